This is an optimization exercise on Yosys and OpenROAD, whose aim is small area, a short achievable clock period and few clock cycles per item, not a production implementation.
RTL that was checked went through simulation tests only; none was proved equivalent to the original.
The runs stand in the order in which they began. Some may have run side by side, so a run need not build on the results above it, and the first need not be the original design.
Some runs may be left out. An edit can pass the tests and still lose a function that they never use.
The RTL of runs 3 and 4 was laid out without a check of its function.

`design/flow/config.mk`:
```
export PLATFORM = sky130hd
export DESIGN_NAME = soc_top
export DESIGN_NICKNAME = soc_top
export VERILOG_FILES = /design/flow/design.v
export SDC_FILE = /design/flow/constraint.sdc
export NUM_CORES = 4
export LEC_CHECK = 0
export CAP_MARGIN = 20
export CORE_MARGIN = 2
export CORE_UTILIZATION = 40
export PLACE_DENSITY = 0.6
export SLEW_MARGIN = 20
```
`design/flow/constraint.sdc`:
```
create_clock -name core_clock -period 5.0 [get_ports {clock}]
set_input_delay 1.0000 -clock core_clock [delete_from_list [all_inputs] [get_ports {clock}]]
set_output_delay 1.0000 -clock core_clock [all_outputs]
set_load 0.01 [all_outputs]
```
`design/flow/design.v`:
```
`timescale 1ns/1ps
package soc_pkg;
  typedef logic [6:0]  dmi_addr_t;
  typedef logic [31:0] data_t;
  typedef logic [15:0] led_t;
  typedef logic [1:0]  irq_t;
  typedef enum logic [1:0] {
    dmi_op_nop   = 2'd0,
    dmi_op_read  = 2'd1,
    dmi_op_write = 2'd2
  } dmi_op_t;
  typedef enum logic [1:0] {
    dmi_resp_ok     = 2'd0,
    dmi_resp_failed = 2'd2
  } dmi_resp_t;
  typedef enum logic [1:0] {
    state_idle,
    state_bus,
    state_respond
  } dm_state_t;
  localparam dmi_addr_t DMCONTROL_ADDR = 7'h10;
  localparam int        NDMRESET_BIT   = 1;
  localparam dmi_addr_t MMIO_BASE  = 7'h20;
  localparam int        MMIO_WORDS = 4;
  localparam dmi_addr_t MEM_BASE   = 7'h40;
  localparam logic [1:0] MMIO_LED     = 2'd0;
  localparam logic [1:0] MMIO_PENDING = 2'd1;
  localparam logic [1:0] MMIO_ENABLE  = 2'd2;
  localparam logic [1:0] MMIO_STATUS  = 2'd3;
endpackage
`timescale 1ns/1ps
import soc_pkg::*;
module debug_module (
  input  logic      clock,
  input  logic      reset,
  input  logic      dmi_req_valid,
  output logic      dmi_req_ready,
  input  soc_pkg::dmi_addr_t dmi_req_addr,
  input  soc_pkg::data_t     dmi_req_data,
  input  soc_pkg::dmi_op_t   dmi_req_op,
  output logic      dmi_resp_valid,
  input  logic      dmi_resp_ready,
  output soc_pkg::data_t     dmi_resp_data,
  output soc_pkg::dmi_resp_t dmi_resp_resp,
  output logic      sys_reset,
  output logic      bus_req_valid,
  output logic      bus_req_write,
  output soc_pkg::dmi_addr_t bus_req_addr,
  output soc_pkg::data_t     bus_req_wdata,
  input  logic      bus_req_ready,
  input  logic      bus_resp_valid,
  input  soc_pkg::data_t     bus_resp_rdata,
  input  logic      bus_resp_err
);
  soc_pkg::dm_state_t  state;
  logic [1:0] dmcontrol;
  logic       req_sent;
  logic       bus_write;
  soc_pkg::dmi_addr_t  bus_addr;
  soc_pkg::data_t      bus_wdata;
  soc_pkg::data_t      resp_data;
  soc_pkg::dmi_resp_t  resp_code;
  logic req_fire;
  logic is_access;
  logic ctl_hit;
  logic local_req;
  assign req_fire  = dmi_req_valid && dmi_req_ready;
  assign is_access = (dmi_req_op == dmi_op_read) || (dmi_req_op == dmi_op_write);
  assign ctl_hit   = is_access && (dmi_req_addr == DMCONTROL_ADDR);
  assign local_req = !is_access || ctl_hit;
  assign dmi_req_ready  = (state == state_idle);
  assign dmi_resp_valid = (state == state_respond);
  assign dmi_resp_data  = resp_data;
  assign dmi_resp_resp  = resp_code;
  assign bus_req_valid = (state == state_bus) && !req_sent;
  assign bus_req_write = bus_write;
  assign bus_req_addr  = bus_addr;
  assign bus_req_wdata = bus_wdata;
  always_ff @(posedge clock) begin
    if (reset) begin
      state     <= state_idle;
      dmcontrol <= 2'b00;
      req_sent  <= 1'b0;
    end else begin
      case (state)
        state_idle: begin
          if (req_fire) begin
            if (ctl_hit && dmi_req_op == dmi_op_write) begin
              dmcontrol <= dmi_req_data[1:0];
            end
            if (local_req || sys_reset) begin
              state <= state_respond;
            end else begin
              state <= state_bus;
            end
          end
        end
        state_bus: begin
          if (bus_req_valid && bus_req_ready) begin
            req_sent <= 1'b1;
          end
          if (req_sent && bus_resp_valid) begin
            req_sent <= 1'b0;
            state    <= state_respond;
          end
        end
        state_respond: begin
          if (dmi_resp_ready) begin
            state <= state_idle;
          end
        end
        default: state <= state_idle;
      endcase
    end
  end
  always_ff @(posedge clock) begin
    if (req_fire) begin
      bus_addr  <= dmi_req_addr;
      bus_wdata <= dmi_req_data;
      bus_write <= (dmi_req_op == dmi_op_write);
      resp_data <= '0;
      resp_code <= dmi_resp_ok;
      if (ctl_hit && dmi_req_op == dmi_op_read) begin
        resp_data <= soc_pkg::data_t'(dmcontrol);
      end
      if (!local_req && sys_reset) begin
        resp_code <= dmi_resp_failed;
      end
    end else if (state == state_bus && req_sent && bus_resp_valid) begin
      resp_data <= bus_write ? '0 : bus_resp_rdata;
      resp_code <= bus_resp_err ? dmi_resp_failed : dmi_resp_ok;
    end
  end
  always_ff @(posedge clock) begin
    sys_reset <= reset || dmcontrol[NDMRESET_BIT];
  end
endmodule
`timescale 1ns/1ps
import soc_pkg::*;
module bus_router #(
  parameter int MEM_WORDS = 64
) (
  input  logic      clock,
  input  logic      reset,
  input  logic      up_req_valid,
  input  logic      up_req_write,
  input  soc_pkg::dmi_addr_t up_req_addr,
  input  soc_pkg::data_t     up_req_wdata,
  output logic      up_req_ready,
  output logic      up_resp_valid,
  output soc_pkg::data_t     up_resp_rdata,
  output logic      up_resp_err,
  output logic      mem_req_valid,
  output logic      mem_req_write,
  output soc_pkg::dmi_addr_t mem_req_addr,
  output soc_pkg::data_t     mem_req_wdata,
  input  logic      mem_req_ready,
  input  logic      mem_resp_valid,
  input  soc_pkg::data_t     mem_resp_rdata,
  input  logic      mem_resp_err,
  output logic      mmio_req_valid,
  output logic      mmio_req_write,
  output soc_pkg::dmi_addr_t mmio_req_addr,
  output soc_pkg::data_t     mmio_req_wdata,
  input  logic      mmio_req_ready,
  input  logic      mmio_resp_valid,
  input  soc_pkg::data_t     mmio_resp_rdata,
  input  logic      mmio_resp_err
);
  logic sel_mem;
  logic sel_mmio;
  logic accept;
  logic pend_mem;
  logic pend_mmio;
  logic pend_err;
  assign sel_mmio = (up_req_addr >= MMIO_BASE) &&
                    (int'(up_req_addr) < int'(MMIO_BASE) + MMIO_WORDS);
  assign sel_mem  = (up_req_addr >= MEM_BASE) &&
                    (int'(up_req_addr) < int'(MEM_BASE) + MEM_WORDS);
  assign mem_req_valid  = up_req_valid && sel_mem;
  assign mem_req_write  = up_req_write;
  assign mem_req_addr   = up_req_addr;
  assign mem_req_wdata  = up_req_wdata;
  assign mmio_req_valid = up_req_valid && sel_mmio;
  assign mmio_req_write = up_req_write;
  assign mmio_req_addr  = up_req_addr;
  assign mmio_req_wdata = up_req_wdata;
  assign up_req_ready = sel_mem ? mem_req_ready : (sel_mmio ? mmio_req_ready : 1'b1);
  assign accept = up_req_valid && up_req_ready;
  always_ff @(posedge clock) begin
    if (reset) begin
      pend_mem  <= 1'b0;
      pend_mmio <= 1'b0;
      pend_err  <= 1'b0;
    end else if (accept) begin
      pend_mem  <= sel_mem;
      pend_mmio <= sel_mmio;
      pend_err  <= !sel_mem && !sel_mmio;
    end else begin
      if (mem_resp_valid) begin
        pend_mem <= 1'b0;
      end
      if (mmio_resp_valid) begin
        pend_mmio <= 1'b0;
      end
      pend_err <= 1'b0;
    end
  end
  assign up_resp_valid = (pend_mem && mem_resp_valid) || (pend_mmio && mmio_resp_valid) ||
                         pend_err;
  assign up_resp_rdata = pend_mmio ? mmio_resp_rdata : (pend_mem ? mem_resp_rdata : '0);
  assign up_resp_err   = pend_err || (pend_mem && mem_resp_err) ||
                         (pend_mmio && mmio_resp_err);
endmodule
`timescale 1ns/1ps
import soc_pkg::*;
module scratch_mem #(
  parameter int MEM_WORDS = 64
) (
  input  logic      clock,
  input  logic      bus_req_valid,
  input  logic      bus_req_write,
  input  soc_pkg::dmi_addr_t bus_req_addr,
  input  soc_pkg::data_t     bus_req_wdata,
  output logic      bus_req_ready,
  output logic      bus_resp_valid,
  output soc_pkg::data_t     bus_resp_rdata,
  output logic      bus_resp_err
);
  localparam int AW = $clog2(MEM_WORDS);
  soc_pkg::data_t          ram [MEM_WORDS];
  logic [AW-1:0]  index;
  soc_pkg::data_t          rdata;
  logic           resp_valid;
  assign index = bus_req_addr[AW-1:0];
  assign bus_req_ready  = 1'b1;
  assign bus_resp_valid = resp_valid;
  assign bus_resp_rdata = rdata;
  assign bus_resp_err   = 1'b0;
  always_ff @(posedge clock) begin
    if (bus_req_valid) begin
      if (bus_req_write) begin
        ram[index] <= bus_req_wdata;
      end
      rdata <= ram[index];
    end
  end
  always_ff @(posedge clock) begin
    resp_valid <= bus_req_valid;
  end
endmodule
`timescale 1ns/1ps
import soc_pkg::*;
module mmio_regs (
  input  logic      clock,
  input  logic      reset,
  input  soc_pkg::irq_t      ext_irq,
  input  logic      bus_req_valid,
  input  logic      bus_req_write,
  input  soc_pkg::dmi_addr_t bus_req_addr,
  input  soc_pkg::data_t     bus_req_wdata,
  output logic      bus_req_ready,
  output logic      bus_resp_valid,
  output soc_pkg::data_t     bus_resp_rdata,
  output logic      bus_resp_err,
  output soc_pkg::led_t      led,
  output soc_pkg::irq_t      irq
);
  soc_pkg::data_t      led_reg;
  soc_pkg::irq_t       pending;
  soc_pkg::irq_t       enable;
  soc_pkg::irq_t       status;
  soc_pkg::irq_t       clear;
  soc_pkg::data_t      rdata;
  logic       resp_valid;
  logic [1:0] offset;
  logic       wr_en;
  assign offset = bus_req_addr[1:0];
  assign wr_en  = bus_req_valid && bus_req_write;
  assign clear  = (wr_en && offset == MMIO_PENDING) ? bus_req_wdata[1:0] : '0;
  assign status = pending & enable;
  assign led = led_reg[15:0];
  assign irq = status;
  assign bus_req_ready  = 1'b1;
  assign bus_resp_valid = resp_valid;
  assign bus_resp_rdata = rdata;
  assign bus_resp_err   = 1'b0;
  always_ff @(posedge clock) begin
    if (reset) begin
      led_reg    <= '0;
      pending    <= '0;
      enable     <= '0;
      resp_valid <= 1'b0;
    end else begin
      resp_valid <= bus_req_valid;
      pending    <= (pending & ~clear) | ext_irq;
      if (wr_en && offset == MMIO_LED) begin
        led_reg <= bus_req_wdata;
      end
      if (wr_en && offset == MMIO_ENABLE) begin
        enable <= bus_req_wdata[1:0];
      end
    end
  end
  always_ff @(posedge clock) begin
    if (bus_req_valid) begin
      case (offset)
        MMIO_LED:     rdata <= led_reg;
        MMIO_PENDING: rdata <= soc_pkg::data_t'(pending);
        MMIO_ENABLE:  rdata <= soc_pkg::data_t'(enable);
        MMIO_STATUS:  rdata <= soc_pkg::data_t'(status);
        default:      rdata <= '0;
      endcase
    end
  end
endmodule
`timescale 1ns/1ps
import soc_pkg::*;
module soc_top #(
  parameter int MEM_WORDS = 64
) (
  input  logic        clock,
  input  logic        reset,
  input  logic        dmi_req_valid,
  output logic        dmi_req_ready,
  input  logic [6:0]  dmi_req_addr,
  input  logic [31:0] dmi_req_data,
  input  logic [1:0]  dmi_req_op,
  output logic        dmi_resp_valid,
  input  logic        dmi_resp_ready,
  output logic [31:0] dmi_resp_data,
  output logic [1:0]  dmi_resp_resp,
  input  logic [1:0]  ext_irq,
  output logic [15:0] led,
  output logic [1:0]  irq
);
  logic sys_reset;
  logic      dm_req_valid, dm_req_write, dm_req_ready;
  soc_pkg::dmi_addr_t dm_req_addr;
  soc_pkg::data_t     dm_req_wdata;
  logic      dm_resp_valid, dm_resp_err;
  soc_pkg::data_t     dm_resp_rdata;
  logic      mem_req_valid, mem_req_write, mem_req_ready;
  soc_pkg::dmi_addr_t mem_req_addr;
  soc_pkg::data_t     mem_req_wdata;
  logic      mem_resp_valid, mem_resp_err;
  soc_pkg::data_t     mem_resp_rdata;
  logic      mmio_req_valid, mmio_req_write, mmio_req_ready;
  soc_pkg::dmi_addr_t mmio_req_addr;
  soc_pkg::data_t     mmio_req_wdata;
  logic      mmio_resp_valid, mmio_resp_err;
  soc_pkg::data_t     mmio_resp_rdata;
  soc_pkg::dmi_resp_t resp_code;
  assign dmi_resp_resp = resp_code;
  debug_module dm (
    .clock          (clock),
    .reset          (reset),
    .dmi_req_valid  (dmi_req_valid),
    .dmi_req_ready  (dmi_req_ready),
    .dmi_req_addr   (dmi_req_addr),
    .dmi_req_data   (dmi_req_data),
    .dmi_req_op     (soc_pkg::dmi_op_t'(dmi_req_op)),
    .dmi_resp_valid (dmi_resp_valid),
    .dmi_resp_ready (dmi_resp_ready),
    .dmi_resp_data  (dmi_resp_data),
    .dmi_resp_resp  (resp_code),
    .sys_reset      (sys_reset),
    .bus_req_valid  (dm_req_valid),
    .bus_req_write  (dm_req_write),
    .bus_req_addr   (dm_req_addr),
    .bus_req_wdata  (dm_req_wdata),
    .bus_req_ready  (dm_req_ready),
    .bus_resp_valid (dm_resp_valid),
    .bus_resp_rdata (dm_resp_rdata),
    .bus_resp_err   (dm_resp_err)
  );
  bus_router #(.MEM_WORDS(MEM_WORDS)) router (
    .clock           (clock),
    .reset           (sys_reset),
    .up_req_valid    (dm_req_valid),
    .up_req_write    (dm_req_write),
    .up_req_addr     (dm_req_addr),
    .up_req_wdata    (dm_req_wdata),
    .up_req_ready    (dm_req_ready),
    .up_resp_valid   (dm_resp_valid),
    .up_resp_rdata   (dm_resp_rdata),
    .up_resp_err     (dm_resp_err),
    .mem_req_valid   (mem_req_valid),
    .mem_req_write   (mem_req_write),
    .mem_req_addr    (mem_req_addr),
    .mem_req_wdata   (mem_req_wdata),
    .mem_req_ready   (mem_req_ready),
    .mem_resp_valid  (mem_resp_valid),
    .mem_resp_rdata  (mem_resp_rdata),
    .mem_resp_err    (mem_resp_err),
    .mmio_req_valid  (mmio_req_valid),
    .mmio_req_write  (mmio_req_write),
    .mmio_req_addr   (mmio_req_addr),
    .mmio_req_wdata  (mmio_req_wdata),
    .mmio_req_ready  (mmio_req_ready),
    .mmio_resp_valid (mmio_resp_valid),
    .mmio_resp_rdata (mmio_resp_rdata),
    .mmio_resp_err   (mmio_resp_err)
  );
  scratch_mem #(.MEM_WORDS(MEM_WORDS)) mem (
    .clock          (clock),
    .bus_req_valid  (mem_req_valid),
    .bus_req_write  (mem_req_write),
    .bus_req_addr   (mem_req_addr),
    .bus_req_wdata  (mem_req_wdata),
    .bus_req_ready  (mem_req_ready),
    .bus_resp_valid (mem_resp_valid),
    .bus_resp_rdata (mem_resp_rdata),
    .bus_resp_err   (mem_resp_err)
  );
  mmio_regs mmio (
    .clock          (clock),
    .reset          (sys_reset),
    .ext_irq        (ext_irq),
    .bus_req_valid  (mmio_req_valid),
    .bus_req_write  (mmio_req_write),
    .bus_req_addr   (mmio_req_addr),
    .bus_req_wdata  (mmio_req_wdata),
    .bus_req_ready  (mmio_req_ready),
    .bus_resp_valid (mmio_resp_valid),
    .bus_resp_rdata (mmio_resp_rdata),
    .bus_resp_err   (mmio_resp_err),
    .led            (led),
    .irq            (irq)
  );
endmodule
```
`design/flow/run.sh`:
```
#!/bin/bash
# synth_recipe.tcl (not shown) runs the flow's synth.tcl, then flattens the netlist and writes it again
# the make line also repeats each setting of config.mk as NAME=value (left out here)
make -C /OpenROAD-flow-scripts/flow DESIGN_CONFIG=/design/flow/config.mk WORK_HOME=/design/flow/orfs CLKGATE_MAP_FILE= SYNTH_SCRIPT=/design/flow/synth_recipe.tcl finish
```
==> metrics.md, run 1 <==
| Metric | Value |
|---|---|
| Total of max-cap violations | 0 |
| Boundary pin count | 101 |
| Mapped Avg Cell Area | 19.0 µm² |
| Multi-input logic area | 17,900 µm² |
| Ys flop type | edfxtp_1 |
| FP Rows | 169 |
| Compound-Gate Fraction of Synth Area | 5.69% |
| Setup total negative slack | 0 ps |
| All-Layer GR Usage | 22.2% |
| Max clock buf depth | 3 |
| Worst slew pin tran | 1190 ps |
| Sequential cell area fraction in the yosys report | 77.6% |
| Via count | 45,729 |
| Simple-gate area share of the yosys netlist | 2.91% |
| Cts repair resizes | 0 |
| Number of buffers added on ports | 99 |
| Register Area | 66,600 µm² |
| Final hold viol count | 0 |
| Xor/xnor share of the synthesized area | 0% |
| Synth async-reset ratio | 0% |
| Routed wl met2 | 113 mm |
| Max Fclk | 234 MHz |
| Arr. time, crit path | 4760 ps |
| RD Place Congestion | 0.848 |
| Core box area | 213,000 µm² |
| Worst slew margin relative to its limit | 19.7% |
| Area leader, netlist | edfxtp_1 |
| Setup CP Type | reg2reg |
| Most common cell after layout, fill and taps aside | edfxtp_1 |
| Area contributors post-synth | edfxtp_1, mux2i_1, mux4_2 |
| Chip Height | 467 µm |
| Fin. max-slew vios | 0 |
| Final clock period utilization by the worst path | 85.4% |
| CP Launch Type | flip-flop |
| Max FO, Critical Path | 27 |
| Max Used Layer | met5 |
| Global-route wire length before repair | 344 mm |
| Post-synth top area share | 76.5% |
| Post-layout min period | 4270 ps |
| HP Class | reg2reg |
| Final wirelength | 244 mm |
| Unrepaired setup endpoints after global routing | false |
| Cell area after synthesis | 85,800 µm² |
| Die width | 467 µm |
| Post-route DRC | 0 |
| Via density per instance | 5.86 |
| Net count after synthesis | 4,569 |
| Number of antenna violations at the first check in global routing | 19 |
| Largest family of logic cells by synthesized area | multiplexers |
| Final HPWL from detailed placement | 146 mm |
| Share of cells above drive strength 1 | 18.6% |
| Count of nets after finishing | 4,836 |
| Biggest register | mem.ram |
| Routed wire per std cell | 31.3 µm |
| Status | complete, no violations |
| DIE AREA | 218,000 µm² |
| Commonest cells after routing, fill and taps aside | edfxtp_1, mux2i_1, clkbuf_16 |
| Adder-cell area share of the yosys netlist | 0.0292% |
| Largest net degree at the start of global routing | 86 |
| Met1 WL | 99.0 mm |
| H-tree Lvls | 4 |
| Clk slew on worst S/H paths | 60 ps |
| Setup violators final | 0 |
| DRT Pass-1 Iters | 6 |
| Vias in the first global route | 44,482 |
| Crit. End Element | flip-flop |
| Skew final | 34.4 ps |
| Hold_buf cts | 0 |
| Clk sinks | 2,232 |
| Starting density of the core | 40.3% |
| Post-CTS setup repair buffer count | 0 |
| Post-synthesis instance total | 4,520 |
| Netlist cell types | 67 |
| Antenna viol nets, final | 0 |
| Fillers | 17,849 |
| CP required | 5490 ps |
| Clock latency on the worst-skew pair | 860 ps |
| Total gr overflow | 0 |
| CTS root buffer | clkbuf_16 |
| Max reg flops | 2,048 |
| Num CTS Buffers | 219 |
| CTS tree | done |
| 1st-iter DRT viols | 6,217 |
| P&R area growth vs syn | 14.6% |
| Number of synthesized flops with an enable pin | 2,185 |
| #FFs+latches synth | 2,232 |
| Met3 WL | 25.5 mm |
| Yosys Warn Count | 4 |
| Mux contribution to synthesized area | 11.6% |
-- worst paths after layout --
| path | slack (ps) | endpoint | start | cells after the start |
|---|---|---|---|---|
| setup / recovery | 730 | mem.rdata[0] | dm.bus_addr[0] | 7 |
| hold / removal | 470 | dm.dmcontrol[0] | dm.dmcontrol[0] | 2 |
| setup reg to reg | 730 | mem.rdata[0] | dm.bus_addr[0] | 7 |
| hold reg to reg | 470 | dm.dmcontrol[0] | dm.dmcontrol[0] | 2 |
-- synth_stat cells (37+ instances only) --
cell type	number
a21oi_1	96
and2_1	37
o22ai_1	104
o221ai_1	60
clkbuf_1	91
nand3_1	44
mux2_2	130
a211oi_1	43
nor2_1	204
mux2i_1	445
buf_6	38
buf_4	76
a22oi_1	129
a221oi_1	48
dfxtp_1	47
buf_2	74
nand2_1	89
o21ai_0	107
edfxtp_1	2185
mux4_2	162
-- area by class of cell --
class / instances / area share, %
antenna: 3 / 0.00764
clock buffer: 272 / 5.84
clock inverter: 137 / 1.11
inverter: 19 / 0.0764
multi-input combinational: 1971 / 18.2
sequential: 2232 / 67.7
tap: 2821 / 3.59
timing repair buffer: 344 / 3.44
-- stage by stage --
stage	instance area, µm²	hold WS (ps)	util (%)	instances	setup slack [ps]
after global routing	98300	505	46.2	7797	739
after detailed placement	91400	462	43.0	7387	1000
after floorplan	85800	431	-	4520	166
after global placement	91400	445	43.0	7385	984
final	98300	475	46.2	7799	730
after CTS	98300	470	46.2	7796	969
-- per-layer routing --
metal | GRT usage, % | vias up
li1 | - | 19017
met1 | 31.0 | 23947
met2 | 34.6 | 2378
met3 | 5.59 | 375
met4 | 5.92 | 12
met5 | 0 | -
-- worst max-delay path, stage by stage (launching register included) --
cell      delay (ps)
edfxtp_1         700
buf_4            390
and2_4           660
buf_4            360
a22oi_1          120
and3_1           270
nor4_1          1000
nand4_1          370
-- kinds of logic after synthesis --
group           count (synthesis)
simple gates                  510
buf+inv                       317
mux                           751
compound gates                707
flops                        2232
other cells                     1
fa+ha+maj                       2
Testbench counts, summed over its fixed seeds: cycles 16,244, items 4,096.
Power of run 1 is not shown: the default activity estimate is doubtful for this run.
==> inputs of run 2 (changes only) <==
==> design/flow/design.v (replaced) <==
`timescale 1ns/1ps
package soc_pkg;
  typedef logic [6:0]  dmi_addr_t;
  typedef logic [31:0] data_t;
  typedef logic [15:0] led_t;
  typedef logic [1:0]  irq_t;
  typedef enum logic [1:0] {
    dmi_op_nop   = 2'd0,
    dmi_op_read  = 2'd1,
    dmi_op_write = 2'd2
  } dmi_op_t;
  typedef enum logic [1:0] {
    dmi_resp_ok     = 2'd0,
    dmi_resp_failed = 2'd2
  } dmi_resp_t;
  typedef enum logic [1:0] {
    state_idle,
    state_bus,
    state_respond
  } dm_state_t;
  localparam dmi_addr_t DMCONTROL_ADDR = 7'h10;
  localparam int        NDMRESET_BIT   = 1;
  localparam dmi_addr_t MMIO_BASE  = 7'h20;
  localparam int        MMIO_WORDS = 4;
  localparam dmi_addr_t MEM_BASE   = 7'h40;
  localparam logic [1:0] MMIO_LED     = 2'd0;
  localparam logic [1:0] MMIO_PENDING = 2'd1;
  localparam logic [1:0] MMIO_ENABLE  = 2'd2;
  localparam logic [1:0] MMIO_STATUS  = 2'd3;
endpackage
`timescale 1ns/1ps
module soc_top #(
  parameter int MEM_WORDS = 64
) (
  input  logic        clock,
  input  logic        reset,
  input  logic        dmi_req_valid,
  output logic        dmi_req_ready,
  input  logic [6:0]  dmi_req_addr,
  input  logic [31:0] dmi_req_data,
  input  logic [1:0]  dmi_req_op,
  output logic        dmi_resp_valid,
  input  logic        dmi_resp_ready,
  output logic [31:0] dmi_resp_data,
  output logic [1:0]  dmi_resp_resp,
  input  logic [1:0]  ext_irq,
  output logic [15:0] led,
  output logic [1:0]  irq
);
  logic [1:0]            dmcontrol;
  logic [31:0]           led_reg;
  logic [1:0]            pending;
  logic [1:0]            enable;
  logic [MEM_WORDS-1:0][31:0] mem_q;
  logic                  x_valid;
  logic                  x_write;    
  logic                  x_ctl;      
  logic                  x_mem;      
  logic                  x_mmio;     
  logic                  x_unmap;    
  logic [1:0]            x_off;      
  logic [MEM_WORDS-1:0]  x_sel;      
  logic [31:0]           x_wdata;
  logic                  h_valid, b_valid;
  logic [31:0]           h_data,  b_data;
  logic                  h_err,   b_err;
  logic accept;
  logic is_access;
  logic ndm;
  assign ndm           = dmcontrol[1];
  assign dmi_req_ready = !(x_valid && b_valid);
  assign accept        = dmi_req_valid && dmi_req_ready;
  assign is_access     = (dmi_req_op == 2'd1) || (dmi_req_op == 2'd2);
  logic        x_go;        
  logic        take;
  logic        x_rd_mem;
  logic [31:0] mem_rd;
  logic [31:0] mmio_rd;
  logic [31:0] new_data;
  logic        new_err;
  logic        mmio_wr;
  assign take  = h_valid && dmi_resp_ready;
  assign x_go  = x_valid && !b_valid;
  always_comb begin
    mem_rd = '0;
    for (int i = 0; i < MEM_WORDS; i++) begin
      mem_rd = mem_rd | (mem_q[i] & {32{x_sel[i]}});
    end
  end
  always_comb begin
    case (x_off)
      2'd0:    mmio_rd = led_reg;
      2'd1:    mmio_rd = {30'b0, pending};
      2'd2:    mmio_rd = {30'b0, enable};
      default: mmio_rd = {30'b0, pending & enable};
    endcase
  end
  assign x_rd_mem = x_mem && !x_write && !ndm;
  assign new_data = (mem_rd & {32{x_rd_mem}}) |
                    (mmio_rd & {32{x_mmio && !x_write && !ndm}}) |
                    ({30'b0, dmcontrol} & {32{x_ctl && !x_write}});
  assign new_err  = x_unmap || ((x_mem || x_mmio) && ndm);
  assign mmio_wr  = x_go && x_mmio && x_write && !ndm;
  always_ff @(posedge clock) begin
    if (reset) begin
      x_valid <= 1'b0;
    end else begin
      x_valid <= accept || (x_valid && !x_go);
    end
  end
  always_ff @(posedge clock) begin
    if (dmi_req_ready) begin
      x_write <= (dmi_req_op == 2'd2);
      x_ctl   <= is_access && (dmi_req_addr == 7'h10);
      x_mem   <= is_access && dmi_req_addr[6];
      x_mmio  <= is_access && (dmi_req_addr[6:2] == 5'b01000);
      x_unmap <= is_access && !dmi_req_addr[6] && (dmi_req_addr[6:2] != 5'b01000) &&
                 (dmi_req_addr != 7'h10);
      x_off   <= dmi_req_addr[1:0];
      for (int i = 0; i < MEM_WORDS; i++) begin
        x_sel[i] <= is_access && dmi_req_addr[6] && (dmi_req_addr[5:0] == 6'(i));
      end
      x_wdata <= dmi_req_data;
    end
  end
  always_ff @(posedge clock) begin
    for (int i = 0; i < MEM_WORDS; i++) begin
      if (x_go && x_write && !ndm && x_sel[i]) begin
        mem_q[i] <= x_wdata;
      end
    end
  end
  always_ff @(posedge clock) begin
    if (reset) begin
      dmcontrol <= 2'b00;
    end else if (x_go && x_ctl && x_write) begin
      dmcontrol <= x_wdata[1:0];
    end
  end
  always_ff @(posedge clock) begin
    if (reset || ndm) begin
      led_reg <= '0;
      pending <= '0;
      enable  <= '0;
    end else begin
      pending <= (pending & ~((mmio_wr && x_off == 2'd1) ? x_wdata[1:0] : 2'b00)) | ext_irq;
      if (mmio_wr && x_off == 2'd0) begin
        led_reg <= x_wdata;
      end
      if (mmio_wr && x_off == 2'd2) begin
        enable <= x_wdata[1:0];
      end
    end
  end
  always_ff @(posedge clock) begin
    if (reset) begin
      h_valid <= 1'b0;
      b_valid <= 1'b0;
    end else begin
      if (!h_valid || take) begin
        h_valid <= b_valid || x_go;
        b_valid <= 1'b0;
      end else if (x_go) begin
        b_valid <= 1'b1;
      end
    end
  end
  always_ff @(posedge clock) begin
    if (!h_valid || take) begin
      h_data <= b_valid ? b_data : new_data;
      h_err  <= b_valid ? b_err  : new_err;
    end
    if (!b_valid) begin
      b_data <= new_data;
      b_err  <= new_err;
    end
  end
  assign dmi_resp_valid = h_valid;
  assign dmi_resp_data  = h_data;
  assign dmi_resp_resp  = {h_err, 1'b0};
  assign led            = led_reg[15:0];
  assign irq            = pending & enable;
endmodule
==> run 2 against run 1 <==
Net effect:
- synthesized area fell by 6.5%
- still clean on timing, DRC and antenna
- sequential share of layout area is 5.2 points higher
- clock skew is 56 ps higher
- register-to-register slack better by 240 ps
- highest routed layer unchanged
- count of clock-buffer cells in the layout up 22
- final cell count shrank 8.4%
- synthesized cell count is 8.7% lower
- largest cell class unchanged
- worst hold slack worse by 18 ps
- setup slack gained 240 ps
==> metrics.md, run 2 <==
| Metric | Value |
|---|---|
| R2R cell count | 5 |
| 1st-iter DRT viols | 6,490 |
| FP Rows | 164 |
| R2R Path Start | x_sel[59] |
| Number of antenna violations at the first check in global routing | 23 |
| Sequential cell area fraction in the yosys report | 83.6% |
| Cts repair resizes | 0 |
| Post-layout min period | 4030 ps |
| Gr busiest metal | met2 |
| Biggest register | mem_q |
| All-Layer GR Usage | 23.7% |
| Setup violators final | 0 |
| Chip Height | 452 µm |
| Number of synthesized flops with an enable pin | 2,184 |
| Clk sinks | 2,258 |
| Setup CP Type | reg2reg |
| Largest net degree at the start of global routing | 69 |
| Setup total negative slack | 0 ps |
| Clock latency on the worst-skew pair | 890 ps |
| Post-route DRC | 0 |
| HP Class | reg2reg |
| Worst hold stages | 2 |
| Area contributors post-synth | edfxtp_1, a221oi_1, a22o_1 |
| Synth top cells by count | edfxtp_1, a221oi_1, a22o_1, clkbuf_1, nand4_1 |
| Unrepaired setup endpoints after global routing | false |
| Fillers | 16,599 |
| Internal reg-to-reg setup slack | 970 ps |
| Post-synth top area share | 81.7% |
| CP Launch Type | flip-flop |
| Antenna viol nets, final | 0 |
| Area leader, netlist | edfxtp_1 |
| CTS tree | done |
| CTS root buffer | clkbuf_16 |
| Beginning of the critical path | x_sel[59] |
| Top-count cell post-synth | edfxtp_1 |
| Post-CTS setup repair buffer count | 0 |
| Total gr overflow | 0 |
| Mapped Avg Cell Area | 19.4 µm² |
| Max clock buf depth | 3 |
| CP required | 5580 ps |
| Net count after synthesis | 4,175 |
| DRT Pass-1 Iters | 6 |
| Via density per instance | 6.22 |
| Setup crit end | h_data[10] |
| Max Fclk | 248 MHz |
| Post-synthesis instance total | 4,127 |
| M1 GR Usage | 31.7% |
| Met2 Track Usage GR | 36.7% |
| Netlist cell types | 40 |
| Status | complete, no violations |
| Core box area | 200,000 µm² |
| Final wirelength | 247 mm |
| Ys flop type | edfxtp_1 |
| Skew final | 90.4 ps |
| Vias in the first global route | 42,152 |
| Cell area after synthesis | 80,200 µm² |
| Boundary pin count | 101 |
| Global-route wire length before repair | 339 mm |
| Die width | 452 µm |
| Starting density of the core | 40.2% |
| Routed wire per std cell | 34.5 µm |
| Commonest cells after routing, fill and taps aside | edfxtp_1, a22o_1, a221oi_1 |
| Number of buffers added on ports | 99 |
| RD Place Congestion | 0.906 |
| Via count | 44,468 |
| Global routing usage on met3 | 6.62% |
| Fin. max-slew vios | 0 |
| Arr. time, crit path | 4610 ps |
| Layout Cells excl Fill | 7,147 |
| Final HPWL from detailed placement | 144 mm |
| Total of max-cap violations | 0 |
| Most common cell after layout, fill and taps aside | edfxtp_1 |
| Final hold viol count | 0 |
| Max reg flops | 2,048 |
| Yosys Warn Count | 1 |
| DIE AREA | 204,000 µm² |
| Worst slew pin tran | 1240 ps |
| Worst slew margin relative to its limit | 17.2% |
| Max FO, Critical Path | 12 |
| Reg2reg end | h_data[10] |
| Cells after DPL | 6,732 |
| #FFs+latches synth | 2,258 |
| Hold_buf cts | 0 |
| Clk slew on worst S/H paths | 70 ps |
| Num CTS Buffers | 218 |
| Final clock period utilization by the worst path | 80.6% |
| H-tree Lvls | 4 |
| Top flop regs | mem_q x2048, x_sel x64 |
| Share of cells above drive strength 1 | 11.9% |
| Crit. End Element | flip-flop |
| Count of nets after finishing | 4,345 |
| P&R area growth vs syn | 14.6% |
| Synth async-reset ratio | 0% |
## run 2: cell types whose count changed in the layout (fill, tap and decap cells not counted), moves of 102 or more
cell	change
mux2_2	-130
mux2i_1	-441
mux4_2	-162
a22o_1	+511
a221oi_1	+464
o22ai_1	-102
## run 2: per-layer routing
metal	routed length [µm]	vias to the layer above	share of wire (%)
met5	89	-	0.036
li1	-	17957	-
met4	10300	14	4.2
met3	28500	459	12
met1	94400	23398	38
met2	113000	2640	46
## run 2: final cells by class
class | instances | area (µm²) | area share [%]
Antenna cell | 8 | 20.0 | 0.0218
Clock buffer | 294 | 5910 | 6.43
Clock inverter | 112 | 1300 | 1.42
Inverter | 6 | 22.5 | 0.0245
Multi-Input combinational cell | 1555 | 12000 | 13.1
Sequential cell | 2258 | 67100 | 72.9
Tap cell | 2656 | 3320 | 3.61
Timing Repair Buffer | 258 | 2270 | 2.47
## run 2: how the worst min path moves through the flow
| stage | slack (ps) | start | to |
|---|---|---|---|
| CTS | 460 | led_reg[31] | led_reg[31] |
| detailed placement | 450 | led_reg[31] | led_reg[31] |
| global placement | 440 | led_reg[28] | led_reg[28] |
| floorplan | 440 | led_reg[16] | led_reg[16] |
| global route | 490 | led_reg[25] | led_reg[25] |
| finish | 460 | led_reg[17] | led_reg[17] |
## run 2: per-stage QoR
stage	hold WS, ps	cell area [µm²]	worst slack, ps	utilization (%)
2_1_floorplan	436	80200	1060	-
4_1_cts	455	91900	1160	46.0
3_3_place_gp	443	84600	1130	42.4
5_1_grt	487	91900	972	46.0
6_report	457	91900	970	46.1
3_5_place_dp	447	84700	1190	42.4
## run 2: critical path, stage by stage (launching register included)
cell,delay (ps)
edfxtp_1,850
buf_4,410
a221oi_1,400
nand4_1,720
nor4_1,1090
o21ai_0,220
## run 2: logic make-up (layout without fill, tap and decap cells)
group	Yosys count	after routing	synth area share, %
flip-flops	2258	2258	83.6
AO/OA/AOI/OAI	1133	1133	12.0
AND/OR/NAND/NOR	416	416	2.77
buffers and inverters	314	670	1.59
multiplexers	4	4	0.0499
adder cells (fa/ha/maj)	1	1	0.0156
other	1	9	0.00467
Testbench counts for the RTL of run 2, summed over its fixed seeds: cycles 4,112, items 4,096.
Power of run 2 is not shown: the default activity estimate is doubtful for this run.
==> inputs of run 3 (changes only) <==
--- a/design/flow/design.v
+++ b/design/flow/design.v
@@ -61,14 +61,15 @@
   logic [1:0]            x_off;      
   logic [MEM_WORDS-1:0]  x_sel;      
   logic [31:0]           x_wdata;
-  logic                  h_valid, b_valid;
-  logic [31:0]           h_data,  b_data;
-  logic                  h_err,   b_err;
+  logic                  h_valid;
+  logic [31:0]           h_data;
+  logic                  h_err;
+  logic [1:0]            irq_q;      
   logic accept;
   logic is_access;
   logic ndm;
   assign ndm           = dmcontrol[1];
-  assign dmi_req_ready = !(x_valid && b_valid);
+  assign dmi_req_ready = !x_valid || !h_valid || dmi_resp_ready;
   assign accept        = dmi_req_valid && dmi_req_ready;
   assign is_access     = (dmi_req_op == 2'd1) || (dmi_req_op == 2'd2);
   logic        x_go;        
@@ -80,7 +81,7 @@
   logic        new_err;
   logic        mmio_wr;
   assign take  = h_valid && dmi_resp_ready;
-  assign x_go  = x_valid && !b_valid;
+  assign x_go  = x_valid && (!h_valid || dmi_resp_ready);
   always_comb begin
     mem_rd = '0;
     for (int i = 0; i < MEM_WORDS; i++) begin
@@ -137,47 +138,40 @@
       dmcontrol <= x_wdata[1:0];
     end
   end
+  logic [1:0] pending_n, enable_n;
+  assign pending_n = (pending & ~((mmio_wr && x_off == 2'd1) ? x_wdata[1:0] : 2'b00)) | ext_irq;
+  assign enable_n  = (mmio_wr && x_off == 2'd2) ? x_wdata[1:0] : enable;
   always_ff @(posedge clock) begin
     if (reset || ndm) begin
       led_reg <= '0;
       pending <= '0;
       enable  <= '0;
+      irq_q   <= '0;
     end else begin
-      pending <= (pending & ~((mmio_wr && x_off == 2'd1) ? x_wdata[1:0] : 2'b00)) | ext_irq;
+      pending <= pending_n;
+      enable  <= enable_n;
+      irq_q   <= pending_n & enable_n;
       if (mmio_wr && x_off == 2'd0) begin
         led_reg <= x_wdata;
-      end
-      if (mmio_wr && x_off == 2'd2) begin
-        enable <= x_wdata[1:0];
       end
     end
   end
   always_ff @(posedge clock) begin
     if (reset) begin
       h_valid <= 1'b0;
-      b_valid <= 1'b0;
-    end else begin
-      if (!h_valid || take) begin
-        h_valid <= b_valid || x_go;
-        b_valid <= 1'b0;
-      end else if (x_go) begin
-        b_valid <= 1'b1;
-      end
+    end else if (!h_valid || take) begin
+      h_valid <= x_go;
     end
   end
   always_ff @(posedge clock) begin
     if (!h_valid || take) begin
-      h_data <= b_valid ? b_data : new_data;
-      h_err  <= b_valid ? b_err  : new_err;
-    end
-    if (!b_valid) begin
-      b_data <= new_data;
-      b_err  <= new_err;
+      h_data <= new_data;
+      h_err  <= new_err;
     end
   end
   assign dmi_resp_valid = h_valid;
   assign dmi_resp_data  = h_data;
   assign dmi_resp_resp  = {h_err, 1'b0};
   assign led            = led_reg[15:0];
-  assign irq            = pending & enable;
+  assign irq            = irq_q;
 endmodule
--- a/design/flow/config.mk
+++ b/design/flow/config.mk
@@ -9,4 +9,5 @@
 export CORE_MARGIN = 2
 export CORE_UTILIZATION = 40
 export PLACE_DENSITY = 0.6
+export SETUP_SLACK_MARGIN = 2.5
 export SLEW_MARGIN = 20
==> run 3 against run 2 <==
Net effect:
- still clean on timing, DRC and antenna
- synthesized cell count decreased by 1.0%
- via count grew 4.8%
- utilization is 2.9 points higher
- wire length rose by 9.2%
- synthesized area decreased by 0.53%
- critical path depth grew 3
- non-clock buffer count grew 242
- sequential cell count down 32
- maximum frequency rose by 38%
- die area down 0.52%
- cell area up 5.4%
- setup slack improved by 1100 ps
- critical path type unchanged
==> metrics.md, run 3 <==
| Metric | Value |
|---|---|
| Status | complete, no violations |
| Critical hold path startpoint | led_reg[16] |
| Vias in the first global route | 43,377 |
| Reg2reg end | h_data[14] |
| Most used cell along the critical path | buf_6 |
| Sequential cell area fraction in the yosys report | 83.2% |
| Unrepaired setup endpoints after global routing | true |
| Clk slew on worst S/H paths | 60 ps |
| Total gr overflow | 0 |
| Num CTS Buffers | 215 |
| Post-route DRC | 0 |
| Starting density of the core | 40.3% |
| Routed wire per std cell | 36.6 µm |
| H-tree Lvls | 4 |
| DRT Pass-1 Iters | 6 |
| Setup violators final | 0 |
| Worst hold stages | 2 |
| Post-synth top area share | 82.2% |
| Max FO, Critical Path | 9 |
| Skew final | 60.7 ps |
| Number of buffers added on ports | 99 |
| Antenna viol nets, final | 0 |
| Chip Height | 451 µm |
| Most common cell after layout, fill and taps aside | edfxtp_1 |
| Max clock buf depth | 3 |
| Hold_buf cts | 0 |
| R2R Path Start | x_sel[3] |
| Worst-path cell chain | buf_6 -> buf_12 -> buf_6 -> a22o_1 -> a221oi_2 -> nand4_1 -> nor4_4 -> o21ai_1 |
| Total of max-cap violations | 0 |
| P&R area growth vs syn | 21.4% |
| Number of synthesized flops with an enable pin | 2,184 |
| Slowest-stage cell, CP | nand4_1 |
| Max Fclk | 342 MHz |
| HP Class | reg2reg |
| CTS root buffer | clkbuf_16 |
| Net count after synthesis | 4,132 |
| Top flop regs | mem_q x2048, x_sel x64 |
| DIE AREA | 203,000 µm² |
| Cell area after synthesis | 79,800 µm² |
| #FFs+latches synth | 2,226 |
| Count of nets after finishing | 4,592 |
| Clock latency on the worst-skew pair | 870 ps |
| Fin. max-slew vios | 0 |
| Via count | 46,600 |
| Crit. End Element | flip-flop |
| 1st-iter DRT viols | 9,080 |
| Synth top cells by count | edfxtp_1, a221oi_1, a22o_1, clkbuf_1, nand4_1 |
| CP Launch Type | flip-flop |
| Setup CP Type | reg2reg |
| Die width | 451 µm |
| Synth async-reset ratio | 0% |
| Global-route wire length before repair | 364 mm |
| Fillers | 15,966 |
| R2R cell count | 8 |
| CP required | 5580 ps |
| Post-synthesis instance total | 4,084 |
| Yosys Warn Count | 1 |
| Number of antenna violations at the first check in global routing | 21 |
| Critical Path Max Stage Delay | 580 ps |
| Share of cells above drive strength 1 | 26.3% |
| Mapped Avg Cell Area | 19.5 µm² |
| Met3 WL | 37.2 mm |
| Area contributors post-synth | edfxtp_1, a221oi_1, a22o_1 |
| Hold Path Sink | led_reg[16] |
| FP Rows | 163 |
| CTS tree | done |
| Netlist cell types | 37 |
| Area leader, netlist | edfxtp_1 |
| Setup total negative slack | 0 ps |
| Internal reg-to-reg setup slack | 2080 ps |
| Met1 WL | 102 mm |
| Core box area | 198,000 µm² |
| Worst slew margin relative to its limit | 18.5% |
| Clk sinks | 2,226 |
| Top-count cell post-synth | edfxtp_1 |
| Post-layout min period | 2920 ps |
| Ys flop type | edfxtp_1 |
| Largest net degree at the start of global routing | 66 |
| Max Used Layer | met5 |
| Boundary pin count | 101 |
| Final HPWL from detailed placement | 161 mm |
| All-Layer GR Usage | 25.8% |
| Worst slew pin tran | 1220 ps |
| RD Place Congestion | 1.02 |
| Final wirelength | 269 mm |
| Arr. time, crit path | 3510 ps |
| Biggest register | mem_q |
| Final clock period utilization by the worst path | 58.4% |
| Max reg flops | 2,048 |
| Final hold viol count | 0 |
| Commonest cells after routing, fill and taps aside | edfxtp_1, a22o_1, buf_4 |
| Routed wl met2 | 119 mm |
| Via density per instance | 6.32 |
[run 3: cell type report]
| cell class | count | area, µm² | share of cell area, % |
|---|---|---|---|
| flip-flops and latches | 2226 | 66500 | 68.6 |
| clock inverters | 127 | 1080 | 1.12 |
| diodes | 8 | 20.0 | 0.0207 |
| well taps | 2640 | 3300 | 3.41 |
| inverters | 4 | 15.0 | 0.0155 |
| multi-input cells | 1597 | 15600 | 16.2 |
| repair buffers | 500 | 4660 | 4.81 |
| clock buffers | 271 | 5690 | 5.87 |
[run 3: through the flow]
stage	hold WS [ps]	std cells	util [%]	cell area, µm²	setup slack (ps)
after global routing	473	7368	49.0	96900	2110
after floorplan	437	4084	-	80000	2290
after global placement	447	6706	42.5	84100	890
after CTS	458	7324	48.1	95200	1880
after detailed placement	450	6706	42.5	84100	932
final	462	7373	49.0	96900	2080
[run 3: layer usage]
metal  GRT usage, %  up-vias
met1           36.1    24226
met3           7.96      524
met5              0        -
met4           9.30       12
li1               -    18450
met2           38.0     3388
[run 3: worst max-delay path, delay by kind of cell (launching register included)]
kind,cells,cell delay [ps]
AOI/OAI and AO/OA,3,540
buffers and inverters,3,440
DFF,1,530
and+or+nand+nor,2,1120
[run 3: cell families after synthesis]
kind of cell | after synthesis | synth area share [%]
AND/OR/NAND/NOR | 448 | 2.91
other | 1 | 0.00470
multiplexers | 4 | 0.0502
adder cells (fa/ha/maj) | 1 | 0.0157
flip-flops | 2226 | 83.2
buffers and inverters | 307 | 2.08
AO/OA/AOI/OAI | 1097 | 11.7
[run 3: worst max-delay path by stage]
stage / endpoint / cells after the start / start
finish: h_data[14] / 8 / x_sel[3]
global route: h_data[14] / 8 / x_sel[3]
CTS: dmi_req_ready / 4 / dmi_resp_ready
detailed placement: x_sel[53] / 6 / dmi_req_op[0]
global placement: x_sel[53] / 6 / dmi_req_op[0]
floorplan: dmi_req_ready / 2 / dmi_resp_ready
[run 3: repair_timing]
action | 4_1_cts | 5_1_grt
gates resized for setup | 616 | 196
setup buffers | 172 | 37
gates cloned | 48 | 4
setup endpoints to repair | 1611 | 1748
pin swaps | 125 | 99
Power of run 3 is not shown: the default activity estimate is doubtful for this run.
==> inputs of run 4 (changes only) <==
--- a/design/flow/design.v
+++ b/design/flow/design.v
@@ -61,18 +61,23 @@
   logic [1:0]            x_off;      
   logic [MEM_WORDS-1:0]  x_sel;      
   logic [31:0]           x_wdata;
-  logic                  h_valid;
-  logic [31:0]           h_data;
-  logic                  h_err;
-  logic [1:0]            irq_q;      
+  logic                  p_valid;
+  logic [31:0]           p_data;
+  logic                  p_err;
+  logic                  h_valid, b_valid;
+  logic [31:0]           h_data,  b_data;
+  logic                  h_err,   b_err;
   logic accept;
   logic is_access;
   logic ndm;
   assign ndm           = dmcontrol[1];
-  assign dmi_req_ready = !x_valid || !h_valid || dmi_resp_ready;
+  logic                  ready_q;    
+  logic [1:0]            irq_q;      
+  assign dmi_req_ready = ready_q;
   assign accept        = dmi_req_valid && dmi_req_ready;
   assign is_access     = (dmi_req_op == 2'd1) || (dmi_req_op == 2'd2);
   logic        x_go;        
+  logic        p_go;        
   logic        take;
   logic        x_rd_mem;
   logic [31:0] mem_rd;
@@ -81,7 +86,8 @@
   logic        new_err;
   logic        mmio_wr;
   assign take  = h_valid && dmi_resp_ready;
-  assign x_go  = x_valid && (!h_valid || dmi_resp_ready);
+  assign p_go  = p_valid && !b_valid;
+  assign x_go  = x_valid && (!p_valid || p_go);
   always_comb begin
     mem_rd = '0;
     for (int i = 0; i < MEM_WORDS; i++) begin
@@ -102,11 +108,19 @@
                     ({30'b0, dmcontrol} & {32{x_ctl && !x_write}});
   assign new_err  = x_unmap || ((x_mem || x_mmio) && ndm);
   assign mmio_wr  = x_go && x_mmio && x_write && !ndm;
+  logic x_valid_n, p_valid_n, b_valid_n;
+  assign x_valid_n = accept || (x_valid && !x_go);
+  assign p_valid_n = x_go || (p_valid && !p_go);
+  assign b_valid_n = (!h_valid || take) ? 1'b0 : (b_valid || p_go);
   always_ff @(posedge clock) begin
     if (reset) begin
       x_valid <= 1'b0;
+      p_valid <= 1'b0;
+      ready_q <= 1'b1;
     end else begin
-      x_valid <= accept || (x_valid && !x_go);
+      x_valid <= x_valid_n;
+      p_valid <= p_valid_n;
+      ready_q <= !(x_valid_n && p_valid_n && b_valid_n);
     end
   end
   always_ff @(posedge clock) begin
@@ -157,16 +171,32 @@
     end
   end
   always_ff @(posedge clock) begin
+    if (x_go) begin
+      p_data <= new_data;
+      p_err  <= new_err;
+    end
+  end
+  always_ff @(posedge clock) begin
     if (reset) begin
       h_valid <= 1'b0;
-    end else if (!h_valid || take) begin
-      h_valid <= x_go;
+      b_valid <= 1'b0;
+    end else begin
+      if (!h_valid || take) begin
+        h_valid <= b_valid || p_go;
+        b_valid <= 1'b0;
+      end else if (p_go) begin
+        b_valid <= 1'b1;
+      end
     end
   end
   always_ff @(posedge clock) begin
     if (!h_valid || take) begin
-      h_data <= new_data;
-      h_err  <= new_err;
+      h_data <= b_valid ? b_data : p_data;
+      h_err  <= b_valid ? b_err  : p_err;
+    end
+    if (!b_valid) begin
+      b_data <= p_data;
+      b_err  <= p_err;
     end
   end
   assign dmi_resp_valid = h_valid;
--- a/design/flow/config.mk
+++ b/design/flow/config.mk
@@ -8,6 +8,8 @@
 export CAP_MARGIN = 20
 export CORE_MARGIN = 2
 export CORE_UTILIZATION = 40
+export CTS_CLUSTER_DIAMETER = 50
+export CTS_CLUSTER_SIZE = 20
 export PLACE_DENSITY = 0.6
 export SETUP_SLACK_MARGIN = 2.5
 export SLEW_MARGIN = 20
==> run 4 against run 3 <==
Net effect:
- global-route usage increased by 9.3 points
- clock skew is essentially flat
- wire length is 41% higher
- sequential cell count up 69
- critical path type unchanged
- largest cell class unchanged
==> metrics.md, run 4 <==
| Metric | Value |
|---|---|
| Boundary pin count | 101 |
| Core box area | 204,000 µm² |
| Count of nets after finishing | 4,773 |
| Mapped Avg Cell Area | 19.7 µm² |
| Simple-gate area share of the yosys netlist | 2.85% |
| Yosys Warn Count | 1 |
| Xor/xnor share of the synthesized area | 0% |
| Share of cells above drive strength 1 | 25.0% |
| H-tree Lvls | 4 |
| Die width | 456 µm |
| Max clock buf depth | 3 |
| FP Rows | 166 |
| Total of max-cap violations | 0 |
| Antenna viol nets, final | 0 |
| Fillers | 16,548 |
| Worst slew pin tran | 1220 ps |
| Worst slew margin relative to its limit | 18.7% |
| Vias in the first global route | 49,448 |
| Cell area after synthesis | 81,800 µm² |
| Largest net degree at the start of global routing | 75 |
| RD Place Congestion | 0.928 |
| Starting density of the core | 40.1% |
| Max FO, Critical Path | 17 |
| Chip Height | 456 µm |
| Synth async-reset ratio | 0% |
| Placed inst area | 87,100 µm² |
| Num CTS Buffers | 166 |
| Clk slew on worst S/H paths | 80 ps |
| Max Fclk | 344 MHz |
| P&R area growth vs syn | 20.4% |
| Routed wire per std cell | 50.0 µm |
| Clock latency on the worst-skew pair | 880 ps |
| Largest family of logic cells by synthesized area | compound AO/OA/AOI/OAI gates |
| Fin. max-slew vios | 0 |
| Adder-cell area share of the yosys netlist | 0.0153% |
| Post-synth top area share | 81.4% |
| Area leader, netlist | edfxtp_1 |
| Clk sinks | 2,295 |
| Compound-Gate Fraction of Synth Area | 11.5% |
| CP required | 5610 ps |
| Setup CP Type | reg2reg |
| Top flop regs | mem_q x2048, x_sel x64 |
| Fin area | 98,500 µm² |
| Final wirelength | 379 mm |
| Sequential cell area fraction in the yosys report | 83.3% |
| Final HPWL from detailed placement | 190 mm |
| Most common cell after layout, fill and taps aside | edfxtp_1 |
| Via count | 55,951 |
| Netlist cell types | 37 |
| Commonest cells after routing, fill and taps aside | edfxtp_1, a22o_1, a221oi_1 |
| DRT Pass-1 Iters | 9 |
| #FFs+latches synth | 2,295 |
| Slowest-stage cell, CP | nor4_4 |
| Setup total negative slack | 0 ps |
| Final clock period utilization by the worst path | 58.2% |
| Setup violators final | 0 |
| Unrepaired setup endpoints after global routing | true |
| Top-count cell post-synth | edfxtp_1 |
| Register Area | 68,200 µm² |
| Max reg flops | 2,048 |
| Number of buffers added on ports | 99 |
| Number of synthesized flops with an enable pin | 2,217 |
| Skew final | 60.5 ps |
| Via density per instance | 7.38 |
| Multi-input logic area | 14,400 µm² |
| Number of antenna violations at the first check in global routing | 30 |
| Biggest register | mem_q |
| Post-route DRC | 0 |
| Worst-path cell chain | buf_6 -> a22o_1 -> a221oi_2 -> nand4_1 -> nor4_4 -> o21ai_1 |
| Global-route wire length before repair | 479 mm |
| Total gr overflow | 0 |
| Area contributors post-synth | edfxtp_1, a22o_1, a221oi_1 |
| CP Launch Type | flip-flop |
| Synth top cells by count | edfxtp_1, a22o_1, a221oi_1, nand4_1, nand2_1 |
| DIE AREA | 208,000 µm² |
| Mux contribution to synthesized area | 0.503% |
| Critical Path Max Stage Delay | 640 ps |
| Ys flop type | edfxtp_1 |
| CTS tree | done |
| Crit. End Element | flip-flop |
| HP Class | reg2reg |
| All-Layer GR Usage | 35.1% |
| Post-layout util | 48.3% |
| Post-synthesis instance total | 4,162 |
| Net count after synthesis | 4,210 |
| Arr. time, crit path | 3520 ps |
| Final hold viol count | 0 |
| 1st-iter DRT viols | 12,959 |
| Post-layout min period | 2910 ps |
| Status | complete, no violations |
| CTS root buffer | clkbuf_16 |
-- run 4: cell type report --
type | instances | share of cell area (%)
clock inverters | 115 | 1.28
well taps | 2688 | 3.41
clock buffers | 187 | 4.48
repair buffers | 623 | 6.91
inverters | 3 | 0.0114
diodes | 33 | 0.0838
multi-input cells | 1636 | 14.6
flip-flops and latches | 2295 | 69.2
-- run 4: logic make-up (layout without fill, tap and decap cells) --
| kind of cell | count (synthesis) | count (layout) |
|---|---|---|
| buffers and inverters | 276 | 928 |
| DFF | 2295 | 2295 |
| AOI/OAI and AO/OA | 1102 | 1102 |
| adders and majority gates | 1 | 1 |
| other | 1 | 34 |
| and+or+nand+nor | 450 | 495 |
| muxes | 37 | 37 |
-- run 4: timing repair --
action | CTS | global route
pin swaps | 64 | 82
endpoints found under the setup margin | 2166 | 270
cloned | 44 | 5
setup buffers | 203 | 63
hold buffers | 0 | 0
gates resized for setup | 432 | 238
-- run 4: routing by layer --
metal / routed length [µm] / part of all wire, % / track usage (%) / up-vias
met4: 36100 / 9.5 / 26.4 / 21
met1: 119000 / 31 / 42.9 / 27999
met2: 148000 / 39 / 46.3 / 7024
met3: 75700 / 20 / 18.5 / 1916
li1: - / - / - / 18991
met5: 321 / 0.085 / 0.344 / -
-- run 4: path summary, 6_finish.rpt --
check                            startpoint          end  slack, ps  depth (start not counted)
worst max-delay path              x_sel[28]   p_data[20]       2090                          6
worst min-delay path            led_reg[26]  led_reg[26]        460                          2
worst max register to register    x_sel[28]   p_data[20]       2090                          6
worst min register to register  led_reg[26]  led_reg[26]        460                          2
-- run 4: critical path, delay by kind of cell (launching register included) --
kind	cells	cell delay [ps]
buf+inv	1	240
simple gates	2	930
flops	1	450
compound gates	3	940
-- run 4: stage by stage --
| stage | hold WS [ps] | instances | setup slack [ps] |
|---|---|---|---|
| after floorplan | 437 | 4162 | 2430 |
| after global placement | 445 | 6929 | 905 |
| after detailed placement | 447 | 6930 | 1260 |
| after CTS | 458 | 7479 | 2250 |
| after global routing | 483 | 7548 | 2280 |
| final | 459 | 7580 | 2090 |
Power of run 4 is not shown: the default activity estimate is doubtful for this run.
==> inputs of run 5 (changes only) <==
--- a/design/flow/design.v
+++ b/design/flow/design.v
@@ -61,9 +61,6 @@
   logic [1:0]            x_off;      
   logic [MEM_WORDS-1:0]  x_sel;      
   logic [31:0]           x_wdata;
-  logic                  p_valid;
-  logic [31:0]           p_data;
-  logic                  p_err;
   logic                  h_valid, b_valid;
   logic [31:0]           h_data,  b_data;
   logic                  h_err,   b_err;
@@ -77,7 +74,6 @@
   assign accept        = dmi_req_valid && dmi_req_ready;
   assign is_access     = (dmi_req_op == 2'd1) || (dmi_req_op == 2'd2);
   logic        x_go;        
-  logic        p_go;        
   logic        take;
   logic        x_rd_mem;
   logic [31:0] mem_rd;
@@ -86,8 +82,7 @@
   logic        new_err;
   logic        mmio_wr;
   assign take  = h_valid && dmi_resp_ready;
-  assign p_go  = p_valid && !b_valid;
-  assign x_go  = x_valid && (!p_valid || p_go);
+  assign x_go  = x_valid && !b_valid;
   always_comb begin
     mem_rd = '0;
     for (int i = 0; i < MEM_WORDS; i++) begin
@@ -108,19 +103,16 @@
                     ({30'b0, dmcontrol} & {32{x_ctl && !x_write}});
   assign new_err  = x_unmap || ((x_mem || x_mmio) && ndm);
   assign mmio_wr  = x_go && x_mmio && x_write && !ndm;
-  logic x_valid_n, p_valid_n, b_valid_n;
+  logic x_valid_n, b_valid_n;
   assign x_valid_n = accept || (x_valid && !x_go);
-  assign p_valid_n = x_go || (p_valid && !p_go);
-  assign b_valid_n = (!h_valid || take) ? 1'b0 : (b_valid || p_go);
+  assign b_valid_n = (!h_valid || take) ? 1'b0 : (b_valid || x_go);
   always_ff @(posedge clock) begin
     if (reset) begin
       x_valid <= 1'b0;
-      p_valid <= 1'b0;
       ready_q <= 1'b1;
     end else begin
       x_valid <= x_valid_n;
-      p_valid <= p_valid_n;
-      ready_q <= !(x_valid_n && p_valid_n && b_valid_n);
+      ready_q <= !(x_valid_n && b_valid_n);
     end
   end
   always_ff @(posedge clock) begin
@@ -171,32 +163,26 @@
     end
   end
   always_ff @(posedge clock) begin
-    if (x_go) begin
-      p_data <= new_data;
-      p_err  <= new_err;
-    end
-  end
-  always_ff @(posedge clock) begin
     if (reset) begin
       h_valid <= 1'b0;
       b_valid <= 1'b0;
     end else begin
       if (!h_valid || take) begin
-        h_valid <= b_valid || p_go;
+        h_valid <= b_valid || x_go;
         b_valid <= 1'b0;
-      end else if (p_go) begin
+      end else if (x_go) begin
         b_valid <= 1'b1;
       end
     end
   end
   always_ff @(posedge clock) begin
     if (!h_valid || take) begin
-      h_data <= b_valid ? b_data : p_data;
-      h_err  <= b_valid ? b_err  : p_err;
+      h_data <= b_valid ? b_data : new_data;
+      h_err  <= b_valid ? b_err  : new_err;
     end
     if (!b_valid) begin
-      b_data <= p_data;
-      b_err  <= p_err;
+      b_data <= new_data;
+      b_err  <= new_err;
     end
   end
   assign dmi_resp_valid = h_valid;
--- a/design/flow/config.mk
+++ b/design/flow/config.mk
@@ -8,8 +8,6 @@
 export CAP_MARGIN = 20
 export CORE_MARGIN = 2
 export CORE_UTILIZATION = 40
-export CTS_CLUSTER_DIAMETER = 50
-export CTS_CLUSTER_SIZE = 20
 export PLACE_DENSITY = 0.6
 export SETUP_SLACK_MARGIN = 2.5
 export SLEW_MARGIN = 20
==> run 5 against run 4 <==
Net effect:
- die area is 1.9% lower
- sequential share of layout area is 0.62 points higher
- critical path depth is 1 lower
- wire length is 33% lower
- non-clock buffer count is 119 lower
==> metrics.md, run 5 <==
| Metric | Value |
|---|---|
| Max Used Layer | met5 |
| Vias in the first global route | 43,234 |
| Setup violators final | 0 |
| Sequential cell area fraction in the yosys report | 83.6% |
| Post-layout min period | 2920 ps |
| RD Place Congestion | 0.901 |
| Xor/xnor share of the synthesized area | 0% |
| Clk sinks | 2,261 |
| Area leader, netlist | edfxtp_1 |
| Antenna viol nets, final | 0 |
| All-Layer GR Usage | 24.2% |
| Status | complete, no violations |
| Ys flop type | edfxtp_1 |
| H-tree Lvls | 4 |
| Mux contribution to synthesized area | 0.0499% |
| Core box area | 200,000 µm² |
| 1st-iter DRT viols | 6,704 |
| Synth async-reset ratio | 0% |
| DIE AREA | 204,000 µm² |
| Max Fclk | 343 MHz |
| Via count | 45,634 |
| Register Area | 67,200 µm² |
| Number of buffers added on ports | 99 |
| Starting density of the core | 40.2% |
| Top flop regs | mem_q x2048, x_sel x64 |
| Via density per instance | 6.17 |
| Max reg flops | 2,048 |
| DRT Pass-1 Iters | 6 |
| Post-synthesis instance total | 4,128 |
| Post-synth top area share | 81.7% |
| Total gr overflow | 0 |
| CP Launch Type | flip-flop |
| P&R area growth vs syn | 19.9% |
| R2R cell count | 5 |
| Final wirelength | 253 mm |
| Most common cell after layout, fill and taps aside | edfxtp_1 |
| Worst slew pin tran | 1150 ps |
| Worst hold stages | 2 |
| HP Class | reg2reg |
| Setup CP Type | reg2reg |
| FP Rows | 164 |
| Number of synthesized flops with an enable pin | 2,184 |
| Simple-gate area share of the yosys netlist | 2.77% |
| Max FO, Critical Path | 22 |
| Adder-cell area share of the yosys netlist | 0.0156% |
| Yosys Warn Count | 1 |
| Top-count cell post-synth | edfxtp_1 |
| Worst-path cell chain | buf_6 -> a221oi_2 -> nand4_1 -> nor4_4 -> o21ai_2 |
| Net count after synthesis | 4,176 |
| Max clock buf depth | 3 |
| Num CTS Buffers | 216 |
| Crit. End Element | flip-flop |
| Setup total negative slack | 0 ps |
| CP required | 5620 ps |
| Largest net degree at the start of global routing | 70 |
| Met3 WL | 29.8 mm |
| Fin. max-slew vios | 0 |
| Mapped Avg Cell Area | 19.4 µm² |
| Chip Height | 452 µm |
| CTS tree | done |
| Routed wire per std cell | 34.2 µm |
| Unrepaired setup endpoints after global routing | true |
| Compound-Gate Fraction of Synth Area | 12.0% |
| Arr. time, crit path | 3540 ps |
| Biggest register | mem_q |
| Clk slew on worst S/H paths | 60 ps |
| Clock latency on the worst-skew pair | 900 ps |
| Skew final | 77.3 ps |
| Commonest cells after routing, fill and taps aside | edfxtp_1, a22o_1, a221oi_1 |
| Met1 WL | 96.9 mm |
| Count of nets after finishing | 4,593 |
| Area contributors post-synth | edfxtp_1, a221oi_1, a22o_1 |
| Largest family of logic cells by synthesized area | compound AO/OA/AOI/OAI gates |
| Reg2reg end | h_data[2] |
| CTS root buffer | clkbuf_16 |
| Worst slew margin relative to its limit | 23.5% |
| Critical Path Max Stage Delay | 700 ps |
| Die width | 452 µm |
| Multi-input logic area | 13,700 µm² |
| Critical hold path startpoint | led_reg[21] |
| R2R Path Start | x_sel[39] |
| Post-route DRC | 0 |
| Final hold viol count | 0 |
| Synth top cells by count | edfxtp_1, a221oi_1, a22o_1, clkbuf_1, nand4_1 |
| Routed wl met2 | 116 mm |
| Final clock period utilization by the worst path | 58.4% |
| Total of max-cap violations | 0 |
| Internal reg-to-reg setup slack | 2080 ps |
| Boundary pin count | 101 |
| Global-route wire length before repair | 346 mm |
| Fillers | 16,176 |
| Slowest-stage cell, CP | nand4_1 |
| Final HPWL from detailed placement | 143 mm |
| Number of antenna violations at the first check in global routing | 20 |
| Cell area after synthesis | 80,300 µm² |
| Hold Path Sink | led_reg[21] |
| Share of cells above drive strength 1 | 22.8% |
| #FFs+latches synth | 2,261 |
| Netlist cell types | 35 |
## run 5: what timing repair did
action	CTS	global route
endpoints found under the setup margin	1499	210
cloned	11	5
setup buffers	181	31
pin swaps	126	87
hold endpoints to repair	0	0
hold buffers	0	0
gates resized for setup	644	81
## run 5: stage by stage
step           hold slack (ps)  utilization, %  setup slack [ps]  instances  area, µm²
5_1_grt                    485            48.2              1940       7393      96200
2_1_floorplan              436               -              2610       4128      80300
3_3_place_gp               442            42.5              1300       6748      84800
6_report                   464            48.2              2080       7397      96200
3_5_place_dp               450            42.5              1240       6755      84900
4_1_cts                    458            47.8              2140       7354      95500
## run 5: worst max-delay path by stage
stage                     from                end  slack (ps)
global placement     x_sel[28]          h_data[2]        1300
global route         x_sel[28]          h_data[2]        1940
floorplan              b_valid           mem_q[0]        2610
finish               x_sel[39]          h_data[2]        2080
CTS                 h_data[26]  dmi_resp_data[26]        2140
detailed placement   x_sel[28]          h_data[2]        1240
## run 5: worst max-delay path, delay by kind of cell, from the launching register on
kind,cells,cell delay [ps]
flops,1,510
compound gates,2,480
buf+inv,1,260
simple gates,2,1370
## run 5: cell type report
cell class / instances / share of cell area (%)
Antenna cell: 7 / 0.0182
Clock inverter: 116 / 1.30
Tap cell: 2656 / 3.45
Clock buffer: 291 / 6.06
Multi-Input combinational cell: 1558 / 14.2
Inverter: 4 / 0.0156
Sequential cell: 2261 / 69.8
Timing Repair Buffer: 504 / 5.13
## run 5: layer usage
| layer | up-vias | global-route usage, % |
|---|---|---|
| li1 | 18516 | - |
| met1 | 23863 | 32.9 |
| met2 | 2815 | 37.0 |
| met3 | 436 | 6.56 |
| met4 | 4 | 9.73 |
| met5 | - | 0 |
## run 5: logic make-up after synthesis
family | after synthesis
AOI/OAI and AO/OA | 1131
adders and majority gates | 1
buffers and inverters | 311
DFF | 2261
muxes | 4
other | 1
and+or+nand+nor | 419
Testbench counts for the RTL of run 5, summed over its fixed seeds: cycles 4,112, items 4,096.
Power of run 5 is not shown: the default activity estimate is doubtful for this run.
==> inputs of run 6 (changes only) <==
==> design/flow/design.v (replaced) <==
`timescale 1ns/1ps
package soc_pkg;
  typedef logic [6:0]  dmi_addr_t;
  typedef logic [31:0] data_t;
  typedef logic [15:0] led_t;
  typedef logic [1:0]  irq_t;
  typedef enum logic [1:0] {
    dmi_op_nop   = 2'd0,
    dmi_op_read  = 2'd1,
    dmi_op_write = 2'd2
  } dmi_op_t;
  typedef enum logic [1:0] {
    dmi_resp_ok     = 2'd0,
    dmi_resp_failed = 2'd2
  } dmi_resp_t;
  typedef enum logic [1:0] {
    state_idle,
    state_bus,
    state_respond
  } dm_state_t;
  localparam dmi_addr_t DMCONTROL_ADDR = 7'h10;
  localparam int        NDMRESET_BIT   = 1;
  localparam dmi_addr_t MMIO_BASE  = 7'h20;
  localparam int        MMIO_WORDS = 4;
  localparam dmi_addr_t MEM_BASE   = 7'h40;
  localparam logic [1:0] MMIO_LED     = 2'd0;
  localparam logic [1:0] MMIO_PENDING = 2'd1;
  localparam logic [1:0] MMIO_ENABLE  = 2'd2;
  localparam logic [1:0] MMIO_STATUS  = 2'd3;
endpackage
`timescale 1ns/1ps
module soc_top #(
  parameter int MEM_WORDS = 64
) (
  input  logic        clock,
  input  logic        reset,
  input  logic        dmi_req_valid,
  output logic        dmi_req_ready,
  input  logic [6:0]  dmi_req_addr,
  input  logic [31:0] dmi_req_data,
  input  logic [1:0]  dmi_req_op,
  output logic        dmi_resp_valid,
  input  logic        dmi_resp_ready,
  output logic [31:0] dmi_resp_data,
  output logic [1:0]  dmi_resp_resp,
  input  logic [1:0]  ext_irq,
  output logic [15:0] led,
  output logic [1:0]  irq
);
  localparam int QD = 4;   
  logic [1:0]            dmcontrol;
  logic [31:0]           led_reg;
  logic [1:0]            pending;
  logic [1:0]            enable;
  logic [1:0]            irq_q;      
  logic [MEM_WORDS-1:0][31:0] mem_q;
  logic                  x_valid;
  logic                  x_write;    
  logic                  x_ctl;      
  logic                  x_mem;      
  logic                  x_mmio;     
  logic                  x_unmap;    
  logic [1:0]            x_off;      
  logic [MEM_WORDS-1:0]  x_sel;      
  logic [31:0]           x_wdata;
  logic                  p_valid;
  logic [31:0]           p_data;
  logic                  p_err;
  logic [QD-1:0]         q_valid;
  logic [31:0]           q_data [QD];
  logic                  q_err  [QD];
  logic                  ready_q;
  logic accept;
  logic is_access;
  logic ndm;
  assign ndm           = dmcontrol[1];
  assign dmi_req_ready = ready_q;
  assign accept        = dmi_req_valid && ready_q;
  assign is_access     = (dmi_req_op == 2'd1) || (dmi_req_op == 2'd2);
  always_ff @(posedge clock) begin
    x_write <= (dmi_req_op == 2'd2);
    x_ctl   <= is_access && (dmi_req_addr == 7'h10);
    x_mem   <= is_access && dmi_req_addr[6];
    x_mmio  <= is_access && (dmi_req_addr[6:2] == 5'b01000);
    x_unmap <= is_access && !dmi_req_addr[6] && (dmi_req_addr[6:2] != 5'b01000) &&
               (dmi_req_addr != 7'h10);
    x_off   <= dmi_req_addr[1:0];
    for (int i = 0; i < MEM_WORDS; i++) begin
      x_sel[i] <= accept && is_access && dmi_req_addr[6] && (dmi_req_addr[5:0] == 6'(i));
    end
    x_wdata <= dmi_req_data;
  end
  logic [31:0] mem_rd;
  logic [31:0] mmio_rd;
  logic [31:0] new_data;
  logic        new_err;
  logic        mmio_wr;
  logic        mem_wr;
  always_comb begin
    mem_rd = '0;
    for (int i = 0; i < MEM_WORDS; i++) begin
      mem_rd = mem_rd | (mem_q[i] & {32{x_sel[i]}});
    end
  end
  always_comb begin
    case (x_off)
      2'd0:    mmio_rd = led_reg;
      2'd1:    mmio_rd = {30'b0, pending};
      2'd2:    mmio_rd = {30'b0, enable};
      default: mmio_rd = {30'b0, pending & enable};
    endcase
  end
  assign new_data = (mem_rd & {32{!x_write && !ndm}}) |
                    (mmio_rd & {32{x_mmio && !x_write && !ndm}}) |
                    ({30'b0, dmcontrol} & {32{x_ctl && !x_write}});
  assign new_err  = x_unmap || ((x_mem || x_mmio) && ndm);
  assign mem_wr   = x_write && !ndm;
  assign mmio_wr  = x_valid && x_mmio && x_write && !ndm;
  always_ff @(posedge clock) begin
    for (int i = 0; i < MEM_WORDS; i++) begin
      if (mem_wr && x_sel[i]) begin
        mem_q[i] <= x_wdata;
      end
    end
  end
  always_ff @(posedge clock) begin
    if (reset) begin
      dmcontrol <= 2'b00;
    end else if (x_valid && x_ctl && x_write) begin
      dmcontrol <= x_wdata[1:0];
    end
  end
  logic [1:0] pending_n, enable_n;
  assign pending_n = (pending & ~((mmio_wr && x_off == 2'd1) ? x_wdata[1:0] : 2'b00)) | ext_irq;
  assign enable_n  = (mmio_wr && x_off == 2'd2) ? x_wdata[1:0] : enable;
  always_ff @(posedge clock) begin
    if (reset || ndm) begin
      led_reg <= '0;
      pending <= '0;
      enable  <= '0;
      irq_q   <= '0;
    end else begin
      pending <= pending_n;
      enable  <= enable_n;
      irq_q   <= pending_n & enable_n;
      if (mmio_wr && x_off == 2'd0) begin
        led_reg <= x_wdata;
      end
    end
  end
  always_ff @(posedge clock) begin
    p_data <= new_data;
    p_err  <= new_err;
  end
  logic       take;
  logic [2:0] q_cnt, q_cnt_n;
  assign take = q_valid[0] && dmi_resp_ready;
  always_comb begin
    q_cnt = '0;
    for (int i = 0; i < QD; i++) q_cnt = q_cnt + 3'(q_valid[i]);
  end
  assign q_cnt_n = q_cnt - 3'(take) + 3'(p_valid);
  always_ff @(posedge clock) begin
    if (reset) begin
      x_valid <= 1'b0;
      p_valid <= 1'b0;
      ready_q <= 1'b1;
    end else begin
      x_valid <= accept;
      p_valid <= x_valid;
      ready_q <= (q_cnt_n + 3'(accept) + 3'(x_valid)) < 3'(QD);
    end
  end
  always_ff @(posedge clock) begin
    if (reset) begin
      q_valid <= '0;
    end else begin
      for (int i = 0; i < QD; i++) begin
        q_valid[i] <= (3'(i) < q_cnt_n);
      end
    end
  end
  always_ff @(posedge clock) begin
    for (int i = 0; i < QD; i++) begin
      if (take) begin
        if (p_valid && q_cnt == 3'(i + 1)) begin
          q_data[i] <= p_data;
          q_err[i]  <= p_err;
        end else if (i < QD - 1) begin
          q_data[i] <= q_data[(i < QD - 1) ? i + 1 : i];
          q_err[i]  <= q_err[(i < QD - 1) ? i + 1 : i];
        end
      end else if (p_valid && q_cnt == 3'(i)) begin
        q_data[i] <= p_data;
        q_err[i]  <= p_err;
      end
    end
  end
  assign dmi_resp_valid = q_valid[0];
  assign dmi_resp_data  = q_data[0];
  assign dmi_resp_resp  = {q_err[0], 1'b0};
  assign led            = led_reg[15:0];
  assign irq            = irq_q;
endmodule
--- a/design/flow/config.mk
+++ b/design/flow/config.mk
@@ -8,6 +8,8 @@
 export CAP_MARGIN = 20
 export CORE_MARGIN = 2
 export CORE_UTILIZATION = 40
+export CTS_CLUSTER_DIAMETER = 50
+export CTS_CLUSTER_SIZE = 20
 export PLACE_DENSITY = 0.6
 export SETUP_SLACK_MARGIN = 2.5
 export SLEW_MARGIN = 20
==> run 6 against run 5 <==
Net effect:
- clock skew shrank 33 ps
- sequential share of layout area shrank 0.81 points
- cell area increased by 3.4%
- via count is 5.7% higher
- non-clock buffer count shrank 91
- synthesized cell count rose by 12%
==> metrics.md, run 6 <==
| Metric | Value |
|---|---|
| Status | complete, no violations |
| Setup CP Type | reg2reg |
| HP Class | reg2reg |
| DIE AREA | 215,000 µm² |
| Num CTS Buffers | 186 |
| Number of buffers added on ports | 99 |
| Share of cells above drive strength 1 | 23.5% |
| Post-synth top area share | 75.0% |
| Via density per instance | 6.12 |
| Clk slew on worst S/H paths | 80 ps |
| Final wirelength | 257 mm |
| Clock latency on the worst-skew pair | 870 ps |
| CTS root buffer | clkbuf_16 |
| Skew final | 44.4 ps |
| #FFs+latches synth | 2,363 |
| Die width | 464 µm |
| CP Launch Type | flip-flop |
| Clk sinks | 2,363 |
| Critical hold path startpoint | led_reg[23] |
| Setup total negative slack | 0 ps |
| Setup violators final | 0 |
| Hold Path Sink | led_reg[23] |
| Arr. time, crit path | 3520 ps |
| Final hold viol count | 0 |
| Final clock period utilization by the worst path | 56.0% |
| Count of nets after finishing | 4,968 |
| Cell area after synthesis | 84,600 µm² |
| Final HPWL from detailed placement | 140 mm |
| Post-synthesis instance total | 4,639 |
| P&R area growth vs syn | 17.6% |
| Worst slew margin relative to its limit | 24.9% |
| Worst hold stages | 2 |
| Synth top cells by count | edfxtp_1, a22o_1, a221oi_1, dfxtp_1, nand2_1 |
| Total of max-cap violations | 0 |
| Max reg flops | 2,048 |
| Vias in the first global route | 45,793 |
| Total gr overflow | 0 |
| Top flop regs | mem_q x2048, q_data x128, x_sel x64 |
| Fillers | 17,342 |
| CP required | 5730 ps |
| FP Rows | 168 |
| Critical Path Max Stage Delay | 690 ps |
| Largest net degree at the start of global routing | 66 |
| Area contributors post-synth | edfxtp_1, dfxtp_1, a22o_1 |
| Mapped Avg Cell Area | 18.2 µm² |
| R2R Path Start | x_sel[28] |
| Area leader, netlist | edfxtp_1 |
| Commonest cells after routing, fill and taps aside | edfxtp_1, a22o_1, a221oi_1 |
| CTS tree | done |
| Worst slew pin tran | 1130 ps |
| Yosys Warn Count | 3 |
| Number of synthesized flops with an enable pin | 2,114 |
| Netlist cell types | 51 |
| Crit. End Element | flip-flop |
| Biggest register | mem_q |
| Max clock buf depth | 3 |
| Post-route DRC | 0 |
| Reg2reg end | p_data[29] |
| RD Place Congestion | 0.927 |
| Global-route wire length before repair | 355 mm |
| Net count after synthesis | 4,695 |
| H-tree Lvls | 4 |
| 1st-iter DRT viols | 6,554 |
| R2R cell count | 7 |
| DRT Pass-1 Iters | 8 |
| Unrepaired setup endpoints after global routing | true |
| Via count | 48,224 |
| Boundary pin count | 101 |
| Worst-path cell chain | buf_12 -> buf_12 -> a22o_1 -> a221oi_2 -> nand4_1 -> or4_1 -> a22o_1 |
| Most common cell after layout, fill and taps aside | edfxtp_1 |
| Post-layout min period | 2800 ps |
| Max FO, Critical Path | 7 |
| Routed wire per std cell | 32.7 µm |
| Slowest-stage cell, CP | or4_1 |
| Internal reg-to-reg setup slack | 2200 ps |
| Chip Height | 464 µm |
| Synth async-reset ratio | 0% |
| Ys flop type | edfxtp_1 |
| Core box area | 210,000 µm² |
| Starting density of the core | 40.3% |
| Max Fclk | 357 MHz |
| Number of antenna violations at the first check in global routing | 23 |
| Fin. max-slew vios | 0 |
| All-Layer GR Usage | 23.1% |
| Top-count cell post-synth | edfxtp_1 |
| Antenna viol nets, final | 0 |
| Sequential cell area fraction in the yosys report | 80.9% |
==> run 6: cell count changes after synthesis, sizes merged, moves of 31 or more <==
| cell | before | now |
|---|---|---|
| edfxtp | 2184 | 2114 |
| and3 | 1 | 33 |
| mux2 | 0 | 66 |
| nand2 | 79 | 216 |
| dfxtp | 77 | 249 |
| buf | 41 | 142 |
| a31oi | 0 | 34 |
| o22ai | 4 | 35 |
| nor2 | 78 | 148 |
| clkbuf | 266 | 197 |
==> run 6: worst max-delay path by stage <==
stage	slack (ps)	cells past startpoint	endpoint	startpoint
2_1_floorplan	2320	12	q_valid[0]	dmi_resp_ready
3_3_place_gp	1260	7	q_data[1][20]	dmi_resp_ready
3_5_place_dp	1360	11	q_valid[0]	dmi_resp_ready
4_1_cts	2280	7	p_data[19]	x_sel[28]
5_1_grt	2190	6	p_data[14]	x_sel[43]
6_report	2200	7	p_data[29]	x_sel[28]
==> run 6: cell families (layout without fill, tap and decap cells) <==
family                     count (synthesis)  count (layout)  synth area share [%]
AOI/OAI and AO/OA                       1176            1177                  11.8
adders and majority gates                  9               9                 0.151
xor gates and xnor gates                   2               2                0.0207
buffers and inverters                    351             759                  2.34
DFF                                     2363            2363                  80.9
other                                      1              10               0.00443
and+or+nand+nor                          667             679                  3.87
muxes                                     70              70                 0.926
==> run 6: layout make-up <==
| type | count | area (µm²) | area share [%] |
|---|---|---|---|
| clock inverter | 137 | 1670 | 1.68 |
| inverter | 10 | 61.3 | 0.0616 |
| sequential | 2363 | 68700 | 69.0 |
| multi-input combinational | 1938 | 16500 | 16.6 |
| clock buffer | 199 | 4830 | 4.85 |
| timing repair buffer | 413 | 4270 | 4.29 |
| antenna | 9 | 22.5 | 0.0226 |
| tap | 2805 | 3510 | 3.53 |
==> run 6: per-stage QoR <==
step	instances	setup slack [ps]	util, %	area [µm²]	hold WS (ps)
2_1_floorplan	4639	2320	-	84800	386
3_3_place_gp	7373	1260	42.3	88800	442
3_5_place_dp	7373	1360	42.3	88800	446
4_1_cts	7830	2280	46.7	98200	457
5_1_grt	7868	2190	47.4	99500	474
6_report	7874	2200	47.4	99500	461
==> run 6: what timing repair did <==
item,4_1_cts,5_1_grt
resized for setup,582,206
setup endpoints to repair,2249,374
hold buffers,0,0
pin swaps,106,138
setup buffers,96,24
cloned,25,8
==> run 6: per-layer routing <==
metal	vias to the layer above	share of wire (%)	GRT usage, %
met2	2623	47	36.3
met1	25223	39	31.3
met5	-	0.023	0
met4	8	4.1	9.17
met3	504	10	5.10
li1	19866	-	-
==> run 6: critical path: cells and delay by family, from the launching register on <==
family | cells | cell delay, ps
AND/OR/NAND/NOR | 2 | 1360
buffers and inverters | 2 | 300
AO/OA/AOI/OAI | 3 | 630
flip-flops | 1 | 370
Testbench counts for the RTL of run 6, summed over its fixed seeds: cycles 4,120, items 4,096.
Power of run 6 is not shown: the default activity estimate is doubtful for this run.
==> inputs of run 7 (changes only) <==
--- a/design/flow/design.v
+++ b/design/flow/design.v
@@ -47,7 +47,9 @@
   output logic [15:0] led,
   output logic [1:0]  irq
 );
-  localparam int QD = 4;   
+  localparam int QD = 4;                 
+  localparam int NP = 4;                 
+  localparam int PW = MEM_WORDS / NP;    
   logic [1:0]            dmcontrol;
   logic [31:0]           led_reg;
   logic [1:0]            pending;
@@ -64,8 +66,11 @@
   logic [MEM_WORDS-1:0]  x_sel;      
   logic [31:0]           x_wdata;
   logic                  p_valid;
+  logic [NP-1:0][31:0]   p_part;     
+  logic                  p_rdmem;    
+  logic [31:0]           p_other;    
+  logic                  p_err;
   logic [31:0]           p_data;
-  logic                  p_err;
   logic [QD-1:0]         q_valid;
   logic [31:0]           q_data [QD];
   logic                  q_err  [QD];
@@ -90,7 +95,7 @@
     end
     x_wdata <= dmi_req_data;
   end
-  logic [31:0] mem_rd;
+  logic [NP-1:0][31:0] mem_rd;
   logic [31:0] mmio_rd;
   logic [31:0] new_data;
   logic        new_err;
@@ -99,7 +104,7 @@
   always_comb begin
     mem_rd = '0;
     for (int i = 0; i < MEM_WORDS; i++) begin
-      mem_rd = mem_rd | (mem_q[i] & {32{x_sel[i]}});
+      mem_rd[i / PW] = mem_rd[i / PW] | (mem_q[i] & {32{x_sel[i]}});
     end
   end
   always_comb begin
@@ -110,8 +115,7 @@
       default: mmio_rd = {30'b0, pending & enable};
     endcase
   end
-  assign new_data = (mem_rd & {32{!x_write && !ndm}}) |
-                    (mmio_rd & {32{x_mmio && !x_write && !ndm}}) |
+  assign new_data = (mmio_rd & {32{x_mmio && !x_write && !ndm}}) |
                     ({30'b0, dmcontrol} & {32{x_ctl && !x_write}});
   assign new_err  = x_unmap || ((x_mem || x_mmio) && ndm);
   assign mem_wr   = x_write && !ndm;
@@ -149,8 +153,15 @@
     end
   end
   always_ff @(posedge clock) begin
-    p_data <= new_data;
-    p_err  <= new_err;
+    p_part  <= mem_rd;
+    p_rdmem <= !x_write && !ndm;
+    p_other <= new_data;
+    p_err   <= new_err;
+  end
+  always_comb begin
+    p_data = '0;
+    for (int k = 0; k < NP; k++) p_data = p_data | p_part[k];
+    p_data = (p_data & {32{p_rdmem}}) | p_other;
   end
   logic       take;
   logic [2:0] q_cnt, q_cnt_n;
--- a/design/flow/config.mk
+++ b/design/flow/config.mk
@@ -7,9 +7,9 @@
 export LEC_CHECK = 0
 export CAP_MARGIN = 20
 export CORE_MARGIN = 2
-export CORE_UTILIZATION = 40
+export CORE_UTILIZATION = 55
 export CTS_CLUSTER_DIAMETER = 50
 export CTS_CLUSTER_SIZE = 20
-export PLACE_DENSITY = 0.6
+export PLACE_DENSITY = 0.68
 export SETUP_SLACK_MARGIN = 2.5
 export SLEW_MARGIN = 20
==> run 7 against run 6 <==
Net effect:
- global-route usage up 7.4 points
- critical path depth down 3
- utilization up 14 points
- highest routed layer unchanged
- non-clock buffer count down 163
- critical path type unchanged
- sequential cell count up 129
- synthesized area up 3.2%
- setup slack better by 200 ps
- clock skew down 6.5 ps
- critical endpoint is now mem_q[1432]
- wire length down 1.7%
- worst hold slack worse by 38 ps
- cell area down 1.8%
- final cell count down 9.1%
==> metrics.md, run 7 <==
| Metric | Value |
|---|---|
| Post-layout util | 61.9% |
| Top-count cell post-synth | edfxtp_1 |
| Num CTS Buffers | 185 |
| FP Rows | 146 |
| Worst-path cell chain | nor2b_4 -> buf_16 -> buf_4 -> and2_4 |
| Share of cells above drive strength 1 | 15.4% |
| Most common cell after layout, fill and taps aside | edfxtp_1 |
| Via density per instance | 6.98 |
| Final wirelength | 253 mm |
| Routed wire per std cell | 35.3 µm |
| Crit. End Element | flip-flop |
| Vias in the first global route | 47,136 |
| All-Layer GR Usage | 30.5% |
| Core box area | 158,000 µm² |
| Top flop regs | mem_q x2048, p_part x128, q_data x128 |
| Commonest cells after routing, fill and taps aside | edfxtp_1, a221oi_1, a22o_1 |
| Setup total negative slack | 0 ps |
| CTS tree | done |
| Skew final | 37.9 ps |
| Area leader, netlist | edfxtp_1 |
| CP required | 5460 ps |
| Final clock period utilization by the worst path | 51.9% |
| HP Class | reg2reg |
| Largest net degree at the start of global routing | 103 |
| Max reg flops | 2,048 |
| Max FO, Critical Path | 32 |
| RD Place Congestion | 0.874 |
| Layout Cells excl Fill | 7,160 |
| Via count | 49,952 |
| Total gr overflow | 0 |
| Global-route wire length before repair | 350 mm |
| Number of antenna violations at the first check in global routing | 18 |
| Die width | 402 µm |
| Setup violators final | 0 |
| Arr. time, crit path | 3050 ps |
| Max Fclk | 386 MHz |
| Antenna viol nets, final | 0 |
| Synth async-reset ratio | 0% |
| Beginning of the critical path | x_write |
| Post-layout min period | 2590 ps |
| Final HPWL from detailed placement | 130 mm |
| Internal reg-to-reg setup slack | 2410 ps |
| Total of max-cap violations | 0 |
| Cell area after synthesis | 87,300 µm² |
| Final hold viol count | 0 |
| R2R Path Start | x_write |
| DIE AREA | 162,000 µm² |
| Setup CP Type | reg2reg |
| Fin. max-slew vios | 0 |
| Critical Path Max Stage Delay | 640 ps |
| Netlist cell types | 50 |
| Worst slew pin tran | 1170 ps |
| Post-synthesis instance total | 4,841 |
| Yosys Warn Count | 3 |
| Max clock buf depth | 3 |
| H-tree Lvls | 4 |
| Net count after synthesis | 4,897 |
| Chip Height | 402 µm |
| Post-route DRC | 0 |
| Clk sinks | 2,492 |
| Count of nets after finishing | 4,986 |
| Worst slew margin relative to its limit | 21.8% |
| Clk slew on worst S/H paths | 80 ps |
| #FFs+latches synth | 2,492 |
| Critical hold path startpoint | x_unmap |
| Biggest register | mem_q |
| Mapped Avg Cell Area | 18.0 µm² |
| Hold_buf cts | 0 |
| CTS root buffer | clkbuf_16 |
| P&R area growth vs syn | 12.0% |
| 1st-iter DRT viols | 7,694 |
| Slowest-stage cell, CP | and2_4 |
| Number of buffers added on ports | 99 |
| Sequential cell area fraction in the yosys report | 81.4% |
| Number of synthesized flops with an enable pin | 2,114 |
| Unrepaired setup endpoints after global routing | true |
| PnR worst setup slack | 2410 ps |
| Boundary pin count | 101 |
| Starting density of the core | 55.2% |
| Status | complete, no violations |
| Ys flop type | edfxtp_1 |
| CP Launch Type | flip-flop |
| Synth top cells by count | edfxtp_1, a221oi_1, a22o_1, dfxtp_1, clkbuf_1 |
| Area contributors post-synth | edfxtp_1, dfxtp_1, a221oi_1 |
| DP Worst Slack | 1110 ps |
| DRT Pass-1 Iters | 8 |
| Post-synth top area share | 72.7% |
| Clock latency on the worst-skew pair | 860 ps |
| Cells after DPL | 6,781 |
## run 7: cell types whose count changed after synthesis, moves of 64 or more
cell      before  now
nand2_1      216   22
nor3_1        11  143
dfxtp_1      249  378
o21ai_0        3   91
clkbuf_1     195  271
a21oi_1       37  102
mux2_2        66    2
o32ai_1        0   64
## run 7: final timing paths
path	cells past startpoint	endpoint
max	4	mem_q[1432]
min	1	p_err
max reg2reg	4	mem_q[1432]
min reg2reg	1	p_err
## run 7: critical path: cells and delay by family, from the launching register on
| kind | cells | cell delay [ps] |
|---|---|---|
| AND/OR/NAND/NOR | 2 | 1000 |
| flip-flops | 1 | 540 |
| buffers and inverters | 2 | 590 |
## run 7: metal layers
metal / wire (µm) / share of wire [%] / GRT usage, %
met5: 33 / 0.013 / 0
met2: 117000 / 46 / 47.3
met4: 9750 / 3.9 / 11.3
met3: 31100 / 12 / 6.49
met1: 95200 / 38 / 43.0
## run 7: layout make-up
| cell class | count | area (µm²) |
|---|---|---|
| clock inverter | 120 | 1320 |
| timing repair buffer | 250 | 2320 |
| multi-input combinational | 1989 | 15200 |
| inverter | 12 | 45.0 |
| tap | 2072 | 2590 |
| fill | 10846 | 60300 |
| sequential | 2492 | 71200 |
| clock buffer | 218 | 5030 |
| antenna | 7 | 17.5 |
## run 7: through the flow
stage               instance area, µm²  hold slack [ps]
floorplan                        87300              386
global placement                 90500              393
detailed placement               90600              392
CTS                              97200              409
global route                     97700              423
finish                           97700              423
## run 7: logic make-up after synthesis
group	share of synthesized area, %
DFF	81.4
AOI/OAI and AO/OA	12.6
and+or+nand+nor	3.90
buffers and inverters	1.84
adders and majority gates	0.146
muxes	0.0831
xor gates and xnor gates	0.0201
other	0.00430
## run 7: repair_timing
action                      CTS  global route
gates cloned                  4            16
hold endpoints to repair      0             0
setup buffers                10             3
resized for setup           281            49
setup endpoints to repair  2202           454
pin swaps                    11             7
Testbench counts for the RTL of run 7, summed over its fixed seeds: cycles 4,120, items 4,096.
Power of run 7 is not shown: the default activity estimate is doubtful for this run.
==> inputs of run 8 (changes only) <==
--- a/design/flow/design.v
+++ b/design/flow/design.v
@@ -64,6 +64,7 @@
   logic                  x_unmap;    
   logic [1:0]            x_off;      
   logic [MEM_WORDS-1:0]  x_sel;      
+  logic                  x_read;     
   logic [31:0]           x_wdata;
   logic                  p_valid;
   logic [NP-1:0][31:0]   p_part;     
@@ -84,6 +85,7 @@
   assign is_access     = (dmi_req_op == 2'd1) || (dmi_req_op == 2'd2);
   always_ff @(posedge clock) begin
     x_write <= (dmi_req_op == 2'd2);
+    x_read  <= (dmi_req_op == 2'd1);
     x_ctl   <= is_access && (dmi_req_addr == 7'h10);
     x_mem   <= is_access && dmi_req_addr[6];
     x_mmio  <= is_access && (dmi_req_addr[6:2] == 5'b01000);
@@ -91,7 +93,7 @@
                (dmi_req_addr != 7'h10);
     x_off   <= dmi_req_addr[1:0];
     for (int i = 0; i < MEM_WORDS; i++) begin
-      x_sel[i] <= accept && is_access && dmi_req_addr[6] && (dmi_req_addr[5:0] == 6'(i));
+      x_sel[i] <= accept && dmi_req_addr[6] && (dmi_req_addr[5:0] == 6'(i));
     end
     x_wdata <= dmi_req_data;
   end
@@ -154,7 +156,7 @@
   end
   always_ff @(posedge clock) begin
     p_part  <= mem_rd;
-    p_rdmem <= !x_write && !ndm;
+    p_rdmem <= x_read && !ndm;
     p_other <= new_data;
     p_err   <= new_err;
   end
@@ -163,45 +165,54 @@
     for (int k = 0; k < NP; k++) p_data = p_data | p_part[k];
     p_data = (p_data & {32{p_rdmem}}) | p_other;
   end
-  logic       take;
-  logic [2:0] q_cnt, q_cnt_n;
-  assign take = q_valid[0] && dmi_resp_ready;
-  always_comb begin
-    q_cnt = '0;
-    for (int i = 0; i < QD; i++) q_cnt = q_cnt + 3'(q_valid[i]);
-  end
-  assign q_cnt_n = q_cnt - 3'(take) + 3'(p_valid);
+  logic          take;
+  logic [QD-1:0] q_valid_n;
+  logic [QD:0]   q_ext;      
+  logic [QD-1:0] q_at;       
+  assign take  = q_valid[0] && dmi_resp_ready;
+  assign q_ext = {q_valid, 1'b1};
+  always_comb begin
+    for (int i = 0; i < QD; i++) q_at[i] = q_ext[i] && !q_ext[i + 1];
+  end
+  always_comb begin
+    case ({p_valid, take})
+      2'b10:   q_valid_n = {q_valid[QD-2:0], 1'b1};
+      2'b01:   q_valid_n = {1'b0, q_valid[QD-1:1]};
+      default: q_valid_n = q_valid;
+    endcase
+  end
+  logic ready_n;
+  always_comb begin
+    case ({accept, x_valid})
+      2'b00:   ready_n = !q_valid_n[QD-1];
+      2'b11:   ready_n = !q_valid_n[QD-3];
+      default: ready_n = !q_valid_n[QD-2];
+    endcase
+  end
   always_ff @(posedge clock) begin
     if (reset) begin
       x_valid <= 1'b0;
       p_valid <= 1'b0;
       ready_q <= 1'b1;
+      q_valid <= '0;
     end else begin
       x_valid <= accept;
       p_valid <= x_valid;
-      ready_q <= (q_cnt_n + 3'(accept) + 3'(x_valid)) < 3'(QD);
-    end
-  end
-  always_ff @(posedge clock) begin
-    if (reset) begin
-      q_valid <= '0;
-    end else begin
-      for (int i = 0; i < QD; i++) begin
-        q_valid[i] <= (3'(i) < q_cnt_n);
-      end
+      ready_q <= ready_n;
+      q_valid <= q_valid_n;
     end
   end
   always_ff @(posedge clock) begin
     for (int i = 0; i < QD; i++) begin
       if (take) begin
-        if (p_valid && q_cnt == 3'(i + 1)) begin
+        if (p_valid && q_at[(i < QD - 1) ? i + 1 : i] && i < QD - 1) begin
           q_data[i] <= p_data;
           q_err[i]  <= p_err;
         end else if (i < QD - 1) begin
           q_data[i] <= q_data[(i < QD - 1) ? i + 1 : i];
           q_err[i]  <= q_err[(i < QD - 1) ? i + 1 : i];
         end
-      end else if (p_valid && q_cnt == 3'(i)) begin
+      end else if (p_valid && q_at[i]) begin
         q_data[i] <= p_data;
         q_err[i]  <= p_err;
       end
--- a/design/flow/config.mk
+++ b/design/flow/config.mk
@@ -7,9 +7,9 @@
 export LEC_CHECK = 0
 export CAP_MARGIN = 20
 export CORE_MARGIN = 2
-export CORE_UTILIZATION = 55
+export CORE_UTILIZATION = 40
 export CTS_CLUSTER_DIAMETER = 50
 export CTS_CLUSTER_SIZE = 20
-export PLACE_DENSITY = 0.68
+export PLACE_DENSITY = 0.6
 export SETUP_SLACK_MARGIN = 2.5
 export SLEW_MARGIN = 20
==> run 8 against run 7 <==
Net effect:
- still clean
- final cell count increased by 12%
- cell area is 0.38% higher
- global-route usage shrank 7.6 points
- utilization decreased by 17 points
- via count fell by 0.48%
- wire length grew 2.8%
- synthesized cell count rose by 0.62%
- maximum frequency rose by 1.8%
- worst hold slack better by 24 ps
- sequential cell count up 1
- first-iteration DRC count fell by 13%
- critical path type unchanged
- largest cell class unchanged
==> metrics.md, run 8 <==
| Metric | Value |
|---|---|
| Top flop regs | mem_q x2048, p_part x128, q_data x128 |
| Cell area after synthesis | 87,000 µm² |
| Mux contribution to synthesized area | 0.0863% |
| Final clock period utilization by the worst path | 50.9% |
| Worst-path cell chain | buf_4 -> and2_2 -> buf_4 |
| Critical Path Max Stage Delay | 710 ps |
| CTS tree | done |
| Synth async-reset ratio | 0% |
| DIE AREA | 221,000 µm² |
| CP required | 5510 ps |
| Via density per instance | 6.22 |
| Via count | 49,710 |
| Compound-Gate Fraction of Synth Area | 12.7% |
| Sequential cell area fraction in the yosys report | 81.7% |
| Die width | 470 µm |
| Post-synthesis instance total | 4,871 |
| Worst hold stages | 1 |
| All-Layer GR Usage | 22.9% |
| Number of antenna violations at the first check in global routing | 21 |
| Skew final | 45.9 ps |
| Core box area | 217,000 µm² |
| Reg2reg end | mem_q[2034] |
| Unrepaired setup endpoints after global routing | true |
| Netlist cell types | 46 |
| DRT Pass-1 Iters | 5 |
| Max reg flops | 2,048 |
| Net count after synthesis | 4,924 |
| Commonest cells after routing, fill and taps aside | edfxtp_1, a221oi_1, a22o_1 |
| Max FO, Critical Path | 23 |
| Clk slew on worst S/H paths | 80 ps |
| Boundary pin count | 101 |
| Max Fclk | 393 MHz |
| Beginning of the critical path | x_sel[63] |
| Crit. End Element | flip-flop |
| CP Launch Type | flip-flop |
| Post-synth top area share | 72.9% |
| Total of max-cap violations | 0 |
| Setup total negative slack | 0 ps |
| R2R cell count | 3 |
| Area contributors post-synth | edfxtp_1, dfxtp_1, a221oi_1 |
| Largest net degree at the start of global routing | 97 |
| Worst slew margin relative to its limit | 21.3% |
| Final hold viol count | 0 |
| Fin. max-slew vios | 0 |
| RD Place Congestion | 0.825 |
| Mapped Avg Cell Area | 17.9 µm² |
| Adder-cell area share of the yosys netlist | 0.0863% |
| Post-route DRC | 0 |
| Num CTS Buffers | 184 |
| Area leader, netlist | edfxtp_1 |
| Hold Path Sink | p_err |
| Status | complete, no violations |
| #FFs+latches synth | 2,493 |
| Final HPWL from detailed placement | 142 mm |
| Clock latency on the worst-skew pair | 840 ps |
| Clk sinks | 2,493 |
| Count of nets after finishing | 5,024 |
| Routed wire per std cell | 32.5 µm |
| Slowest-stage cell, CP | and2_2 |
| Buffers & Inverters on Critical Path | 2 |
| Post-layout min period | 2550 ps |
| Arr. time, crit path | 3060 ps |
| H-tree Lvls | 4 |
| Simple-gate area share of the yosys netlist | 3.77% |
| Setup CP Type | reg2reg |
| Biggest register | mem_q |
| Global-route wire length before repair | 364 mm |
| Ys flop type | edfxtp_1 |
| HP Class | reg2reg |
| Hold_buf cts | 0 |
| Xor/xnor share of the synthesized area | 0% |
| Final wirelength | 260 mm |
| Chip Height | 470 µm |
| Setup violators final | 0 |
| Number of buffers added on ports | 99 |
| FP Rows | 171 |
| Most used cell along the critical path | buf_4 |
| Worst slew pin tran | 1180 ps |
| Top-count cell post-synth | edfxtp_1 |
| Internal reg-to-reg setup slack | 2450 ps |
| Critical hold path startpoint | x_unmap |
| CP delay by family, top | buffers and inverters |
| R2R Path Start | x_sel[63] |
| Vias in the first global route | 47,262 |
| 1st-iter DRT viols | 6,699 |
| Largest family of logic cells by synthesized area | compound AO/OA/AOI/OAI gates |
| Starting density of the core | 40.2% |
| Antenna viol nets, final | 0 |
| CTS root buffer | clkbuf_16 |
| Number of synthesized flops with an enable pin | 2,114 |
| Share of cells above drive strength 1 | 14.2% |
| Most common cell after layout, fill and taps aside | edfxtp_1 |
| Yosys Warn Count | 3 |
| Max clock buf depth | 3 |
| Synth top cells by count | edfxtp_1, a221oi_1, a22o_1, dfxtp_1, clkbuf_1 |
| P&R area growth vs syn | 12.7% |
| Total gr overflow | 0 |
==> run 8: cell count changes in the layout (fill, tap and decap cells not counted), moves of 26 or more <==
cell | previous run | this run
buf_4 | 124 | 159
and2_4 | 58 | 27
o21ai_0 | 91 | 161
o32ai_1 | 64 | 0
and2_2 | 12 | 38
nor2_1 | 140 | 169
o22ai_1 | 0 | 64
nor3_2 | 39 | 0
a21oi_1 | 101 | 69
==> run 8: repair_timing <==
item / CTS / global route
gates resized for setup: 225 / 24
setup buffers: 4 / 2
setup endpoints to repair: 999 / 389
==> run 8: cell families after synthesis <==
kind of cell | count (synthesis)
buffers and inverters | 368
other | 1
flip-flops | 2493
multiplexers | 7
adder cells (fa/ha/maj) | 6
AO/OA/AOI/OAI | 1369
AND/OR/NAND/NOR | 627
==> run 8: area by class of cell <==
cell class,count,area [µm²]
fill,18300,119000
sequential,2493,71300
multi-input combinational,2010,14600
clock buffer,219,4920
tap,2854,3570
timing repair buffer,272,2250
clock inverter,125,1440
inverter,10,37.5
antenna,6,15.0
==> run 8: worst max-delay path by stage <==
stage | depth (start not counted) | endpoint | slack [ps]
after global routing | 4 | mem_q[896] | 2420
final | 3 | mem_q[2034] | 2450
after detailed placement | 7 | q_err[0] | 1280
after CTS | 1 | dmi_resp_valid | 2420
after floorplan | 9 | ready_q | 2500
after global placement | 7 | q_err[0] | 1350
==> run 8: through the flow <==
stage	setup slack, ps	util, %	hold slack (ps)	std cells	instance area, µm²
2_1_floorplan	2500	-	386	4871	87100
3_3_place_gp	1350	42.3	400	7631	91600
3_5_place_dp	1280	42.3	421	7633	91700
4_1_cts	2420	45.2	439	7981	98100
5_1_grt	2420	45.3	459	7985	98100
6_report	2450	45.3	446	7989	98100
==> run 8: metal layers <==
metal / wire (µm) / track usage [%] / part of all wire, % / vias up
met5: 61 / 0 / 0.023 / -
met4: 6410 / 5.67 / 2.5 / 8
met3: 25400 / 3.94 / 9.8 / 376
met2: 121000 / 36.1 / 46 / 2883
met1: 107000 / 32.9 / 41 / 26028
li1: - / - / - / 20415
Testbench counts for the RTL of run 8, summed over its fixed seeds: cycles 4,120, items 4,096.
Power of run 8 is not shown: the default activity estimate is doubtful for this run.
==> inputs of run 9 (changes only) <==
--- a/design/flow/config.mk
+++ b/design/flow/config.mk
@@ -8,8 +8,9 @@
 export CAP_MARGIN = 20
 export CORE_MARGIN = 2
 export CORE_UTILIZATION = 40
-export CTS_CLUSTER_DIAMETER = 50
-export CTS_CLUSTER_SIZE = 20
+export CTS_CLUSTER_DIAMETER = 60
+export CTS_CLUSTER_SIZE = 24
 export PLACE_DENSITY = 0.6
 export SETUP_SLACK_MARGIN = 2.5
 export SLEW_MARGIN = 20
+export TNS_END_PERCENT = 10
==> run 9 against run 8 <==
Net effect:
- wire length decreased by 0.39%
- utilization decreased by 0.54 points
- synthesized cell count unchanged
- die area unchanged
- critical path type is now reg2out
- sequential share of layout area increased by 0.85 points
==> metrics.md, run 9 <==
| Metric | Value |
|---|---|
| Status | complete, no violations |
| Routed wl met2 | 119 mm |
| Boundary pin count | 101 |
| Top flop regs | mem_q x2048, p_part x128, q_data x128 |
| Global-route wire length before repair | 362 mm |
| Final clock period utilization by the worst path | 53.9% |
| Worst slew pin tran | 1160 ps |
| Count of nets after finishing | 4,990 |
| DIE AREA | 221,000 µm² |
| Ys flop type | edfxtp_1 |
| Worst slew margin relative to its limit | 22.9% |
| Share of cells above drive strength 1 | 12.7% |
| Total of max-cap violations | 0 |
| Number of antenna violations at the first check in global routing | 20 |
| Max FO, Critical Path | 2 |
| Unrepaired setup endpoints after global routing | true |
| Core box area | 217,000 µm² |
| DP Worst Slack | 1280 ps |
| Clock latency on the worst-skew pair | 830 ps |
| Number of synthesized flops with an enable pin | 2,114 |
| Net count after synthesis | 4,924 |
| Chip Height | 470 µm |
| H-tree Lvls | 4 |
| All-Layer GR Usage | 22.8% |
| Number of buffers added on ports | 99 |
| Antenna viol nets, final | 0 |
| Die width | 470 µm |
| Largest net degree at the start of global routing | 97 |
| Starting density of the core | 40.2% |
| Setup CP Type | reg2out |
| Multi-input logic area | 14,600 µm² |
| Synth top cells by count | edfxtp_1, a221oi_1, a22o_1, dfxtp_1, clkbuf_1 |
| Post-route DRC | 0 |
| Max Fclk | 371 MHz |
| Post-synth top area share | 72.9% |
| CTS root buffer | clkbuf_16 |
| CTS tree | done |
| Total gr overflow | 0 |
| Netlist cell types | 46 |
| Buffers & Inverters on Critical Path | 1 |
| Slowest-stage cell, CP | clkdlybuf4s50_1 |
| Max Used Layer | met5 |
| Post-layout util | 44.7% |
| Vias in the first global route | 46,871 |
| Register Area | 71,200 µm² |
| Placed inst area | 91,700 µm² |
| Met1 WL | 107 mm |
| Yosys Warn Count | 3 |
| Worst-path cell chain | clkdlybuf4s50_1 |
| Via density per instance | 6.23 |
| Synth async-reset ratio | 0% |
| CP required | 4000 ps |
| P&R area growth vs syn | 11.4% |
| FP Rows | 171 |
| Max clock buf depth | 3 |
| Post-synthesis instance total | 4,871 |
| Via count | 49,328 |
| HP Class | reg2reg |
| Mapped Avg Cell Area | 17.9 µm² |
| Num CTS Buffers | 151 |
| Met3 WL | 25.1 mm |
| Final hold viol count | 0 |
| Max reg flops | 2,048 |
| Cell area after synthesis | 87,000 µm² |
| DRT Pass-1 Iters | 5 |
| Commonest cells after routing, fill and taps aside | edfxtp_1, a221oi_1, a22o_1 |
| Fillers | 18,387 |
| Area contributors post-synth | edfxtp_1, dfxtp_1, a221oi_1 |
| #FFs+latches synth | 2,493 |
| RD Place Congestion | 0.825 |
| Top-count cell post-synth | edfxtp_1 |
| Fin. max-slew vios | 0 |
| Critical Path Max Stage Delay | 530 ps |
| Clk slew on worst S/H paths | 90 ps |
| 1st-iter DRT viols | 6,506 |
| CP delay by family, top | buffers and inverters |
| Fin area | 97,000 µm² |
| Clk sinks | 2,493 |
| Setup violators final | 0 |
| Sequential cell area fraction in the yosys report | 81.7% |
| Arr. time, crit path | 1700 ps |
| Setup total negative slack | 0 ps |
| Biggest register | mem_q |
| CP Launch Type | flip-flop |
| Routed wire per std cell | 32.7 µm |
| Post-layout min period | 2700 ps |
| Crit. End Element | output pin |
| PnR worst setup slack | 2300 ps |
| Most common cell after layout, fill and taps aside | edfxtp_1 |
| Final HPWL from detailed placement | 142 mm |
| Skew final | 32.3 ps |
| Area leader, netlist | edfxtp_1 |
| Final wirelength | 259 mm |
[run 9: layer usage]
metal / track usage [%] / vias up
li1: - / 20295
met4: 5.97 / 6
met1: 33.1 / 25943
met5: 0 / -
met3: 3.71 / 346
met2: 35.7 / 2738
[run 9: cell type report]
class                           instances  share of cell area, %
Multi-Input combinational cell       2010                   15.1
Tap cell                             2854                   3.68
Inverter                               10                 0.0387
Timing Repair Buffer                  271                   2.35
Clock buffer                          185                   4.25
Clock inverter                         85                   1.12
Antenna cell                            8                 0.0206
Sequential cell                      2493                   73.5
[run 9: stage by stage]
stage               hold slack [ps]  std cells
floorplan                       386       4871
global placement                400       7631
detailed placement              421       7633
CTS                             441       7905
global route                    451       7909
finish                          443       7916
[run 9: what timing repair did]
item / CTS / global route
setup endpoints to repair: 1000 / 980
hold buffers: 0 / 0
setup buffers: 2 / 2
gates resized for setup: 190 / 16
[run 9: cells by family after synthesis]
| group | Yosys count | synth area share [%] |
|---|---|---|
| flip-flops | 2493 | 81.7 |
| AO/OA/AOI/OAI | 1369 | 12.7 |
| AND/OR/NAND/NOR | 627 | 3.77 |
| buffers and inverters | 368 | 1.74 |
| multiplexers | 7 | 0.0863 |
| adder cells (fa/ha/maj) | 6 | 0.0863 |
| other | 1 | 0.00431 |
[run 9: final timing paths]
path	to	depth (start not counted)	slack [ps]	startpoint
setup / recovery	dmi_resp_valid	1	2300	q_valid[0]
hold / removal	p_rdmem	1	440	x_read
setup reg to reg	mem_q[1224]	5	2460	x_write
hold reg to reg	p_rdmem	1	440	x_read
Power of run 9 is not shown: the default activity estimate is doubtful for this run.
==> inputs of run 10 (changes only) <==
--- a/design/flow/design.v
+++ b/design/flow/design.v
@@ -69,7 +69,6 @@
   logic                  p_valid;
   logic [NP-1:0][31:0]   p_part;     
   logic                  p_rdmem;    
-  logic [31:0]           p_other;    
   logic                  p_err;
   logic [31:0]           p_data;
   logic [QD-1:0]         q_valid;
@@ -155,15 +154,15 @@
     end
   end
   always_ff @(posedge clock) begin
-    p_part  <= mem_rd;
+    p_part[0] <= (mem_rd[0] & {32{x_read && !ndm}}) | new_data;
+    for (int k = 1; k < NP; k++) p_part[k] <= mem_rd[k];
     p_rdmem <= x_read && !ndm;
-    p_other <= new_data;
     p_err   <= new_err;
   end
   always_comb begin
     p_data = '0;
-    for (int k = 0; k < NP; k++) p_data = p_data | p_part[k];
-    p_data = (p_data & {32{p_rdmem}}) | p_other;
+    for (int k = 1; k < NP; k++) p_data = p_data | p_part[k];
+    p_data = (p_data & {32{p_rdmem}}) | p_part[0];
   end
   logic          take;
   logic [QD-1:0] q_valid_n;
--- a/design/flow/config.mk
+++ b/design/flow/config.mk
@@ -8,9 +8,8 @@
 export CAP_MARGIN = 20
 export CORE_MARGIN = 2
 export CORE_UTILIZATION = 40
-export CTS_CLUSTER_DIAMETER = 60
-export CTS_CLUSTER_SIZE = 24
+export CTS_CLUSTER_DIAMETER = 50
+export CTS_CLUSTER_SIZE = 20
 export PLACE_DENSITY = 0.6
 export SETUP_SLACK_MARGIN = 2.5
 export SLEW_MARGIN = 20
-export TNS_END_PERCENT = 10
==> run 10 against run 9 <==
Net effect:
- final cell count down 0.69%
- critical path depth up 4
- maximum frequency up 9.4%
- critical path type is now reg2reg
- largest cell class unchanged
==> metrics.md, run 10 <==
| Metric | Value |
|---|---|
| Boundary pin count | 101 |
| HP Class | reg2reg |
| DRT Pass-1 Iters | 5 |
| Top-count cell post-synth | edfxtp_1 |
| R2R cell count | 5 |
| H-tree Lvls | 4 |
| Reg2reg end | p_part[11] |
| CP Launch Type | flip-flop |
| Count of nets after finishing | 4,891 |
| FP Rows | 170 |
| Number of synthesized flops with an enable pin | 2,114 |
| Setup violators final | 0 |
| Final wirelength | 246 mm |
| Share of cells above drive strength 1 | 14.4% |
| Clk slew on worst S/H paths | 80 ps |
| Worst slew pin tran | 1130 ps |
| Max FO, Critical Path | 32 |
| Status | complete, no violations |
| Critical hold path startpoint | led_reg[19] |
| Total gr overflow | 0 |
| Max reg flops | 2,048 |
| Die width | 468 µm |
| Unrepaired setup endpoints after global routing | false |
| Largest net degree at the start of global routing | 96 |
| P&R area growth vs syn | 13.3% |
| RD Place Congestion | 0.815 |
| Cells after DPL | 7,454 |
| Net count after synthesis | 4,818 |
| Setup CP Type | reg2reg |
| Ys flop type | edfxtp_1 |
| Arr. time, crit path | 3220 ps |
| Setup total negative slack | 0 ps |
| Vias in the first global route | 44,611 |
| Post-layout min period | 2460 ps |
| Worst hold stages | 2 |
| DIE AREA | 219,000 µm² |
| Final clock period utilization by the worst path | 49.3% |
| Global-route wire length before repair | 344 mm |
| Post-route DRC | 0 |
| Yosys Warn Count | 3 |
| Number of buffers added on ports | 99 |
| CP required | 5760 ps |
| Hold_buf cts | 0 |
| Post-synthesis instance total | 4,765 |
| Most common cell after layout, fill and taps aside | edfxtp_1 |
| Max Fclk | 406 MHz |
| Core box area | 214,000 µm² |
| Via density per instance | 6.06 |
| Synth top cells by count | edfxtp_1, a22o_1, a221oi_1, dfxtp_1, clkbuf_1 |
| Mapped Avg Cell Area | 18.1 µm² |
| Top flop regs | mem_q x2048, p_part x128, q_data x128 |
| All-Layer GR Usage | 22.0% |
| Beginning of the critical path | x_sel[5] |
| Number of antenna violations at the first check in global routing | 25 |
| Antenna viol nets, final | 0 |
| Routed wire per std cell | 31.3 µm |
| Skew final | 36.6 ps |
| R2R Path Start | x_sel[5] |
| Post-synth top area share | 73.7% |
| Sequential cell area fraction in the yosys report | 81.7% |
| #FFs+latches synth | 2,461 |
| Hold Path Sink | led_reg[19] |
| Cell area after synthesis | 86,200 µm² |
| Clock latency on the worst-skew pair | 860 ps |
| Via count | 47,618 |
| Clk sinks | 2,461 |
| Chip Height | 468 µm |
| Worst slew margin relative to its limit | 24.4% |
| Hold_ws | 456 ps |
| Biggest register | mem_q |
| Final HPWL from detailed placement | 131 mm |
| Crit. End Element | flip-flop |
| Total of max-cap violations | 0 |
| Num CTS Buffers | 201 |
| Max clock buf depth | 3 |
| 1st-iter DRT viols | 6,186 |
| Commonest cells after routing, fill and taps aside | edfxtp_1, a22o_1, a221oi_1 |
| Layout Cells excl Fill | 7,861 |
| Starting density of the core | 40.2% |
| Synth async-reset ratio | 0% |
| CTS root buffer | clkbuf_16 |
| Final hold viol count | 0 |
| Internal reg-to-reg setup slack | 2540 ps |
| Fin. max-slew vios | 0 |
| CTS tree | done |
| Area contributors post-synth | edfxtp_1, dfxtp_1, a22o_1 |
| Netlist cell types | 45 |
| Area leader, netlist | edfxtp_1 |
| Post-layout util | 45.5% |
-- run 10: final cells by class --
class	count	area [µm²]
fillers	18124	117000
well taps	2838	3550
clock buffers	228	5360
diodes	7	17.5
flip-flops and latches	2461	70600
multi-input cells	1946	14300
clock inverters	153	1970
inverters	9	33.8
repair buffers	219	1750
-- run 10: worst max-delay path by stage --
stage / cells after the start / end / slack (ps)
finish: 5 / p_part[11] / 2540
global route: 1 / dmi_resp_data[20] / 2500
global placement: 8 / ready_q / 1670
detailed placement: 8 / ready_q / 1680
CTS: 4 / mem_q[1356] / 2220
floorplan: 9 / ready_q / 2520
-- run 10: repair_timing --
item | in CTS | in global routing
setup buffers | 11 | 3
resized for setup | 262 | 10
cloned | 0 | 2
hold endpoints to repair | 0 | 0
pin swaps | 1 | 1
setup endpoints to repair | 1755 | 1546
-- run 10: cells by family after synthesis --
family,after synthesis,synth area share [%]
muxes,6,0.0726
buffers and inverters,360,1.92
other,1,0.00435
AOI/OAI and AO/OA,1363,12.8
and+or+nand+nor,568,3.36
DFF,2461,81.7
adders and majority gates,6,0.0871
-- run 10: critical path: stages, from the launching register on --
cell and delay, ps:
dfxtp_2 320, buf_4 280, a22o_1 300, a221oi_1 680
nand4_1 460, a22o_1 300
-- run 10: stage by stage --
stage / setup WS, ps / cell area (µm²)
2_1_floorplan: 2520 / 86200
6_report: 2540 / 97600
4_1_cts: 2220 / 97500
3_5_place_dp: 1680 / 90200
5_1_grt: 2500 / 97600
3_3_place_gp: 1670 / 90100
-- run 10: metal layers --
layer	GRT usage, %	part of all wire, %	vias up	routed length (µm)
met5	0	0.019	-	46
met1	31.4	41	24932	102000
li1	-	-	19908	-
met2	34.5	47	2435	115000
met4	6.10	2.7	2	6610
met3	3.92	9.2	341	22700
Testbench counts for the RTL of run 10, summed over its fixed seeds: cycles 4,120, items 4,096.
Power of run 10 is not shown: the default activity estimate is doubtful for this run.
==> inputs of run 11 (changes only) <==
--- a/design/flow/config.mk
+++ b/design/flow/config.mk
@@ -8,8 +8,8 @@
 export CAP_MARGIN = 20
 export CORE_MARGIN = 2
 export CORE_UTILIZATION = 40
-export CTS_CLUSTER_DIAMETER = 50
-export CTS_CLUSTER_SIZE = 20
+export CTS_CLUSTER_DIAMETER = 60
+export CTS_CLUSTER_SIZE = 24
 export PLACE_DENSITY = 0.6
 export SETUP_SLACK_MARGIN = 2.5
 export SLEW_MARGIN = 20
==> run 11 against run 10 <==
Net effect:
- clock skew rose by 7.2 ps
- non-clock buffer count increased by 3
- wire length hardly changed
- critical path type unchanged
- largest cell class unchanged
- first-iteration DRC count is 3.6% higher
- final cell count is 1.1% lower
- still clean on timing, DRC and antenna
- via count decreased by 0.55%
- highest routed layer unchanged
==> metrics.md, run 11 <==
| Metric | Value |
|---|---|
| Synth top cells by count | edfxtp_1, a22o_1, a221oi_1, dfxtp_1, clkbuf_1 |
| Post-layout min period | 2580 ps |
| Largest net degree at the start of global routing | 96 |
| Top-count cell post-synth | edfxtp_1 |
| Via density per instance | 6.09 |
| Reg2reg end | mem_q[508] |
| Area leader, netlist | edfxtp_1 |
| Final HPWL from detailed placement | 131 mm |
| Max clock buf depth | 3 |
| Clk sinks | 2,461 |
| Netlist cell types | 45 |
| #FFs+latches synth | 2,461 |
| RD Place Congestion | 0.815 |
| Final wirelength | 246 mm |
| Met3 WL | 22.4 mm |
| R2R cell count | 4 |
| Max FO, Critical Path | 38 |
| Post-synth top area share | 73.7% |
| Boundary pin count | 101 |
| Vias in the first global route | 44,049 |
| Antenna viol nets, final | 0 |
| DIE AREA | 219,000 µm² |
| CP Launch Type | flip-flop |
| Fin. max-slew vios | 0 |
| 1st-iter DRT viols | 6,411 |
| Status | complete, no violations |
| Net count after synthesis | 4,818 |
| Routed wire per std cell | 31.7 µm |
| DRT Pass-1 Iters | 5 |
| Number of synthesized flops with an enable pin | 2,114 |
| Top flop regs | mem_q x2048, p_part x128, q_data x128 |
| CP required | 5450 ps |
| Routed wl met2 | 115 mm |
| All-Layer GR Usage | 21.8% |
| Skew final | 43.7 ps |
| Beginning of the critical path | x_write |
| Unrepaired setup endpoints after global routing | true |
| Max Used Layer | met5 |
| H-tree Lvls | 4 |
| Core box area | 214,000 µm² |
| Max reg flops | 2,048 |
| Crit. End Element | flip-flop |
| Number of antenna violations at the first check in global routing | 27 |
| Max Fclk | 388 MHz |
| Post-synthesis instance total | 4,765 |
| Final hold viol count | 0 |
| Cell area after synthesis | 86,200 µm² |
| Via count | 47,356 |
| Chip Height | 468 µm |
| Sequential cell area fraction in the yosys report | 81.7% |
| Num CTS Buffers | 156 |
| CTS tree | done |
| Count of nets after finishing | 4,854 |
| CTS root buffer | clkbuf_16 |
| Total gr overflow | 0 |
| Global-route wire length before repair | 341 mm |
| Setup violators final | 0 |
| Ys flop type | edfxtp_1 |
| Most common cell after layout, fill and taps aside | edfxtp_1 |
| Total of max-cap violations | 0 |
| Biggest register | mem_q |
| FP Rows | 170 |
| Arr. time, crit path | 3030 ps |
| Share of cells above drive strength 1 | 12.7% |
| Met1 WL | 102 mm |
| Die width | 468 µm |
| Number of buffers added on ports | 99 |
| P&R area growth vs syn | 11.1% |
| Post-route DRC | 0 |
| Clk slew on worst S/H paths | 90 ps |
| Internal reg-to-reg setup slack | 2420 ps |
| Mapped Avg Cell Area | 18.1 µm² |
| Worst hold stages | 2 |
| Worst slew margin relative to its limit | 25.5% |
| Clock latency on the worst-skew pair | 840 ps |
| Final clock period utilization by the worst path | 51.6% |
| Worst slew pin tran | 1120 ps |
| Commonest cells after routing, fill and taps aside | edfxtp_1, a22o_1, a221oi_1 |
| Hold_buf cts | 0 |
| Yosys Warn Count | 3 |
| HP Class | reg2reg |
| Starting density of the core | 40.2% |
| Setup CP Type | reg2reg |
| Setup total negative slack | 0 ps |
| Area contributors post-synth | edfxtp_1, dfxtp_1, a22o_1 |
| R2R Path Start | x_write |
| Setup crit end | mem_q[508] |
| Fillers | 18,291 |
| Synth async-reset ratio | 0% |
-- run 11: cell types whose count changed in the layout (fill, tap and decap cells not counted), moves of 8 or more --
| cell | before | now |
|---|---|---|
| bufinv_16 | 16 | 5 |
| clkbuf_16 | 211 | 159 |
| clkinv_2 | 13 | 5 |
| clkinv_8 | 20 | 12 |
| inv_6 | 33 | 24 |
-- run 11: cell type report --
class	count	area [µm²]	share of cell area [%]
well taps	2838	3550	3.71
clock inverters	100	1270	1.33
diodes	11	27.5	0.0288
multi-input cells	1951	14400	15.0
clock buffers	180	4090	4.27
flip-flops and latches	2461	70600	73.8
inverters	9	33.8	0.0353
repair buffers	222	1780	1.86
-- run 11: stage by stage --
stage          hold slack, ps  cells  worst slack (ps)  cell area, µm²  utilization, %
4_1_cts                   458   7745              2220           95500            44.6
2_1_floorplan             386   4765              2520           86200               -
6_report                  458   7772              2420           95700            44.6
3_3_place_gp              442   7452              1670           90100            42.0
3_5_place_dp              447   7454              1680           90200            42.1
5_1_grt                   473   7762              2370           95700            44.6
-- run 11: kinds of logic (layout without fill, tap and decap cells) --
| group | after synthesis | in the layout | share of synthesized area, % |
|---|---|---|---|
| AND/OR/NAND/NOR | 568 | 575 | 3.36 |
| AO/OA/AOI/OAI | 1363 | 1363 | 12.8 |
| buffers and inverters | 360 | 511 | 1.92 |
| multiplexers | 6 | 6 | 0.0726 |
| flip-flops | 2461 | 2461 | 81.7 |
| other | 1 | 12 | 0.00435 |
| adder cells (fa/ha/maj) | 6 | 6 | 0.0871 |
-- run 11: how the worst min path moves through the flow --
stage                startpoint           to  slack [ps]
floorplan               x_unmap        p_err         390
global placement    led_reg[30]  led_reg[30]         440
detailed placement  led_reg[20]  led_reg[20]         450
CTS                 led_reg[21]  led_reg[21]         460
global route        led_reg[20]  led_reg[20]         470
finish              led_reg[21]  led_reg[21]         460
-- run 11: critical path, cell delays in order (launching register included) --
cell,delay [ps]
dfxtp_1,600
nor2b_4,250
buf_12,160
buf_4,430
and2_4,700
-- run 11: metal layers --
| layer | GRT usage, % | vias up |
|---|---|---|
| met1 | 31.4 | 24938 |
| met5 | 0 | - |
| met2 | 34.3 | 2318 |
| li1 | - | 19758 |
| met4 | 5.47 | 6 |
| met3 | 3.79 | 336 |
-- run 11: repair_timing --
action / 4_1_cts / 5_1_grt
setup buffers: 11 / 7
setup endpoints to repair: 1745 / 1584
gates resized for setup: 249 / 14
pin swaps: 1 / 4
cloned: 0 / 7
Power of run 11 is not shown: the default activity estimate is doubtful for this run.
==> inputs of run 12 (changes only) <==
--- a/design/flow/design.v
+++ b/design/flow/design.v
@@ -64,6 +64,7 @@
   logic                  x_unmap;    
   logic [1:0]            x_off;      
   logic [MEM_WORDS-1:0]  x_sel;      
+  logic [MEM_WORDS-1:0]  x_wsel;     
   logic                  x_read;     
   logic [31:0]           x_wdata;
   logic                  p_valid;
@@ -92,7 +93,9 @@
                (dmi_req_addr != 7'h10);
     x_off   <= dmi_req_addr[1:0];
     for (int i = 0; i < MEM_WORDS; i++) begin
-      x_sel[i] <= accept && dmi_req_addr[6] && (dmi_req_addr[5:0] == 6'(i));
+      x_sel[i]  <= accept && dmi_req_addr[6] && (dmi_req_addr[5:0] == 6'(i));
+      x_wsel[i] <= accept && (dmi_req_op == 2'd2) && dmi_req_addr[6] &&
+                   (dmi_req_addr[5:0] == 6'(i));
     end
     x_wdata <= dmi_req_data;
   end
@@ -101,7 +104,6 @@
   logic [31:0] new_data;
   logic        new_err;
   logic        mmio_wr;
-  logic        mem_wr;
   always_comb begin
     mem_rd = '0;
     for (int i = 0; i < MEM_WORDS; i++) begin
@@ -119,11 +121,10 @@
   assign new_data = (mmio_rd & {32{x_mmio && !x_write && !ndm}}) |
                     ({30'b0, dmcontrol} & {32{x_ctl && !x_write}});
   assign new_err  = x_unmap || ((x_mem || x_mmio) && ndm);
-  assign mem_wr   = x_write && !ndm;
   assign mmio_wr  = x_valid && x_mmio && x_write && !ndm;
   always_ff @(posedge clock) begin
     for (int i = 0; i < MEM_WORDS; i++) begin
-      if (mem_wr && x_sel[i]) begin
+      if (!ndm && x_wsel[i]) begin
         mem_q[i] <= x_wdata;
       end
     end
--- a/design/flow/config.mk
+++ b/design/flow/config.mk
@@ -8,8 +8,8 @@
 export CAP_MARGIN = 20
 export CORE_MARGIN = 2
 export CORE_UTILIZATION = 40
-export CTS_CLUSTER_DIAMETER = 60
-export CTS_CLUSTER_SIZE = 24
+export CTS_CLUSTER_DIAMETER = 50
+export CTS_CLUSTER_SIZE = 20
 export PLACE_DENSITY = 0.6
 export SETUP_SLACK_MARGIN = 2.5
 export SLEW_MARGIN = 20
==> run 12 against run 11 <==
Net effect:
- still clean
- maximum frequency shrank 5.6%
- sequential share of layout area shrank 1.6 points
- global-route usage grew 1.5 points
- count of clock-buffer cells in the layout grew 44
- via count grew 4.5%
- synthesized cell count grew 1.7%
- first-iteration DRC count grew 1.1%
- utilization grew 1.2 points
- clock skew grew 5.3 ps
- sequential cell count grew 64
==> metrics.md, run 12 <==
| Metric | Value |
|---|---|
| Arr. time, crit path | 1730 ps |
| Max reg flops | 2,048 |
| Synth top cells by count | edfxtp_1, a22o_1, a221oi_1, dfxtp_1, clkbuf_1 |
| Post-synth top area share | 72.7% |
| Area contributors post-synth | edfxtp_1, dfxtp_1, a22o_1 |
| Routed wire per std cell | 32.9 µm |
| Ys flop type | edfxtp_1 |
| Share of cells above drive strength 1 | 14.1% |
| Commonest cells after routing, fill and taps aside | edfxtp_1, a22o_1, a221oi_1 |
| Synth async-reset ratio | 0% |
| Max FO, Critical Path | 1 |
| Setup total negative slack | 0 ps |
| Post-synthesis instance total | 4,844 |
| CTS root buffer | clkbuf_16 |
| Clock latency on the worst-skew pair | 880 ps |
| Die width | 471 µm |
| Hold_buf cts | 0 |
| Largest net degree at the start of global routing | 117 |
| HP Class | reg2reg |
| Setup CP Type | reg2out |
| DIE AREA | 222,000 µm² |
| Number of buffers added on ports | 99 |
| Final HPWL from detailed placement | 136 mm |
| CP Launch Type | flip-flop |
| CTS tree | done |
| Worst slew pin tran | 1240 ps |
| Most common cell after layout, fill and taps aside | edfxtp_1 |
| Net count after synthesis | 4,897 |
| All-Layer GR Usage | 23.3% |
| R2R cell count | 3 |
| Worst slew margin relative to its limit | 17.5% |
| Placed inst area | 92,500 µm² |
| Via density per instance | 6.14 |
| Setup violators final | 0 |
| Top-count cell post-synth | edfxtp_1 |
| Internal reg-to-reg setup slack | 2600 ps |
| Clk sinks | 2,525 |
| Number of synthesized flops with an enable pin | 2,114 |
| Buffers & Inverters on Critical Path | 1 |
| Top flop regs | mem_q x2048, p_part x128, q_data x128 |
| CP required | 4000 ps |
| Fillers | 18,101 |
| Total gr overflow | 0 |
| Post-route DRC | 0 |
| Num CTS Buffers | 196 |
| DRT Pass-1 Iters | 5 |
| R2R Path Start | dmcontrol[1] |
| Reg2reg end | mem_q[1391] |
| Status | complete, no violations |
| Critical Path Max Stage Delay | 640 ps |
| Fin. max-slew vios | 0 |
| Fin area | 99,600 µm² |
| Number of antenna violations at the first check in global routing | 34 |
| Biggest register | mem_q |
| Mapped Avg Cell Area | 18.0 µm² |
| RD Place Congestion | 0.838 |
| Crit path depth | 1 |
| Final wirelength | 265 mm |
| #FFs+latches synth | 2,525 |
| Post-layout min period | 2730 ps |
| Skew final | 49.0 ps |
| Chip Height | 471 µm |
| Via count | 49,492 |
| Sequential cell area fraction in the yosys report | 82.1% |
| Slowest-stage cell, CP | edfxtp_1 |
| Clk slew on worst S/H paths | 80 ps |
| Max clock buf depth | 3 |
| Final clock period utilization by the worst path | 54.7% |
| Unrepaired setup endpoints after global routing | true |
| Critical hold path startpoint | mem_q[1385] |
| Vias in the first global route | 46,805 |
| 1st-iter DRT viols | 6,479 |
| Crit. End Element | output pin |
| Core box area | 217,000 µm² |
| Count of nets after finishing | 5,073 |
| Layout Cells excl Fill | 8,061 |
| Cells after DPL | 7,664 |
| CP delay by family, top | flip-flops |
| FP Rows | 171 |
| Starting density of the core | 40.2% |
| Worst hold stages | 2 |
| Netlist cell types | 46 |
| P&R area growth vs syn | 14.0% |
| Antenna viol nets, final | 0 |
| Hold Path Sink | p_part[73] |
| H-tree Lvls | 4 |
| Area leader, netlist | edfxtp_1 |
| Total of max-cap violations | 0 |
| Final hold viol count | 0 |
| Global-route wire length before repair | 365 mm |
| Boundary pin count | 101 |
| Cell area after synthesis | 87,400 µm² |
| Yosys Warn Count | 3 |
| Worst-path cell chain | buf_2 |
| Max Fclk | 366 MHz |
-- run 12: kinds of logic after synthesis --
kind of cell | share of synthesized area, %
AOI/OAI and AO/OA | 12.7
adders and majority gates | 0.0859
buffers and inverters | 1.45
DFF | 82.1
muxes | 0.0487
other | 0.00429
and+or+nand+nor | 3.65
-- run 12: worst max-delay path by stage --
stage	start	end	slack, ps
2_1_floorplan	dmcontrol[1]	mem_q[1000]	2350
3_3_place_gp	dmi_resp_ready	ready_q	1590
3_5_place_dp	dmi_resp_ready	ready_q	1580
4_1_cts	q_data[0][10]	dmi_resp_data[10]	2200
5_1_grt	q_data[0][9]	dmi_resp_data[9]	2240
6_report	q_data[0][9]	dmi_resp_data[9]	2270
-- run 12: through the flow --
stage / setup WS [ps] / utilization (%) / hold slack [ps]
4_1_cts: 2200 / 45.8 / 457
3_3_place_gp: 1590 / 42.6 / 442
2_1_floorplan: 2350 / - / 386
5_1_grt: 2240 / 45.8 / 489
6_report: 2270 / 45.9 / 455
3_5_place_dp: 1580 / 42.6 / 447
-- run 12: per-layer routing --
layer / GRT usage [%] / share of wire [%] / up-vias / routed length (µm)
met5: 0 / 0.026 / - / 69
met4: 8.39 / 3.7 / 10 / 9850
met3: 3.90 / 9.3 / 419 / 24600
met2: 37.8 / 48 / 2667 / 127000
met1: 31.6 / 39 / 26006 / 104000
li1: - / - / 20390 / -
-- run 12: timing repair --
action | CTS | global route
gates cloned | 0 | 0
setup endpoints to repair | 200 | 34
resized for setup | 239 | 12
setup buffers | 12 | 0
-- run 12: layout make-up --
cell class	count	area [µm²]	area share, %
diodes	14	35.0	0.0352
clock buffers	224	5150	5.17
clock inverters	147	1890	1.90
inverters	9	33.8	0.0339
multi-input cells	2014	14900	15.0
flip-flops and latches	2525	71900	72.2
well taps	2854	3570	3.59
repair buffers	274	2120	2.13
Testbench counts for the RTL of run 12, summed over its fixed seeds: cycles 4,120, items 4,096.
Power of run 12 is not shown: the default activity estimate is doubtful for this run.

port drivers added, routing unchanged:
How much do the figures lean on ideal ports? The routed layouts below were timed once more, with nothing changed but the port constraints.
Step 1 sets driving cells, clkbuf_16 on the clock port and buf_2 on the other inputs (assumed; they add their load-dependent delay and slew).
Step 2 moves the port delays by t, midway between the first and last clock arrival at a register: inputs arrive t later, outputs are due t later. That takes back most of the time a late clock gives input paths.
a / b / c = no drivers / after step 1 / after step 2; a / b = the first two.
| run | shift t [ns] | setup WS [ns] | worst register clock-pin slew, ns |
|---|---|---|---|
| run 1 | 0.931 | 0.730 / 0.730 / 0.730 | 0.07 / 0.07 |
| run 2 | 0.934 | 0.970 / 0.970 / 0.970 | 0.07 / 0.07 |
| run 3 | 0.925 | 2.078 / 2.063 / 1.689 | 0.07 / 0.07 |
| run 4 | 0.943 | 2.091 / 2.091 / 1.732 | 0.09 / 0.09 |
| run 5 | 0.953 | 2.082 / 2.082 / 1.697 | 0.07 / 0.07 |
| run 6 | 0.922 | 2.202 / 2.202 / 1.464 | 0.09 / 0.09 |
| run 7 | 0.928 | 2.407 / 2.385 / 1.697 | 0.09 / 0.09 |
| run 8 | 0.908 | 2.454 / 2.454 / 1.752 | 0.09 / 0.09 |
| run 9 | 0.900 | 2.303 / 2.211 / 1.595 | 0.10 / 0.10 |
| run 10 | 0.930 | 2.535 / 2.476 / 1.798 | 0.09 / 0.09 |
| run 11 | 0.896 | 2.421 / 2.421 / 1.795 | 0.10 / 0.10 |
| run 12 | 0.954 | 2.267 / 2.174 / 1.718 | 0.08 / 0.08 |
After both steps setup and hold are still met in every run listed. The setup slack of run 6, which loses most, moves by 0.000 ns with the drivers and by -0.738 ns with both steps.
